Context: an optimization exercise on an open-source flow, tuned for small area, a short achievable clock period and few clock cycles. The choices shown serve that exercise and are no tape-out recipe.
Function was checked by simulation only, so behaviour that the tests miss may differ from the original.
The runs stand in the order in which they began. Some may have run side by side, so a run need not build on the results above it, and the first need not be the original design.
The series may have gaps, and a smaller design here may also do less where the tests do not look.
Power is estimated from default activity; no workload was simulated.

==> design.v <==
package lscs_pkg;
  localparam int unsigned ChunkMaxBits = 52;
  localparam int unsigned ChunkW       = 53;
  localparam int unsigned CbW = 6;
  localparam int unsigned CcW = 7;
  localparam int unsigned CfgDataW = 7;
  localparam int unsigned LeadW = 12;
  typedef enum logic [0:0] {
    REG_CHUNK_BITS  = 1'b0,
    REG_CHUNK_COUNT = 1'b1
  } cfg_reg_e;
  typedef struct packed {
    logic             first;
    logic             last;
    logic             negative;
    logic [LeadW-1:0] lead;
  } limb_ctl_t;
endpackage
module lscs_front #(
  parameter int unsigned LIMB_BITS = 64
) (
  input  logic                     clk_i,
  input  logic                     rst_ni,
  input  logic                     in_valid_i,
  output logic                     in_ready_o,
  input  logic [LIMB_BITS-1:0]     limb_i,
  input  logic                     first_limb_i,
  input  logic                     last_limb_i,
  input  logic                     negative_i,
  input  logic [lscs_pkg::LeadW-1:0] lead_zero_bits_i,
  output logic                     q_valid_o,
  output lscs_pkg::limb_ctl_t      q_ctl_o,
  output logic [LIMB_BITS-1:0]     q_limb_o,
  input  logic                     q_pop_i
);
  localparam int unsigned LeadW = lscs_pkg::LeadW;
  logic [LIMB_BITS-1:0] limb_mem [2];
  logic [LeadW+2:0]     ctl_mem  [2];
  logic                 wr_ptr_q, wr_ptr_d;
  logic                 rd_ptr_q, rd_ptr_d;
  logic [1:0]           fill_q, fill_d;
  logic                 push, pop;
  assign in_ready_o = (fill_q != 2'd2);
  assign q_valid_o  = (fill_q != 2'd0);
  assign push       = in_valid_i && in_ready_o;
  assign pop        = q_pop_i && q_valid_o;
  assign q_ctl_o    = ctl_mem[rd_ptr_q];
  assign q_limb_o   = limb_mem[rd_ptr_q];
  always_comb begin
    wr_ptr_d = push ? ~wr_ptr_q : wr_ptr_q;
    rd_ptr_d = pop ? ~rd_ptr_q : rd_ptr_q;
    fill_d   = fill_q + {1'b0, push} - {1'b0, pop};
  end
  always_ff @(posedge clk_i or negedge rst_ni) begin
    if (!rst_ni) begin
      wr_ptr_q <= 1'b0;
      rd_ptr_q <= 1'b0;
      fill_q   <= 2'd0;
    end else begin
      wr_ptr_q <= wr_ptr_d;
      rd_ptr_q <= rd_ptr_d;
      fill_q   <= fill_d;
    end
  end
  always_ff @(posedge clk_i) begin
    if (push) begin
      limb_mem[wr_ptr_q]         <= limb_i;
      ctl_mem[wr_ptr_q]          <= {first_limb_i, last_limb_i, negative_i, lead_zero_bits_i};
    end
  end
endmodule
module lscs_back #(
  parameter int unsigned LIMB_BITS  = 64,
  parameter int unsigned MAX_CHUNKS = 64
) (
  input  logic                           clk_i,
  input  logic                           rst_ni,
  input  logic [lscs_pkg::CbW-1:0]       cb_i,
  input  logic [$clog2(MAX_CHUNKS+1)-1:0] cc_i,
  input  logic                           cfg_clear_i,
  input  logic                           q_valid_i,
  input  lscs_pkg::limb_ctl_t            q_ctl_i,
  input  logic [LIMB_BITS-1:0]           q_limb_i,
  output logic                           q_pop_o,
  output logic                           out_valid_o,
  input  logic                           out_ready_i,
  output logic signed [lscs_pkg::ChunkW-1:0] chunk_o,
  output logic                           last_chunk_o
);
  localparam int unsigned ChunkMaxBits = lscs_pkg::ChunkMaxBits;
  localparam int unsigned ChunkW = lscs_pkg::ChunkW;
  localparam int unsigned CbW = lscs_pkg::CbW;
  localparam int unsigned LeadW = lscs_pkg::LeadW;
  localparam int unsigned CW = $clog2(MAX_CHUNKS + 1);
  localparam int unsigned RW = $clog2(LIMB_BITS + 1);
  localparam int unsigned AW = $clog2(LIMB_BITS + ChunkMaxBits + 1);
  localparam int unsigned SW = 2 * ChunkMaxBits + LIMB_BITS;
  typedef enum logic [1:0] {
    ST_IDLE,
    ST_ZEROS,
    ST_LIMB,
    ST_TAIL
  } state_e;
  state_e                  state_q;
  logic                    sign_q;
  logic                    last_q;
  logic [CW-1:0]           count_q;
  logic [LeadW-1:0]        lead_q;
  logic [CbW-1:0]          rc_q;
  logic [ChunkMaxBits-1:0] res_q;
  logic [LIMB_BITS-1:0]    sr_q;
  logic [RW-1:0]           rem_q;
  logic                    out_valid_q;
  logic [ChunkW-1:0]       out_chunk_q;
  logic                    out_last_q;
  logic                    live, fits, emit_ok, emit;
  logic [AW-1:0]           need, kk, amount;
  logic [SW-1:0]           shift_in, shift_out;
  logic [ChunkMaxBits-1:0] val, emit_mag;
  logic [ChunkW-1:0]       mag_ext;
  logic [CW-1:0]           count_inc;
  assign live      = (count_q < cc_i);
  assign emit_ok   = !out_valid_q || out_ready_i;
  assign need      = AW'(cb_i) - AW'(rc_q);
  assign fits      = (AW'(rc_q) + AW'(rem_q)) >= AW'(cb_i);
  assign count_inc = count_q + CW'(1);
  assign q_pop_o   = (state_q == ST_IDLE) && q_valid_i;
  always_comb begin
    kk        = ((state_q == ST_LIMB) && !fits) ? AW'(rem_q) : need;
    amount    = AW'(LIMB_BITS + ChunkMaxBits) - kk;
    shift_in  = {res_q, sr_q, {ChunkMaxBits{1'b0}}};
    shift_out = shift_in >> amount;
    val       = shift_out[ChunkMaxBits-1:0];
  end
  always_comb begin
    emit     = 1'b0;
    emit_mag = '0;
    unique case (state_q)
      ST_ZEROS: emit = live && (lead_q >= LeadW'(cb_i)) && emit_ok;
      ST_LIMB: begin
        emit     = live && fits && emit_ok;
        emit_mag = val;
      end
      ST_TAIL: begin
        emit     = live && emit_ok;
        emit_mag = val;
      end
      default: emit = 1'b0;
    endcase
    mag_ext = {1'b0, emit_mag};
  end
  always_ff @(posedge clk_i or negedge rst_ni) begin
    if (!rst_ni) begin
      state_q     <= ST_IDLE;
      sign_q      <= 1'b0;
      last_q      <= 1'b0;
      count_q     <= '0;
      lead_q      <= '0;
      rc_q        <= '0;
      res_q       <= '0;
      sr_q        <= '0;
      rem_q       <= '0;
      out_valid_q <= 1'b0;
      out_chunk_q <= '0;
      out_last_q  <= 1'b0;
    end else begin
      if (emit) begin
        out_valid_q <= 1'b1;
        out_chunk_q <= sign_q ? (ChunkW'(0) - mag_ext) : mag_ext;
        out_last_q  <= (count_inc == cc_i);
        count_q     <= count_inc;
      end else if (out_ready_i) begin
        out_valid_q <= 1'b0;
      end
      if (cfg_clear_i) begin
        res_q   <= '0;
        rc_q    <= '0;
        count_q <= CW'(MAX_CHUNKS);
      end else begin
        unique case (state_q)
          ST_IDLE: begin
            if (q_valid_i) begin
              sr_q   <= q_limb_i;
              rem_q  <= RW'(LIMB_BITS);
              last_q <= q_ctl_i.last;
              if (q_ctl_i.first) begin
                sign_q  <= q_ctl_i.negative;
                count_q <= '0;
                res_q   <= '0;
                lead_q  <= q_ctl_i.lead;
                state_q <= ST_ZEROS;
              end else begin
                state_q <= ST_LIMB;
              end
            end
          end
          ST_ZEROS: begin
            if (live && (lead_q >= LeadW'(cb_i))) begin
              if (emit_ok) begin
                lead_q <= lead_q - LeadW'(cb_i);
              end
            end else begin
              rc_q    <= lead_q[CbW-1:0];
              state_q <= ST_LIMB;
            end
          end
          ST_LIMB: begin
            if (live && fits) begin
              if (emit_ok) begin
                res_q <= '0;
                rc_q  <= '0;
                sr_q  <= sr_q << need;
                rem_q <= rem_q - RW'(need);
              end
            end else begin
              if (live && (rem_q != '0)) begin
                res_q <= val;
                rc_q  <= rc_q + CbW'(rem_q);
                sr_q  <= '0;
                rem_q <= '0;
              end
              state_q <= last_q ? ST_TAIL : ST_IDLE;
            end
          end
          ST_TAIL: begin
            if (live) begin
              if (emit_ok) begin
                res_q <= '0;
                rc_q  <= '0;
              end
            end else begin
              res_q   <= '0;
              rc_q    <= '0;
              state_q <= ST_IDLE;
            end
          end
          default: state_q <= ST_IDLE;
        endcase
      end
    end
  end
  assign out_valid_o  = out_valid_q;
  assign chunk_o      = out_chunk_q;
  assign last_chunk_o = out_last_q;
endmodule
module limb_stream_to_chunk_splitter_core #(
  parameter int unsigned LIMB_BITS  = 64,
  parameter int unsigned MAX_CHUNKS = 64
) (
  input  logic                              clk_i,
  input  logic                              rst_ni,
  input  logic                              cfg_we_i,
  input  lscs_pkg::cfg_reg_e                cfg_index_i,
  input  logic [lscs_pkg::CfgDataW-1:0]     cfg_wdata_i,
  input  logic                              in_valid_i,
  output logic                              in_ready_o,
  input  logic [LIMB_BITS-1:0]              limb_i,
  input  logic                              first_limb_i,
  input  logic                              last_limb_i,
  input  logic                              negative_i,
  input  logic [lscs_pkg::LeadW-1:0]        lead_zero_bits_i,
  output logic                              out_valid_o,
  input  logic                              out_ready_i,
  output logic signed [lscs_pkg::ChunkW-1:0] chunk_o,
  output logic                              last_chunk_o
);
  localparam int unsigned CbW = lscs_pkg::CbW;
  localparam int unsigned CcW = lscs_pkg::CcW;
  localparam int unsigned ChunkMaxBits = lscs_pkg::ChunkMaxBits;
  typedef lscs_pkg::limb_ctl_t limb_ctl_t;
  localparam int unsigned CW = $clog2(MAX_CHUNKS + 1);
  logic [CbW-1:0]  chunk_bits_q;
  logic [CcW-1:0]  chunk_count_q;
  logic [CbW-1:0]  cb_eff;
  logic [CW-1:0]   cc_eff;
  logic            q_valid, q_pop;
  limb_ctl_t       q_ctl;
  logic [LIMB_BITS-1:0] q_limb;
  always_ff @(posedge clk_i or negedge rst_ni) begin
    if (!rst_ni) begin
      chunk_bits_q  <= CbW'(24);
      chunk_count_q <= CcW'(16);
    end else if (cfg_we_i) begin
      unique case (cfg_index_i)
        lscs_pkg::REG_CHUNK_BITS:  chunk_bits_q  <= cfg_wdata_i[CbW-1:0];
        lscs_pkg::REG_CHUNK_COUNT: chunk_count_q <= cfg_wdata_i[CcW-1:0];
        default:         chunk_bits_q  <= chunk_bits_q;
      endcase
    end
  end
  always_comb begin
    if (chunk_bits_q == '0) begin
      cb_eff = CbW'(1);
    end else if (chunk_bits_q > CbW'(ChunkMaxBits)) begin
      cb_eff = CbW'(ChunkMaxBits);
    end else begin
      cb_eff = chunk_bits_q;
    end
    if (chunk_count_q == '0) begin
      cc_eff = CW'(1);
    end else if (chunk_count_q > CcW'(MAX_CHUNKS)) begin
      cc_eff = CW'(MAX_CHUNKS);
    end else begin
      cc_eff = CW'(chunk_count_q);
    end
  end
  lscs_front #(
    .LIMB_BITS (LIMB_BITS)
  ) u_front (
    .clk_i            (clk_i),
    .rst_ni           (rst_ni),
    .in_valid_i       (in_valid_i),
    .in_ready_o       (in_ready_o),
    .limb_i           (limb_i),
    .first_limb_i     (first_limb_i),
    .last_limb_i      (last_limb_i),
    .negative_i       (negative_i),
    .lead_zero_bits_i (lead_zero_bits_i),
    .q_valid_o        (q_valid),
    .q_ctl_o          (q_ctl),
    .q_limb_o         (q_limb),
    .q_pop_i          (q_pop)
  );
  lscs_back #(
    .LIMB_BITS  (LIMB_BITS),
    .MAX_CHUNKS (MAX_CHUNKS)
  ) u_back (
    .clk_i        (clk_i),
    .rst_ni       (rst_ni),
    .cb_i         (cb_eff),
    .cc_i         (cc_eff),
    .cfg_clear_i  (cfg_we_i),
    .q_valid_i    (q_valid),
    .q_ctl_i      (q_ctl),
    .q_limb_i     (q_limb),
    .q_pop_o      (q_pop),
    .out_valid_o  (out_valid_o),
    .out_ready_i  (out_ready_i),
    .chunk_o      (chunk_o),
    .last_chunk_o (last_chunk_o)
  );
endmodule
==> run.sh <==
#!/bin/bash
# synth_recipe.tcl (not shown) runs the flow's synth.tcl, then flattens the netlist and writes it again
# the make line also repeats each setting of config.mk as NAME=value (left out here)
make -C /OpenROAD-flow-scripts/flow DESIGN_CONFIG=/design/flow/config.mk WORK_HOME=/design/flow/orfs CLKGATE_MAP_FILE= SYNTH_SCRIPT=/design/flow/synth_recipe.tcl finish
==> config.mk <==
export PLATFORM = sky130hd
export DESIGN_NAME = limb_stream_to_chunk_splitter_core
export DESIGN_NICKNAME = limb_stream_to_chunk_splitter_core
export VERILOG_FILES = /design/flow/design.v
export SDC_FILE = /design/flow/constraint.sdc
export NUM_CORES = 4
export LEC_CHECK = 0
export CAP_MARGIN = 20
export CORE_MARGIN = 2
export CORE_UTILIZATION = 40
export SLEW_MARGIN = 20
==> constraint.sdc <==
create_clock -name core_clock -period 10.0 [get_ports {clk_i}]
set_input_delay 2.0000 -clock core_clock [delete_from_list [all_inputs] [get_ports {clk_i}]]
set_output_delay 2.0000 -clock core_clock [all_outputs]
set_load 0.01 [all_outputs]
==> tab_implementation.tex, run 1 <==
\begin{tabular}{lr}
\hline
Metric & Value \\
\hline
\multicolumn{2}{l}{\textbf{Critical path}} \\
Crit path max fanout & 27 \\
Critical path class & reg -> reg \\
Beginning of the critical path & u\_back.rc\_q[0] \\
Arrival time of data at the critical path endpoint & between 9 and 10 ns \\
Type of element launching the critical path & flip-flop \\
Kind of capture point of the worst setup path & flip-flop \\
Slowest cell on the critical path & nor4\_1 \\
Required time at the endpoint of the critical path & about 10 ns \\
Max incr delay on CP & 1.00 ns \\
Dominant delay contributor by cell family on the critical path & simple AND/OR/NAND/NOR gates \\
Buffers plus inverters on the worst setup path & 3 \\
Launch point of the worst reg-to-reg path & u\_back.rc\_q[0] \\
\multicolumn{2}{l}{\textbf{Logic synthesis}} \\
Post-synth EDFFs & between 150 and 200 \\
Synthesized netlist cell count & between 4000 and 5000 \\
Nets in the synthesized netlist & 4450 \\
Unique cell type count in the Yosys netlist & between 100 and 150 \\
Fraction of registers with async set/reset & 0.586 \\
Synthesis-stage register bit count & approximately 380 \\
Netlist area before placement & 0.0352 mm² \\
Register area share after synthesis & 0.294 \\
Most instantiated flip-flop cell in the synthesis netlist & dfrtp\_1 \\
Synthesized area per cell & between 8 and 9 µm² \\
Number of warnings issued by yosys & 3 \\
\multicolumn{2}{l}{\textbf{Global route}} \\
Wire length of the first global-routing pass & 303 mm \\
Maximum number of pins on one net before global-route repair & 145 \\
Remaining Overflow, GRT & 0 \\
Number of global-route vias before repair & $\sim$38000 \\
Number of antenna violations at the first check in global routing & 12 \\
Total routing resource utilization after global routing & 0.474 \\
\multicolumn{2}{l}{\textbf{Job}} \\
Max Cap Violations & 0 \\
\multicolumn{2}{l}{\textbf{Route}} \\
DR pass1 iterations & 10 \\
Post-route DRC violation count & 0 \\
Via count & 40500 \\
Antenna-violating nets left & 0 \\
Final routed wire length divided by cell count & between 30 and 40 µm \\
Vias per cell & around 7.3 \\
Violation count after the first detailed-route iteration & approximately 6600 \\
Amount of wire on met3 after detailed routing & approximately 23 mm \\
Met2 Routed Length & 91.2 mm \\
DRT met1 WL & a little over 80 mm \\
Drt total wl & about 220 mm \\
Top metal layer carrying routed signals & met5 \\
\multicolumn{2}{l}{\textbf{Layout}} \\
Final core utilization & 0.461 \\
Highest-count cells in the layout ignoring fill and taps & nand2\_1, a21oi\_1, nor2\_1, o21ai\_0, dfrtp\_1 \\
Number of nets in the layout & roughly 4500 \\
Leading cell type in the layout, fill and taps excluded & nand2\_1 \\
Area added between synthesis and finish & 13.9\% \\
Fraction of final layout cells sized beyond drive strength 1 & 0.122 \\
\multicolumn{2}{l}{\textbf{STA}} \\
Worst-margin pin slew & approximately 1.3 ns \\
Share of the cycle needed by the critical path after routing & 0.943 \\
TNS Setup & 0 ns \\
Setup repair after global routing missed its margin & no \\
Final critical delay including setup and external delays & approximately 9.4 ns \\
Highest clock rate & between 0.1 and 0.15 GHz \\
Final setup violation count & 0 \\
Worst-case setup margin in the final layout & approximately 0.57 ns \\
Hold Fails Final Rpt & 0 \\
Max-slew violations & 0 \\
Post-route clock skew & roughly 0.059 ns \\
Hold Slack & approximately 0.48 ns \\
Relative max-transition margin & 0.131 \\
\multicolumn{2}{l}{\textbf{Placed design}} \\
Placed wire-length estimate & 168 mm \\
\# port buffers & about 150 \\
Pre-CTS setup slack & 1.09 ns \\
Last weighted congestion value of the routability-driven placer & approximately 1.1 \\
\multicolumn{2}{l}{\textbf{CTS}} \\
Total CTS buffers & 46 \\
Cts-stage hold buffer count & 0 \\
Clock Pin Slew Worst Setup and Hold Paths & 0.06 ns \\
Buffer count from post-CTS setup fixing & 0 \\
TritonCTS Sinks & around 380 \\
Clock latency on the worst-skew pair & $\sim$0.67 ns \\
TritonCTS clock tree & done \\
Maximum buffer depth of the clock tree & 3 \\
Cells resized by post-CTS repair & 0 \\
Number of H-tree levels & 2 \\
Root Driver & clkbuf\_16 \\
\multicolumn{2}{l}{\textbf{Floorplan}} \\
Placement Rows & $\sim$110 \\
Die area & approximately 0.090 mm² \\
Core Area & between 0.08 and 0.09 mm² \\
Chip height & 301 µm \\
Top-level I/O count & between 100 and 150 \\
Initial Util & 0.405 \\
Die width & $\sim$300 µm \\
\multicolumn{2}{l}{\textbf{Min path}} \\
Source of the worst hold timing path & u\_back.out\_chunk\_q[12] \\
Class of the tightest hold or removal check & reg -> reg \\
\multicolumn{2}{l}{\textbf{Outcome}} \\
Result of the run & no timing/DRC/antenna violations \\
\hline
\end{tabular}
==> state kept, by name (all words and copies together) (netlist names) <==
| name | flops |
|---|---|
| u_front.rd_ptr_q | 1 |
| u_back.rc_q | 6 |
| u_front.limb_mem | 128 |
| u_front.wr_ptr_q | 1 |
| chunk_bits_q | 6 |
| u_back.out_chunk_q | 53 |
| chunk_count_q | 7 |
| u_back.sign_q | 1 |
| u_back.out_valid_q | 1 |
| u_back.count_q | 7 |
| u_back.res_q | 52 |
| u_front.fill_q | 2 |
| u_back.out_last_q | 1 |
| u_back.sr_q | 64 |
| u_back.lead_q | 12 |
| u_back.state_q | 2 |
| u_front.ctl_mem | 30 |
| u_back.last_q | 1 |
| u_back.rem_q | 7 |
==> path summary, 6_finish.rpt <==
check / end / slack, ns / cells after the start
setup / recovery: u_back.out_chunk_q[47] / 0.57 / 25
setup reg to reg: u_back.out_chunk_q[47] / 0.57 / 25
max in group asynchronous: u_back.sr_q[49] / 6.70 / 3
min in group asynchronous: u_back.out_chunk_q[31] / 1.27 / 1
hold reg to reg: u_back.out_chunk_q[12] / 0.48 / 2
hold / removal: u_back.out_chunk_q[12] / 0.48 / 2
==> synth_stat cells (42+ instances only) <==
cell type	count	area [µm²]
a21o_1	42	315
o311ai_0	43	377
inv_1	58	218
nor2_1	352	1320
edfxtp_1	158	4740
a22oi_1	43	323
a21oi_1	370	1850
mux2_2	64	721
clkbuf_1	234	878
mux2i_1	201	2010
o32ai_1	102	893
nand3_1	73	365
xnor2_1	59	517
nor3_1	158	791
o211ai_1	56	420
nand2_1	498	1870
buf_2	87	435
dfrtp_1	221	5530
o21ai_0	325	1630
a211oi_1	84	631
o22ai_1	72	450
==> metrics by stage <==
| step | cell area (µm²) | instances |
|---|---|---|
| floorplan | 35200 | 4313 |
| global placement | 38400 | 5425 |
| detailed placement | 38400 | 5425 |
| CTS | 40000 | 5511 |
| global route | 40100 | 5517 |
| finish | 40100 | 5523 |
==> routing by layer <==
metal | global-route usage | vias to the layer above
met3 | 0.126 | 966
met1 | 0.578 | 19700
met5 | 0.00159 | -
met4 | 0.400 | 10
met2 | 0.696 | 3104
li1 | - | 16700
==> final cells by class <==
class                   count  area, µm²
flip-flops and latches    382      10400
clock buffers              60       1260
well taps                1155       1450
fillers                  8540      46900
repair buffers            376       3400
clock inverters            26        352
diodes                      9       22.5
inverters                  62        233
multi-input cells        3453      23000
==> worst min-delay path, cell delays in order (launching register included) <==
cell and delay, ns:
dfrtp_1 0.34, nand2_1 0.05, o21ai_0 0.06
==> kinds of logic after synthesis <==
| kind of cell | after synthesis | share of synthesized area |
|---|---|---|
| simple gates | 1343 | 0.175 |
| compound gates | 1690 | 0.336 |
| buf+inv | 478 | 0.0639 |
| xor+xnor | 85 | 0.0211 |
| flops | 382 | 0.294 |
| fa+ha+maj | 45 | 0.0168 |
| mux | 290 | 0.0936 |
Testbench counts, summed over its fixed seeds: cycles 22,606.
Power of run 1 is not shown: default switching activity piles up to over one toggle a cycle in this logic, so the estimate is an artifact.
==> inputs of run 2 (changes only) <==
==> design.v (replaced) <==
package lscs_pkg;
  localparam int unsigned ChunkMaxBits = 52;
  localparam int unsigned ChunkW       = 53;
  localparam int unsigned CbW = 6;
  localparam int unsigned CcW = 7;
  localparam int unsigned CfgDataW = 7;
  localparam int unsigned LeadW = 12;
endpackage
module lscs_front (
  input  logic [114:0] win_i,
  input  logic [5:0]   sh_i,
  input  logic [51:0]  mask_i,
  output logic [51:0]  mag_o
);
  logic [82:0] s1;
  logic [66:0] s2;
  logic [58:0] s3;
  logic [54:0] s4;
  logic [52:0] s5;
  logic [51:0] s6;
  assign s1 = sh_i[5] ? win_i[114:32] : win_i[82:0];
  assign s2 = sh_i[4] ? s1[82:16]     : s1[66:0];
  assign s3 = sh_i[3] ? s2[66:8]      : s2[58:0];
  assign s4 = sh_i[2] ? s3[58:4]      : s3[54:0];
  assign s5 = sh_i[1] ? s4[54:2]      : s4[52:0];
  assign s6 = sh_i[0] ? s5[52:1]      : s5[51:0];
  assign mag_o = s6 & mask_i;
endmodule
module lscs_back (
  input  logic        clk_i,
  input  logic        rst_ni,
  input  logic        push_i,
  input  logic [53:0] data_i,
  output logic        full_o,
  output logic        out_valid_o,
  input  logic        out_ready_i,
  output logic [53:0] data_o
);
  logic        o_v_q, s_v_q;
  logic [53:0] o_q, s_q;
  logic        o_free;
  assign o_free = !o_v_q || out_ready_i;
  always_ff @(posedge clk_i or negedge rst_ni) begin
    if (!rst_ni) begin
      o_v_q <= 1'b0;
      s_v_q <= 1'b0;
    end else if (o_free) begin
      o_v_q <= s_v_q || push_i;
      s_v_q <= 1'b0;
    end else if (push_i) begin
      s_v_q <= 1'b1;
    end
  end
  always_ff @(posedge clk_i) begin
    if (o_free) begin
      if (s_v_q) o_q <= s_q;
      else if (push_i) o_q <= data_i;
    end else if (push_i) begin
      s_q <= data_i;
    end
  end
  assign full_o      = s_v_q;
  assign out_valid_o = o_v_q;
  assign data_o      = o_q;
endmodule
module limb_stream_to_chunk_splitter_core #(
  parameter int unsigned LIMB_BITS  = 64,
  parameter int unsigned MAX_CHUNKS = 64
) (
  input  logic                              clk_i,
  input  logic                              rst_ni,
  input  logic                              cfg_we_i,
  input  logic [0:0]                        cfg_index_i,
  input  logic [lscs_pkg::CfgDataW-1:0]     cfg_wdata_i,
  input  logic                              in_valid_i,
  output logic                              in_ready_o,
  input  logic [LIMB_BITS-1:0]              limb_i,
  input  logic                              first_limb_i,
  input  logic                              last_limb_i,
  input  logic                              negative_i,
  input  logic [lscs_pkg::LeadW-1:0]        lead_zero_bits_i,
  output logic                              out_valid_o,
  input  logic                              out_ready_i,
  output logic signed [lscs_pkg::ChunkW-1:0] chunk_o,
  output logic                              last_chunk_o
);
  localparam int unsigned DW = 14;
  logic [5:0] cb_q;
  logic [6:0] cc_q;
  always_ff @(posedge clk_i or negedge rst_ni) begin
    if (!rst_ni) begin
      cb_q <= 6'd24;
      cc_q <= 7'd16;
    end else if (cfg_we_i) begin
      if (cfg_index_i == 1'b0) begin
        if (cfg_wdata_i[5:0] == 6'd0)       cb_q <= 6'd1;
        else if (cfg_wdata_i[5:0] > 6'd52) cb_q <= 6'd52;
        else                                cb_q <= cfg_wdata_i[5:0];
      end else begin
        if (cfg_wdata_i == 7'd0)       cc_q <= 7'd1;
        else if (cfg_wdata_i > 7'd64) cc_q <= 7'd64;
        else                           cc_q <= cfg_wdata_i;
      end
    end
  end
  logic [DW-1:0] cb_x, k1, k2;
  logic [51:0]   mask;
  assign cb_x = DW'(cb_q);
  assign k1   = DW'(64) - cb_x;
  assign k2   = DW'(64) - cb_x - cb_x;
  always_comb begin
    for (int j = 0; j < 52; j++) mask[j] = (6'(j) < cb_q);
  end
  logic [114:0]  win_q;
  logic [DW-1:0] d_q, dc_q;      
  logic [6:0]    rem_q;          
  logic          sign_q, pad_q;
  logic          live, emit, need, fin, done, full;
  logic          acc, ld_first, ld_cont, ld_pad;
  logic [DW-1:0] dd, ddc;
  logic          big;
  logic [51:0]   mag;
  logic [52:0]   val;
  assign live = (rem_q != 7'd0);
  assign emit = live && !d_q[DW-1] && !full;
  assign need = emit ? dc_q[DW-1] : d_q[DW-1];
  assign fin  = emit && (rem_q == 7'd1);
  assign done = !live || fin;
  assign in_ready_o = done || (need && !pad_q);
  assign acc        = in_valid_i && in_ready_o;
  assign ld_first   = acc && first_limb_i;
  assign ld_cont    = acc && !first_limb_i && !done;
  assign ld_pad     = pad_q && need && !done;
  assign dd  = emit ? dc_q : d_q;
  assign ddc = emit ? (dc_q - cb_x) : dc_q;
  always_ff @(posedge clk_i or negedge rst_ni) begin
    if (!rst_ni) begin
      d_q    <= 14'h3FE8;   
      dc_q   <= 14'h3FD0;   
      rem_q  <= 7'd16;
      sign_q <= 1'b0;
      pad_q  <= 1'b0;
    end else if (cfg_we_i) begin
      rem_q  <= 7'd0;
      pad_q  <= 1'b0;
    end else if (ld_first) begin
      d_q    <= DW'(lead_zero_bits_i) + k1;
      dc_q   <= DW'(lead_zero_bits_i) + k2;
      rem_q  <= cc_q;
      sign_q <= negative_i;
      pad_q  <= last_limb_i;
    end else begin
      if (emit) rem_q <= rem_q - 7'd1;
      if (ld_cont || ld_pad) begin
        d_q  <= DW'(dd[5:0]);
        dc_q <= DW'(dd[5:0]) - cb_x;
      end else begin
        d_q  <= dd;
        dc_q <= ddc;
      end
      if (ld_cont) pad_q <= last_limb_i;
    end
  end
  always_ff @(posedge clk_i) begin
    if (ld_first) begin
      win_q <= {51'd0, limb_i};
    end else if (ld_cont || ld_pad) begin
      win_q <= {win_q[50:0], ld_cont ? limb_i : 64'd0};
    end
  end
  assign big = |d_q[DW-2:6];
  lscs_front u_cut (
    .win_i  (win_q),
    .sh_i   (d_q[5:0]),
    .mask_i (mask & {52{!big}}),
    .mag_o  (mag)
  );
  assign val = sign_q ? (53'd0 - {1'b0, mag}) : {1'b0, mag};
  logic [53:0] out_data;
  lscs_back u_out (
    .clk_i       (clk_i),
    .rst_ni      (rst_ni),
    .push_i      (emit),
    .data_i      ({val, rem_q == 7'd1}),
    .full_o      (full),
    .out_valid_o (out_valid_o),
    .out_ready_i (out_ready_i),
    .data_o      (out_data)
  );
  assign chunk_o      = out_data[53:1];
  assign last_chunk_o = out_data[0];
endmodule
==> tab_implementation.tex, run 2 <==
\begin{tabular}{lr}
\hline
Metric & Value \\
\hline
\multicolumn{2}{l}{\textbf{STA}} \\
Setup repair after global routing missed its margin & no \\
Relative max-transition margin & 0.318 \\
Highest clock rate & approximately 0.15 GHz \\
Share of the cycle needed by the critical path after routing & 0.649 \\
Hold Fails Final Rpt & 0 \\
Worst-margin pin slew & approximately 1.0 ns \\
Max-slew violations & 0 \\
TNS Setup & 0 ns \\
Final setup violation count & 0 \\
Final critical delay including setup and external delays & approximately 6.5 ns \\
Post-route clock skew & approximately 0.017 ns \\
\multicolumn{2}{l}{\textbf{Floorplan}} \\
Die area & around 0.057 mm² \\
Chip height & around 240 µm \\
Die width & approximately 240 µm \\
Placement Rows & 85 \\
Initial Util & 0.405 \\
Core Area & 0.0540 mm² \\
Top-level I/O count & between 100 and 150 \\
\multicolumn{2}{l}{\textbf{Logic synthesis}} \\
Post-synthesis compound-gate area fraction & 0.182 \\
Most instantiated flip-flop cell in the synthesis netlist & edfxtp\_1 \\
Synth area leader & edfxtp\_1 \\
Most repeated cell in the gate-level netlist after synthesis & nand2\_1 \\
Synthesis-stage register bit count & $\sim$280 \\
Synthesized-area fraction occupied by xor and xnor cells & 0.0362 \\
Simple-gate area share of the yosys netlist & 0.162 \\
Portion of synthesized cell area occupied by the leading cell type & 0.236 \\
Netlist area before placement & 0.0219 mm² \\
Synthesized area per cell & between 9 and 10 µm² \\
Main combinational cell family by area after synthesis & multiplexers \\
Top cells by area, synth & edfxtp\_1, mux4\_2, mux2\_2 \\
Register area share after synthesis & 0.343 \\
Unique cell type count in the Yosys netlist & 87 \\
Leading cell types by count after synthesis & nand2\_1, edfxtp\_1, nor2\_1 \\
Number of warnings issued by yosys & 2 \\
Adder-cell area share of the yosys netlist & 0.0282 \\
Post-synth EDFFs & about 170 \\
Nets in the synthesized netlist & roughly 2400 \\
Synthesized netlist cell count & about 2300 \\
Post-synthesis mux area share & 0.207 \\
Fraction of registers with async set/reset & 0.189 \\
\multicolumn{2}{l}{\textbf{Critical path}} \\
Crit path max fanout & between 60 and 70 \\
Depth of the worst register-to-register path & 13 \\
Slowest cell on the critical path & dfrtp\_4 \\
Kind of capture point of the worst setup path & flip-flop \\
Type of element launching the critical path & flip-flop \\
Worst-path cell chain & buf\_4 > mux4\_2 > a22o\_1 > a31oi\_1 > a41oi\_1 > o211ai\_1 > ha\_1 > o211ai\_1 > nor3\_2 > nand3\_1 > o31ai\_1 > xnor2\_1 > mux2\_2 \\
Cell mode on critical path & o211ai\_1 \\
Required time at the endpoint of the critical path & 10.33 ns \\
Max incr delay on CP & $\sim$0.99 ns \\
Critical path class & reg -> reg \\
Arrival time of data at the critical path endpoint & slightly below 7 ns \\
\multicolumn{2}{l}{\textbf{Job}} \\
Max Cap Violations & 0 \\
\multicolumn{2}{l}{\textbf{Route}} \\
Final routed wire length divided by cell count & roughly 26 µm \\
Antenna-violating nets left & 0 \\
Vias per cell & 6.38 \\
DR pass1 iterations & 5 \\
Drt total wl & around 80 mm \\
Via count & 19700 \\
DRT met1 WL & 35.3 mm \\
Amount of wire on met3 after detailed routing & 6.07 mm \\
Top metal layer carrying routed signals & met4 \\
Post-route DRC violation count & 0 \\
Violation count after the first detailed-route iteration & 2247 \\
Met2 Routed Length & roughly 36 mm \\
\multicolumn{2}{l}{\textbf{Layout}} \\
Fill count & roughly 5200 \\
Top register by number of flip-flops & win\_q \\
Fraction of final layout cells sized beyond drive strength 1 & 0.164 \\
Max FFs per register & roughly 120 \\
Biggest registers after layout & win\_q x115, u\_out.o\_q x54, u\_out.s\_q x54 \\
Ant diodes & 0 \\
Number of nets in the layout & around 2500 \\
Leading cell type in the layout, fill and taps excluded & nand2\_1 \\
Area added between synthesis and finish & 13.9\% \\
Count of non-filler cells in the finished layout & between 3000 and 4000 \\
Highest-count cells in the layout ignoring fill and taps & nand2\_1, edfxtp\_1, nor2\_1, mux2\_2, clkdlybuf4s50\_1 \\
\multicolumn{2}{l}{\textbf{Global route}} \\
Maximum number of pins on one net before global-route repair & 74 \\
Wire length of the first global-routing pass & 122 mm \\
Number of antenna violations at the first check in global routing & 0 \\
Total routing resource utilization after global routing & 0.281 \\
Remaining Overflow, GRT & 0 \\
Number of global-route vias before repair & between 15000 and 20000 \\
\multicolumn{2}{l}{\textbf{Placed design}} \\
Last weighted congestion value of the routability-driven placer & 1.01 \\
\# port buffers & between 100 and 150 \\
DP Cell Count & $\sim$3000 \\
Placed wire-length estimate & a little over 60 mm \\
\multicolumn{2}{l}{\textbf{CTS}} \\
Buffer count from post-CTS setup fixing & 0 \\
Number of H-tree levels & 1 \\
TritonCTS clock tree & done \\
Maximum buffer depth of the clock tree & 3 \\
Clock latency on the worst-skew pair & between 0.5 and 0.6 ns \\
Cells resized by post-CTS repair & 0 \\
TritonCTS Sinks & 275 \\
Total CTS buffers & 30 \\
Clock Pin Slew Worst Setup and Hold Paths & approximately 0.070 ns \\
Root Driver & clkbuf\_16 \\
Cts-stage hold buffer count & 0 \\
\multicolumn{2}{l}{\textbf{Outcome}} \\
Result of the run & no timing/DRC/antenna violations \\
\multicolumn{2}{l}{\textbf{Min path}} \\
Class of the tightest hold or removal check & reg -> reg \\
Number of cells on the worst hold path & 2 \\
\hline
\end{tabular}
## run 2: cell count changes after synthesis, sizes merged, moves of 63 or more
cell / before / now
nand2: 500 / 286
dfrtp: 221 / 29
clkbuf: 235 / 106
buf: 181 / 56
nor2: 354 / 170
o32ai: 103 / 7
nor3: 167 / 50
a21oi: 374 / 146
mux2: 64 / 151
mux4: 25 / 88
mux2i: 201 / 85
o21ai: 362 / 123
## run 2: metal layers
metal  vias to the layer above  global-route usage
met2                       963               0.439
met3                       178              0.0469
met4                         0               0.110
met1                      9696               0.390
met5                         -                   0
li1                       8817                   -
## run 2: final cells by class
class                      instances  area [µm²]  area share
inverter                          54         203     0.00812
timing repair buffer             185        1750      0.0702
multi-input combinational       1816       13500       0.542
sequential                       275        7530       0.302
clock buffer                      34         787      0.0315
clock inverter                    22         278      0.0111
tap                              696         871      0.0349
## run 2: cell families (layout without fill, tap and decap cells)
logic type | after synthesis | after routing
buf+inv | 216 | 295
flops | 275 | 275
simple gates | 756 | 756
compound gates | 600 | 600
xor+xnor | 89 | 89
fa+ha+maj | 47 | 47
mux | 324 | 324
## run 2: path summary, 6_finish.rpt
kind / startpoint / endpoint / slack [ns]
min: win_q[112] / win_q[112] / 0.46
max: d_q[4] / u_out.o_q[49] / 3.51
min reg2reg: win_q[112] / win_q[112] / 0.46
max in group asynchronous: rst_ni / d_q[4] / 7.91
max reg2reg: d_q[4] / u_out.o_q[49] / 3.51
min in group asynchronous: rst_ni / rem_q[3] / 1.54
## run 2: through the flow
step | area, µm² | utilization | setup slack [ns] | hold WS [ns]
after floorplan | 21900 | - | 4.82 | 0.433
after global placement | 23900 | 0.442 | 3.84 | 0.443
after detailed placement | 23900 | 0.442 | 3.64 | 0.449
after CTS | 24900 | 0.462 | 3.61 | 0.458
after global routing | 24900 | 0.462 | 3.10 | 0.481
final | 24900 | 0.462 | 3.51 | 0.456
## run 2: critical path: cells and delay by family, from the launching register on
family                   cells  cell delay, ns
AND/OR/NAND/NOR              2            1.06
multiplexers                 2            0.92
buffers and inverters        1            0.85
flip-flops                   1            0.99
XOR/XNOR                     1            0.13
adder cells (fa/ha/maj)      1            0.28
AO/OA/AOI/OAI                6            1.89
Testbench counts for the RTL of run 2, summed over its fixed seeds: cycles 11,889.
Power of run 2 is not shown: the default activity estimate is doubtful for this run.
==> inputs of run 3 (changes only) <==
--- a/design.v
+++ b/design.v
@@ -31,36 +31,60 @@
   input  logic        rst_ni,
   input  logic        push_i,
-  input  logic [53:0] data_i,
-  output logic        full_o,
+  input  logic [51:0] mag_i,
+  input  logic        neg_i,
+  input  logic        last_i,
+  output logic        blk_o,
+  output logic        blk_n_o,
   output logic        out_valid_o,
   input  logic        out_ready_i,
-  output logic [53:0] data_o
+  output logic [52:0] chunk_o,
+  output logic        last_o
 );
-  logic        o_v_q, s_v_q;
-  logic [53:0] o_q, s_q;
-  logic        o_free;
+  logic        p_v_q, s_v_q, o_v_q;
+  logic [51:0] p_mag_q;
+  logic        p_neg_q, p_last_q;
+  logic [53:0] s_q, o_q;
+  logic [53:0] p_val;
+  logic        o_free, p_v_d, s_v_d;
+  assign p_val  = {p_neg_q ? (53'd0 - {1'b0, p_mag_q}) : {1'b0, p_mag_q}, p_last_q};
   assign o_free = !o_v_q || out_ready_i;
+  always_comb begin
+    if (o_free) begin
+      s_v_d = s_v_q && p_v_q;
+      p_v_d = push_i;
+    end else begin
+      s_v_d = s_v_q || p_v_q;
+      p_v_d = push_i || (p_v_q && s_v_q);
+    end
+  end
   always_ff @(posedge clk_i or negedge rst_ni) begin
     if (!rst_ni) begin
+      p_v_q <= 1'b0;
+      s_v_q <= 1'b0;
       o_v_q <= 1'b0;
-      s_v_q <= 1'b0;
-    end else if (o_free) begin
-      o_v_q <= s_v_q || push_i;
-      s_v_q <= 1'b0;
-    end else if (push_i) begin
-      s_v_q <= 1'b1;
+    end else begin
+      p_v_q <= p_v_d;
+      s_v_q <= s_v_d;
+      if (o_free) o_v_q <= s_v_q || p_v_q;
     end
   end
   always_ff @(posedge clk_i) begin
+    if (push_i) begin
+      p_mag_q  <= mag_i;
+      p_neg_q  <= neg_i;
+      p_last_q <= last_i;
+    end
     if (o_free) begin
-      if (s_v_q) o_q <= s_q;
-      else if (push_i) o_q <= data_i;
-    end else if (push_i) begin
-      s_q <= data_i;
-    end
-  end
-  assign full_o      = s_v_q;
+      o_q <= s_v_q ? s_q : p_val;
+    end
+    if (o_free || !s_v_q) begin
+      s_q <= p_val;
+    end
+  end
+  assign blk_o       = p_v_q && s_v_q;
+  assign blk_n_o     = p_v_d && s_v_d;
   assign out_valid_o = o_v_q;
-  assign data_o      = o_q;
+  assign chunk_o     = o_q[53:1];
+  assign last_o      = o_q[0];
 endmodule
 module limb_stream_to_chunk_splitter_core #(
@@ -115,18 +139,20 @@
   logic [DW-1:0] d_q, dc_q;      
   logic [6:0]    rem_q;          
+  logic          live_q, one_q;  
   logic          sign_q, pad_q;
-  logic          live, emit, need, fin, done, full;
+  logic          rdy_q;          
+  logic          emit, need, done, blk, blk_n;
   logic          acc, ld_first, ld_cont, ld_pad;
   logic [DW-1:0] dd, ddc;
   logic          big;
   logic [51:0]   mag;
-  logic [52:0]   val;
-  assign live = (rem_q != 7'd0);
-  assign emit = live && !d_q[DW-1] && !full;
+  logic [DW-1:0] d_n, dc_n;
+  logic [6:0]    rem_n;
+  logic          sign_n, pad_n;
+  logic          live_n, one_n, emit_n, need_n, rdy_n;
+  assign emit = live_q && !d_q[DW-1] && !blk;
   assign need = emit ? dc_q[DW-1] : d_q[DW-1];
-  assign fin  = emit && (rem_q == 7'd1);
-  assign done = !live || fin;
-  assign in_ready_o = done || (need && !pad_q);
-  assign acc        = in_valid_i && in_ready_o;
+  assign done = !live_q || (emit && one_q);
+  assign acc        = in_valid_i && rdy_q;
   assign ld_first   = acc && first_limb_i;
   assign ld_cont    = acc && !first_limb_i && !done;
@@ -134,4 +160,30 @@
   assign dd  = emit ? dc_q : d_q;
   assign ddc = emit ? (dc_q - cb_x) : dc_q;
+  always_comb begin
+    d_n    = dd;
+    dc_n   = ddc;
+    rem_n  = emit ? (rem_q - 7'd1) : rem_q;
+    sign_n = sign_q;
+    pad_n  = pad_q;
+    if (cfg_we_i) begin
+      rem_n = 7'd0;
+      pad_n = 1'b0;
+    end else if (ld_first) begin
+      d_n    = DW'(lead_zero_bits_i) + k1;
+      dc_n   = DW'(lead_zero_bits_i) + k2;
+      rem_n  = cc_q;
+      sign_n = negative_i;
+      pad_n  = last_limb_i;
+    end else if (ld_cont || ld_pad) begin
+      d_n  = DW'(dd[5:0]);
+      dc_n = DW'(dd[5:0]) - cb_x;
+      if (ld_cont) pad_n = last_limb_i;
+    end
+    live_n = (rem_n != 7'd0);
+    one_n  = (rem_n == 7'd1);
+    emit_n = live_n && !d_n[DW-1] && !blk_n;
+    need_n = emit_n ? dc_n[DW-1] : d_n[DW-1];
+    rdy_n  = !live_n || (emit_n && one_n) || (need_n && !pad_n);
+  end
   always_ff @(posedge clk_i or negedge rst_ni) begin
     if (!rst_ni) begin
@@ -139,25 +191,18 @@
       dc_q   <= 14'h3FD0;   
       rem_q  <= 7'd16;
+      live_q <= 1'b1;
+      one_q  <= 1'b0;
       sign_q <= 1'b0;
       pad_q  <= 1'b0;
-    end else if (cfg_we_i) begin
-      rem_q  <= 7'd0;
-      pad_q  <= 1'b0;
-    end else if (ld_first) begin
-      d_q    <= DW'(lead_zero_bits_i) + k1;
-      dc_q   <= DW'(lead_zero_bits_i) + k2;
-      rem_q  <= cc_q;
-      sign_q <= negative_i;
-      pad_q  <= last_limb_i;
+      rdy_q  <= 1'b1;
     end else begin
-      if (emit) rem_q <= rem_q - 7'd1;
-      if (ld_cont || ld_pad) begin
-        d_q  <= DW'(dd[5:0]);
-        dc_q <= DW'(dd[5:0]) - cb_x;
-      end else begin
-        d_q  <= dd;
-        dc_q <= ddc;
-      end
-      if (ld_cont) pad_q <= last_limb_i;
+      d_q    <= d_n;
+      dc_q   <= dc_n;
+      rem_q  <= rem_n;
+      live_q <= live_n;
+      one_q  <= one_n;
+      sign_q <= sign_n;
+      pad_q  <= pad_n;
+      rdy_q  <= rdy_n;
     end
   end
@@ -169,4 +214,5 @@
     end
   end
+  assign in_ready_o = rdy_q;
   assign big = |d_q[DW-2:6];
   lscs_front u_cut (
@@ -176,17 +222,17 @@
     .mag_o  (mag)
   );
-  assign val = sign_q ? (53'd0 - {1'b0, mag}) : {1'b0, mag};
-  logic [53:0] out_data;
   lscs_back u_out (
     .clk_i       (clk_i),
     .rst_ni      (rst_ni),
     .push_i      (emit),
-    .data_i      ({val, rem_q == 7'd1}),
-    .full_o      (full),
+    .mag_i       (mag),
+    .neg_i       (sign_q),
+    .last_i      (one_q),
+    .blk_o       (blk),
+    .blk_n_o     (blk_n),
     .out_valid_o (out_valid_o),
     .out_ready_i (out_ready_i),
-    .data_o      (out_data)
+    .chunk_o     (chunk_o),
+    .last_o      (last_chunk_o)
   );
-  assign chunk_o      = out_data[53:1];
-  assign last_chunk_o = out_data[0];
 endmodule
==> tab_implementation.tex, run 3 <==
\begin{tabular}{lr}
\hline
Metric & Value \\
\hline
\multicolumn{2}{l}{\textbf{Layout}} \\
Ant diodes & 0 \\
Number of nets in the layout & around 1900 \\
Combined area of the multi-input logic cells & $\sim$0.0097 mm² \\
Final core utilization & 0.474 \\
Biggest registers after layout & win\_q x115, u\_out.o\_q x54, u\_out.s\_q x54 \\
Fill count & 4341 \\
Leading cell type in the layout, fill and taps excluded & edfxtp\_1 \\
Fraction of final layout cells sized beyond drive strength 1 & 0.193 \\
Cell area after layout & around 0.023 mm² \\
Highest-count cells in the layout ignoring fill and taps & edfxtp\_1, clkdlybuf4s50\_1, mux2\_2, nor2\_1, nand2\_1 \\
Top register by number of flip-flops & win\_q \\
Sequential cell area & between 0.009 and 0.01 mm² \\
Area added between synthesis and finish & 16.7\% \\
Count of non-filler cells in the finished layout & around 2400 \\
Max FFs per register & around 120 \\
\multicolumn{2}{l}{\textbf{Critical path}} \\
Buffers plus inverters on the worst setup path & 1 \\
Max incr delay on CP & approximately 0.51 ns \\
Arrival time of data at the critical path endpoint & approximately 5 ns \\
Crit path max fanout & 4 \\
Kind of capture point of the worst setup path & flip-flop \\
Critical path class & in -> reg \\
Dominant delay contributor by cell family on the critical path & compound AO/OA/AOI/OAI gates \\
Required time at the endpoint of the critical path & 10.46 ns \\
Cell mode on critical path & a211oi\_1 \\
Type of element launching the critical path & primary input \\
Slowest cell on the critical path & clkdlybuf4s50\_1 \\
Worst-path cell chain & clkdlybuf4s50\_1 > xnor2\_1 > xnor2\_1 > fa\_1 > a211oi\_1 > o21ai\_0 > a211oi\_1 > o21ai\_0 > a31oi\_1 > a211oi\_1 > o221ai\_1 \\
\multicolumn{2}{l}{\textbf{Min path}} \\
Class of the tightest hold or removal check & reg -> reg \\
\multicolumn{2}{l}{\textbf{Global route}} \\
Maximum number of pins on one net before global-route repair & between 70 and 80 \\
Remaining Overflow, GRT & 0 \\
Number of global-route vias before repair & 13000 \\
Number of antenna violations at the first check in global routing & 1 \\
Total routing resource utilization after global routing & 0.190 \\
Wire length of the first global-routing pass & around 75 mm \\
\multicolumn{2}{l}{\textbf{CTS}} \\
Clock latency on the worst-skew pair & between 0.5 and 0.6 ns \\
Buffer count from post-CTS setup fixing & 0 \\
TritonCTS Sinks & 333 \\
Total CTS buffers & 38 \\
Maximum buffer depth of the clock tree & 3 \\
Clock Pin Slew Worst Setup and Hold Paths & 0.06 ns \\
TritonCTS clock tree & done \\
Cts-stage hold buffer count & 0 \\
Cells resized by post-CTS repair & 0 \\
Number of H-tree levels & 2 \\
Root Driver & clkbuf\_16 \\
\multicolumn{2}{l}{\textbf{Floorplan}} \\
Chip height & roughly 220 µm \\
Core Area & between 0.04 and 0.05 mm² \\
Die width & approximately 220 µm \\
Top-level I/O count & approximately 150 \\
Placement Rows & 80 \\
Initial Util & 0.406 \\
Die area & between 0.05 and 0.06 mm² \\
\multicolumn{2}{l}{\textbf{STA}} \\
Setup repair after global routing missed its margin & no \\
Share of the cycle needed by the critical path after routing & 0.456 \\
Final setup violation count & 0 \\
Hold Fails Final Rpt & 0 \\
TNS Setup & 0 ns \\
Relative max-transition margin & 0.398 \\
Final critical delay including setup and external delays & roughly 4.6 ns \\
Highest clock rate & 0.219 GHz \\
Post-route clock skew & around 0.020 ns \\
Worst-margin pin slew & between 0.9 and 1 ns \\
Max-slew violations & 0 \\
\multicolumn{2}{l}{\textbf{Logic synthesis}} \\
Post-synthesis mux area share & 0.210 \\
Top cells by area, synth & edfxtp\_1, mux4\_2, mux2\_2 \\
Main combinational cell family by area after synthesis & multiplexers \\
Portion of synthesized cell area occupied by the leading cell type & 0.349 \\
Synthesized-area fraction occupied by xor and xnor cells & 0.0392 \\
Adder-cell area share of the yosys netlist & 0.0310 \\
Most instantiated flip-flop cell in the synthesis netlist & edfxtp\_1 \\
Leading cell types by count after synthesis & edfxtp\_1, mux2\_2, nor2\_1 \\
Register area share after synthesis & 0.475 \\
Fraction of registers with async set/reset & 0.168 \\
Simple-gate area share of the yosys netlist & 0.100 \\
Synthesized area per cell & approximately 12 µm² \\
Synthesized netlist cell count & roughly 1600 \\
Number of warnings issued by yosys & 2 \\
Synth area leader & edfxtp\_1 \\
Netlist area before placement & approximately 0.02 mm² \\
Most repeated cell in the gate-level netlist after synthesis & edfxtp\_1 \\
Post-synth EDFFs & between 200 and 250 \\
Post-synthesis compound-gate area fraction & 0.115 \\
Nets in the synthesized netlist & approximately 1800 \\
Synthesis-stage register bit count & about 330 \\
Unique cell type count in the Yosys netlist & 74 \\
\multicolumn{2}{l}{\textbf{Placed design}} \\
DP Cell Count & 2304 \\
Placed cell areas & approximately 0.021 mm² \\
Placed wire-length estimate & between 30 and 40 mm \\
Last weighted congestion value of the routability-driven placer & between 0.8 and 0.9 \\
\# port buffers & 147 \\
\multicolumn{2}{l}{\textbf{Route}} \\
Post-route DRC violation count & 0 \\
Final routed wire length divided by cell count & approximately 20 µm \\
Drt total wl & 47.6 mm \\
Via count & 13400 \\
Antenna-violating nets left & 0 \\
DR pass1 iterations & 5 \\
Vias per cell & approximately 5.6 \\
Violation count after the first detailed-route iteration & 953 \\
\multicolumn{2}{l}{\textbf{Pwr}} \\
Maximum VDD drop & about 0.00017 V \\
Part of the power in the clock network & 0.166 \\
Total chip power & between 8 and 9 mW \\
Sequential cell fraction of total power & 0.335 \\
Sw frac & 0.385 \\
Share of power burned in combinational logic & 0.499 \\
Int Power & around 5.2 mW \\
Total power per unit cell area & 373 mW/mm² \\
Leakage power total & just over 8 nW \\
Net Switching & between 3 and 4 mW \\
\multicolumn{2}{l}{\textbf{Outcome}} \\
Result of the run & no timing/DRC/antenna violations \\
\multicolumn{2}{l}{\textbf{Job}} \\
Max Cap Violations & 0 \\
\hline
\end{tabular}
[run 3: cell types whose count changed after synthesis, moves of 41 or more]
| cell | change |
|---|---|
| edfxtp_1 | +54 |
| a22o_1 | +41 |
| a21oi_1 | -82 |
| o21ai_0 | -54 |
| nand2_1 | -179 |
| nor2_1 | -59 |
[run 3: worst register-to-register path, stage by stage (launching register included)]
cell and delay [ns]:
dfrtp_1 0.61, inv_1 0.51, ha_1 0.61, nand2_1 0.34, xnor2_1 0.22, ha_1 0.35
o21ai_0 0.12, o21ai_0 0.37, a211oi_1 0.14, o21ai_0 0.24, a31oi_1 0.13, a211oi_1 0.51
o221ai_1 0.22
[run 3: routing by layer]
metal	part of all wire	vias up	global-route usage	wire length, µm
li1	-	6368	-	-
met4	0.023	2	0.0540	1100
met2	0.45	355	0.291	21400
met5	0.00034	-	0	16
met3	0.047	67	0.0319	2240
met1	0.48	6589	0.278	22900
[run 3: cell type report]
type,instances,share of cell area
multi-input combinational,1150,0.426
sequential,333,0.408
timing repair buffer,164,0.0704
clock buffer,48,0.0445
tap,615,0.0339
clock inverter,21,0.0106
inverter,42,0.00695
[run 3: power groups by stage]
stage	clock [mW]	combinational (mW)	sequential (mW)
after floorplan	0	3.06	2.73
after global placement	0	4.15	2.83
after detailed placement	0	4.18	2.86
after CTS	1.43	4.22	2.84
after global routing	1.49	4.60	2.92
final	1.40	4.22	2.84
[run 3: cells by family after synthesis]
| kind of cell | Yosys count |
|---|---|
| xor+xnor | 87 |
| simple gates | 396 |
| flops | 333 |
| mux | 299 |
| fa+ha+maj | 46 |
| compound gates | 322 |
| buf+inv | 143 |
[run 3: path summary, 6_finish.rpt]
kind                                     start             to  slack [ns]  cells past startpoint
setup / recovery           lead_zero_bits_i[1]          rdy_q        5.44                     11
hold / removal                          sign_q  u_out.p_neg_q        0.45                      0
setup reg to reg                       cb_q[1]          rdy_q        5.53                     12
hold reg to reg                         sign_q  u_out.p_neg_q        0.45                      0
max in group asynchronous               rst_ni         d_q[4]        7.81                      2
min in group asynchronous               rst_ni        cc_q[2]        1.58                      2
[run 3: stage by stage]
| stage | setup slack [ns] | hold slack [ns] |
|---|---|---|
| 4_1_cts | 5.49 | 0.461 |
| 6_report | 5.44 | 0.455 |
| 3_5_place_dp | 4.95 | 0.447 |
| 5_1_grt | 5.24 | 0.484 |
| 3_3_place_gp | 4.97 | 0.442 |
| 2_1_floorplan | 5.25 | 0.422 |
Testbench counts for the RTL of run 3, summed over its fixed seeds: cycles 11,953.
==> inputs of run 4 (changes only) <==
--- a/design.v
+++ b/design.v
@@ -110,29 +110,34 @@
 );
   localparam int unsigned DW = 14;
-  logic [5:0] cb_q;
+  logic [5:0] cbw;
+  logic [5:0] k1_q;
+  logic [7:0] k2_q;
   logic [6:0] cc_q;
+  always_comb begin
+    if (cfg_wdata_i[5:0] == 6'd0)      cbw = 6'd1;
+    else if (cfg_wdata_i[5:0] > 6'd52) cbw = 6'd52;
+    else                               cbw = cfg_wdata_i[5:0];
+  end
   always_ff @(posedge clk_i or negedge rst_ni) begin
     if (!rst_ni) begin
-      cb_q <= 6'd24;
+      k1_q <= 6'd40;
+      k2_q <= 8'd16;
       cc_q <= 7'd16;
     end else if (cfg_we_i) begin
       if (cfg_index_i == 1'b0) begin
-        if (cfg_wdata_i[5:0] == 6'd0)       cb_q <= 6'd1;
-        else if (cfg_wdata_i[5:0] > 6'd52) cb_q <= 6'd52;
-        else                                cb_q <= cfg_wdata_i[5:0];
+        k1_q <= 6'd0 - cbw;
+        k2_q <= 8'd64 - {1'b0, cbw, 1'b0};
       end else begin
-        if (cfg_wdata_i == 7'd0)       cc_q <= 7'd1;
+        if (cfg_wdata_i == 7'd0)      cc_q <= 7'd1;
         else if (cfg_wdata_i > 7'd64) cc_q <= 7'd64;
-        else                           cc_q <= cfg_wdata_i;
+        else                          cc_q <= cfg_wdata_i;
       end
     end
   end
-  logic [DW-1:0] cb_x, k1, k2;
+  logic [DW-1:0] ncb;
   logic [51:0]   mask;
-  assign cb_x = DW'(cb_q);
-  assign k1   = DW'(64) - cb_x;
-  assign k2   = DW'(64) - cb_x - cb_x;
-  always_comb begin
-    for (int j = 0; j < 52; j++) mask[j] = (6'(j) < cb_q);
+  assign ncb = {{(DW-6){1'b1}}, k1_q};
+  always_comb begin
+    for (int j = 0; j < 52; j++) mask[j] = ({1'b0, k1_q} + 7'(j)) < 7'd64;
   end
   logic [114:0]  win_q;
@@ -143,46 +148,84 @@
   logic          rdy_q;          
   logic          emit, need, done, blk, blk_n;
-  logic          acc, ld_first, ld_cont, ld_pad;
-  logic [DW-1:0] dd, ddc;
+  logic          acc, ld_first, ld_cont, ld_pad, ld_app;
   logic          big;
   logic [51:0]   mag;
+  assign emit = live_q && !d_q[DW-1] && !blk;
+  assign need = emit ? dc_q[DW-1] : d_q[DW-1];
+  assign done = !live_q || (emit && one_q);
+  assign acc      = in_valid_i && rdy_q;
+  assign ld_first = acc && first_limb_i;
+  assign ld_cont  = acc && !first_limb_i && !done;
+  assign ld_pad   = pad_q && need && !done;
+  assign ld_app   = ld_cont || ld_pad;
+  logic [6:0]    f_lo;
+  logic [7:0]    g_lo;
+  logic [DW-1:0] f_d, g_dc;
+  logic [5:0]    lead_hi;
+  assign lead_hi = lead_zero_bits_i[11:6];
+  assign f_lo = {1'b0, lead_zero_bits_i[5:0]} + {1'b0, k1_q};
+  assign g_lo = {2'b0, lead_zero_bits_i[5:0]} + k2_q;
+  assign f_d  = f_lo[6] ? {1'b0, {1'b0, lead_hi} + 7'd1, f_lo[5:0]} : {2'b0, lead_hi, f_lo[5:0]};
+  always_comb begin
+    unique case (g_lo[7:6])
+      2'b01:   g_dc = {1'b0, {1'b0, lead_hi} + 7'd1, g_lo[5:0]};
+      2'b11:   g_dc = {2'b0, lead_hi, 6'd0} - DW'(64) + {8'd0, g_lo[5:0]};
+      default: g_dc = {2'b0, lead_hi, g_lo[5:0]};
+    endcase
+  end
+  logic [DW-1:0] e_dc;
+  logic [6:0]    c0, c1;
+  assign e_dc = dc_q + ncb;
+  assign c0   = {1'b0, d_q[5:0]} + {1'b1, k1_q};
+  assign c1   = {1'b0, dc_q[5:0]} + {1'b1, k1_q};
   logic [DW-1:0] d_n, dc_n;
   logic [6:0]    rem_n;
   logic          sign_n, pad_n;
-  logic          live_n, one_n, emit_n, need_n, rdy_n;
-  assign emit = live_q && !d_q[DW-1] && !blk;
-  assign need = emit ? dc_q[DW-1] : d_q[DW-1];
-  assign done = !live_q || (emit && one_q);
-  assign acc        = in_valid_i && rdy_q;
-  assign ld_first   = acc && first_limb_i;
-  assign ld_cont    = acc && !first_limb_i && !done;
-  assign ld_pad     = pad_q && need && !done;
-  assign dd  = emit ? dc_q : d_q;
-  assign ddc = emit ? (dc_q - cb_x) : dc_q;
-  always_comb begin
-    d_n    = dd;
-    dc_n   = ddc;
-    rem_n  = emit ? (rem_q - 7'd1) : rem_q;
+  always_comb begin
     sign_n = sign_q;
     pad_n  = pad_q;
+    rem_n  = emit ? (rem_q - 7'd1) : rem_q;
+    if (ld_first) begin
+      d_n  = f_d;
+      dc_n = g_dc;
+    end else if (ld_app) begin
+      d_n  = emit ? {8'd0, dc_q[5:0]} : {8'd0, d_q[5:0]};
+      dc_n = emit ? {{(DW-7){c1[6]}}, c1} : {{(DW-7){c0[6]}}, c0};
+    end else begin
+      d_n  = emit ? dc_q : d_q;
+      dc_n = emit ? e_dc : dc_q;
+    end
     if (cfg_we_i) begin
       rem_n = 7'd0;
       pad_n = 1'b0;
     end else if (ld_first) begin
-      d_n    = DW'(lead_zero_bits_i) + k1;
-      dc_n   = DW'(lead_zero_bits_i) + k2;
       rem_n  = cc_q;
       sign_n = negative_i;
       pad_n  = last_limb_i;
-    end else if (ld_cont || ld_pad) begin
-      d_n  = DW'(dd[5:0]);
-      dc_n = DW'(dd[5:0]) - cb_x;
-      if (ld_cont) pad_n = last_limb_i;
-    end
-    live_n = (rem_n != 7'd0);
-    one_n  = (rem_n == 7'd1);
-    emit_n = live_n && !d_n[DW-1] && !blk_n;
-    need_n = emit_n ? dc_n[DW-1] : d_n[DW-1];
-    rdy_n  = !live_n || (emit_n && one_n) || (need_n && !pad_n);
+    end else if (ld_cont) begin
+      pad_n  = last_limb_i;
+    end
+  end
+  logic live_e, one_e;           
+  logic two_q;
+  assign two_q  = (rem_q == 7'd2);
+  assign live_e = emit ? !one_q : live_q;
+  assign one_e  = emit ? two_q : one_q;
+  logic r_first, r_app, r_hold, rdy_n;
+  always_comb begin
+    r_first = !blk_n && ((cc_q == 7'd1) || (g_dc[DW-1] && !last_limb_i));
+    r_app   = !live_e || (!blk_n && (one_e ||
+              ((emit ? c1[6] : c0[6]) && !(ld_cont ? last_limb_i : pad_q))));
+    if (emit) begin
+      r_hold = !live_e || (!blk_n && !dc_q[DW-1] && (one_e || (e_dc[DW-1] && !pad_q)))
+               || ((blk_n || dc_q[DW-1]) && dc_q[DW-1] && !pad_q);
+    end else begin
+      r_hold = !live_e || (!blk_n && !d_q[DW-1] && (one_e || (dc_q[DW-1] && !pad_q)))
+               || ((blk_n || d_q[DW-1]) && d_q[DW-1] && !pad_q);
+    end
+    if (cfg_we_i)      rdy_n = 1'b1;
+    else if (ld_first) rdy_n = r_first;
+    else if (ld_app)   rdy_n = r_app;
+    else               rdy_n = r_hold;
   end
   always_ff @(posedge clk_i or negedge rst_ni) begin
@@ -200,6 +243,6 @@
       dc_q   <= dc_n;
       rem_q  <= rem_n;
-      live_q <= live_n;
-      one_q  <= one_n;
+      live_q <= (rem_n != 7'd0);
+      one_q  <= (rem_n == 7'd1);
       sign_q <= sign_n;
       pad_q  <= pad_n;
@@ -210,5 +253,5 @@
     if (ld_first) begin
       win_q <= {51'd0, limb_i};
-    end else if (ld_cont || ld_pad) begin
+    end else if (ld_app) begin
       win_q <= {win_q[50:0], ld_cont ? limb_i : 64'd0};
     end
==> tab_implementation.tex, run 4 <==
\begin{tabular}{lr}
\hline
Metric & Value \\
\hline
\multicolumn{2}{l}{\textbf{Floorplan}} \\
Placement Rows & 81 \\
Chip height & about 230 µm \\
Initial Util & 0.404 \\
Die area & between 0.05 and 0.06 mm² \\
Die width & 226 µm \\
Top-level I/O count & approximately 150 \\
Core Area & around 0.049 mm² \\
\multicolumn{2}{l}{\textbf{Logic synthesis}} \\
Number of warnings issued by yosys & 2 \\
Post-synth EDFFs & 226 \\
Netlist area before placement & 0.0197 mm² \\
Nets in the synthesized netlist & 1862 \\
Unique cell type count in the Yosys netlist & between 70 and 80 \\
Top cells by area, synth & edfxtp\_1, mux4\_2, mux2\_2 \\
Synthesized netlist cell count & 1737 \\
Register area share after synthesis & 0.471 \\
Leading cell types by count after synthesis & edfxtp\_1, nand2\_1, nor2\_1 \\
Synth area leader & edfxtp\_1 \\
Most repeated cell in the gate-level netlist after synthesis & edfxtp\_1 \\
Fraction of registers with async set/reset & 0.173 \\
Most instantiated flip-flop cell in the synthesis netlist & edfxtp\_1 \\
Synthesis-stage register bit count & roughly 340 \\
Synthesized area per cell & roughly 11 µm² \\
Portion of synthesized cell area occupied by the leading cell type & 0.344 \\
\multicolumn{2}{l}{\textbf{Global route}} \\
Remaining Overflow, GRT & 0 \\
Met1 track demand over resource & 0.273 \\
Total routing resource utilization after global routing & 0.194 \\
Number of antenna violations at the first check in global routing & 0 \\
Maximum number of pins on one net before global-route repair & 74 \\
Grt met2 use & 0.303 \\
Met3 Usage GRT & 0.0280 \\
Number of global-route vias before repair & about 14000 \\
Wire length of the first global-routing pass & just under 80 mm \\
Gr busiest metal & met2 \\
\multicolumn{2}{l}{\textbf{Placed design}} \\
DP Cell Count & 2453 \\
Last weighted congestion value of the routability-driven placer & 0.930 \\
Placed wire-length estimate & $\sim$35 mm \\
\# port buffers & 147 \\
Placed cell areas & roughly 0.022 mm² \\
\multicolumn{2}{l}{\textbf{STA}} \\
Setup repair after global routing missed its margin & no \\
Hold Fails Final Rpt & 0 \\
Highest clock rate & about 0.22 GHz \\
Share of the cycle needed by the critical path after routing & 0.447 \\
Worst-margin pin slew & $\sim$1.1 ns \\
Post-route clock skew & 0.0199 ns \\
Relative max-transition margin & 0.252 \\
Max-slew violations & 0 \\
Final setup violation count & 0 \\
TNS Setup & 0 ns \\
Final critical delay including setup and external delays & 4.47 ns \\
\multicolumn{2}{l}{\textbf{Route}} \\
Antenna-violating nets left & 0 \\
DR pass1 iterations & 5 \\
Final routed wire length divided by cell count & around 19 µm \\
Post-route DRC violation count & 0 \\
Via count & $\sim$14000 \\
Drt total wl & roughly 49 mm \\
Vias per cell & 5.54 \\
Violation count after the first detailed-route iteration & around 1100 \\
\multicolumn{2}{l}{\textbf{Outcome}} \\
Result of the run & no timing/DRC/antenna violations \\
\multicolumn{2}{l}{\textbf{Layout}} \\
Top register by number of flip-flops & win\_q \\
Leading cell type in the layout, fill and taps excluded & edfxtp\_1 \\
Area added between synthesis and finish & 17.0\% \\
Biggest registers after layout & win\_q x115, u\_out.o\_q x54, u\_out.s\_q x54 \\
Highest-count cells in the layout ignoring fill and taps & edfxtp\_1, nand2\_1, clkdlybuf4s50\_1, nor2\_1, a21oi\_1 \\
Number of nets in the layout & 1954 \\
Cell area after layout & about 0.023 mm² \\
Ant diodes & 0 \\
Max FFs per register & 115 \\
Fraction of final layout cells sized beyond drive strength 1 & 0.186 \\
Count of non-filler cells in the finished layout & $\sim$2500 \\
\multicolumn{2}{l}{\textbf{CTS}} \\
Buffer count from post-CTS setup fixing & 0 \\
Total CTS buffers & 38 \\
TritonCTS Sinks & between 300 and 400 \\
Number of H-tree levels & 2 \\
TritonCTS clock tree & done \\
Root Driver & clkbuf\_16 \\
Clock latency on the worst-skew pair & roughly 0.56 ns \\
Cells resized by post-CTS repair & 0 \\
Cts-stage hold buffer count & 0 \\
Clock Pin Slew Worst Setup and Hold Paths & 0.06 ns \\
Maximum buffer depth of the clock tree & 3 \\
\multicolumn{2}{l}{\textbf{Critical path}} \\
Type of element launching the critical path & primary input \\
Depth of the worst register-to-register path & 9 \\
Setup slack of the most critical reg-to-reg path & 5.78 ns \\
Required time at the endpoint of the critical path & roughly 10 ns \\
Crit path max fanout & 8 \\
Launch point of the worst reg-to-reg path & live\_q \\
Critical path class & in -> reg \\
Arrival time of data at the critical path endpoint & 4.94 ns \\
Kind of capture point of the worst setup path & flip-flop \\
Critical R2R Capture & one\_q \\
\multicolumn{2}{l}{\textbf{Min path}} \\
Number of cells on the worst hold path & 2 \\
Class of the tightest hold or removal check & reg -> reg \\
Source of the worst hold timing path & win\_q[102] \\
Hold Path Sink & win\_q[102] \\
\multicolumn{2}{l}{\textbf{Job}} \\
Max Cap Violations & 0 \\
\hline
\end{tabular}
## run 4: kinds of logic after synthesis
family,after synthesis,synth area share
buffers and inverters,146,0.0288
XOR/XNOR,85,0.0377
adder cells (fa/ha/maj),35,0.0235
AO/OA/AOI/OAI,317,0.101
multiplexers,282,0.209
flip-flops,335,0.471
AND/OR/NAND/NOR,537,0.129
## run 4: layout make-up
type	count	area [µm²]
fillers	4516	25800
multi-input cells	1256	9910
flip-flops and latches	335	9300
repair buffers	167	1620
clock buffers	46	1030
well taps	664	831
clock inverters	24	283
inverters	31	118
## run 4: worst max-delay path: stages
cell and delay, ns:
clkdlybuf4s50_1 0.45, ha_1 0.28, fa_1 0.41, a21oi_1 0.22
o211ai_1 0.15, xnor2_1 0.32, or4b_2 0.68, a21oi_1 0.19
xnor2_1 0.08, a32oi_1 0.15
## run 4: per-stage QoR
step | util | hold slack [ns] | setup slack [ns]
5_1_grt | 0.473 | 0.460 | 5.20
6_report | 0.473 | 0.452 | 5.53
3_3_place_gp | 0.446 | 0.435 | 5.04
2_1_floorplan | - | 0.421 | 5.24
4_1_cts | 0.472 | 0.452 | 5.48
3_5_place_dp | 0.446 | 0.444 | 4.88
## run 4: worst max path at each step
stage / cells past startpoint / from / to / slack, ns
global placement: 9 / in_valid_i / dc_q[7] / 5.04
CTS: 9 / in_valid_i / dc_q[7] / 5.48
detailed placement: 9 / in_valid_i / dc_q[7] / 4.88
finish: 10 / lead_zero_bits_i[1] / dc_q[11] / 5.53
global route: 9 / in_valid_i / dc_q[7] / 5.20
floorplan: 7 / in_valid_i / dc_q[11] / 5.24
## run 4: metal layers
| metal | up-vias | share of wire |
|---|---|---|
| met3 | 88 | 0.049 |
| li1 | 6687 | - |
| met5 | - | 0 |
| met1 | 6802 | 0.46 |
| met4 | 0 | 0.032 |
| met2 | 408 | 0.46 |
Testbench counts for the RTL of run 4, summed over its fixed seeds: cycles 11,953.
Power of run 4 is not shown: the default activity estimate is doubtful for this run.
==> inputs of run 5 (changes only) <==
--- a/design.v
+++ b/design.v
@@ -34,5 +34,4 @@
   input  logic        neg_i,
   input  logic        last_i,
-  output logic        blk_o,
   output logic        blk_n_o,
   output logic        out_valid_o,
@@ -82,5 +81,4 @@
     end
   end
-  assign blk_o       = p_v_q && s_v_q;
   assign blk_n_o     = p_v_d && s_v_d;
   assign out_valid_o = o_v_q;
@@ -147,9 +145,11 @@
   logic          sign_q, pad_q;
   logic          rdy_q;          
-  logic          emit, need, done, blk, blk_n;
+  logic          emit_q;         
+  logic [5:0]    sh_q;           
+  logic          big_q;          
+  logic          emit, need, done, blk_n;
   logic          acc, ld_first, ld_cont, ld_pad, ld_app;
-  logic          big;
   logic [51:0]   mag;
-  assign emit = live_q && !d_q[DW-1] && !blk;
+  assign emit = emit_q;
   assign need = emit ? dc_q[DW-1] : d_q[DW-1];
   assign done = !live_q || (emit && one_q);
@@ -212,5 +212,6 @@
   assign live_e = emit ? !one_q : live_q;
   assign one_e  = emit ? two_q : one_q;
-  logic r_first, r_app, r_hold, rdy_n;
+  logic r_first, r_app, r_hold, rdy_n, live_n, emit_n;
+  assign live_n = (rem_n != 7'd0);
   always_comb begin
     r_first = !blk_n && ((cc_q == 7'd1) || (g_dc[DW-1] && !last_limb_i));
@@ -224,4 +225,5 @@
                || ((blk_n || d_q[DW-1]) && d_q[DW-1] && !pad_q);
     end
+    emit_n = live_n && !blk_n && !(!ld_first && !ld_app && (emit ? dc_q[DW-1] : d_q[DW-1]));
     if (cfg_we_i)      rdy_n = 1'b1;
     else if (ld_first) rdy_n = r_first;
@@ -239,14 +241,20 @@
       pad_q  <= 1'b0;
       rdy_q  <= 1'b1;
+      emit_q <= 1'b0;
     end else begin
       d_q    <= d_n;
       dc_q   <= dc_n;
       rem_q  <= rem_n;
-      live_q <= (rem_n != 7'd0);
+      live_q <= live_n;
       one_q  <= (rem_n == 7'd1);
       sign_q <= sign_n;
       pad_q  <= pad_n;
       rdy_q  <= rdy_n;
-    end
+      emit_q <= emit_n;
+    end
+  end
+  always_ff @(posedge clk_i) begin
+    sh_q  <= d_n[5:0];
+    big_q <= |d_n[DW-2:6];
   end
   always_ff @(posedge clk_i) begin
@@ -258,9 +266,8 @@
   end
   assign in_ready_o = rdy_q;
-  assign big = |d_q[DW-2:6];
   lscs_front u_cut (
     .win_i  (win_q),
-    .sh_i   (d_q[5:0]),
-    .mask_i (mask & {52{!big}}),
+    .sh_i   (sh_q),
+    .mask_i (mask & {52{!big_q}}),
     .mag_o  (mag)
   );
@@ -272,5 +279,4 @@
     .neg_i       (sign_q),
     .last_i      (one_q),
-    .blk_o       (blk),
     .blk_n_o     (blk_n),
     .out_valid_o (out_valid_o),
==> tab_implementation.tex, run 5 <==
\begin{tabular}{lr}
\hline
Metric & Value \\
\hline
\multicolumn{2}{l}{\textbf{Outcome}} \\
Result of the run & no timing/DRC/antenna violations \\
\multicolumn{2}{l}{\textbf{Critical path}} \\
Cell mode on critical path & buf\_4 \\
Arrival time of data at the critical path endpoint & around 5.0 ns \\
Max incr delay on CP & 0.63 ns \\
Launch point of the worst reg-to-reg path & emit\_q \\
Kind of capture point of the worst setup path & flip-flop \\
Beginning of the critical path & in\_valid\_i \\
Worst-path cell chain & clkdlybuf4s50\_1 > and2\_1 > o21a\_1 > buf\_4 > a31o\_4 > buf\_4 > inv\_1 > a32oi\_1 > o21ai\_0 > or4\_1 \\
Slowest cell on the critical path & buf\_4 \\
Crit path max fanout & 75 \\
Required time at the endpoint of the critical path & between 10 and 15 ns \\
Critical path class & in -> reg \\
Type of element launching the critical path & primary input \\
\multicolumn{2}{l}{\textbf{STA}} \\
Max-slew violations & 0 \\
TNS Setup & 0 ns \\
Highest clock rate & 0.216 GHz \\
Hold Fails Final Rpt & 0 \\
Worst-margin pin slew & just under 1 ns \\
Setup repair after global routing missed its margin & no \\
Relative max-transition margin & 0.353 \\
Final critical delay including setup and external delays & approximately 4.6 ns \\
Post-route clock skew & 0.0239 ns \\
Share of the cycle needed by the critical path after routing & 0.462 \\
Final setup violation count & 0 \\
\multicolumn{2}{l}{\textbf{CTS}} \\
Number of H-tree levels & 2 \\
Cells resized by post-CTS repair & 0 \\
TritonCTS Sinks & around 340 \\
Total CTS buffers & 37 \\
Clock Pin Slew Worst Setup and Hold Paths & roughly 0.06 ns \\
Root Driver & clkbuf\_16 \\
Cts-stage hold buffer count & 0 \\
Maximum buffer depth of the clock tree & 3 \\
Buffer count from post-CTS setup fixing & 0 \\
TritonCTS clock tree & done \\
Clock latency on the worst-skew pair & roughly 0.56 ns \\
\multicolumn{2}{l}{\textbf{Logic synthesis}} \\
Netlist area before placement & a little over 0.02 mm² \\
Register area share after synthesis & 0.469 \\
Adder-cell area share of the yosys netlist & 0.0220 \\
Main combinational cell family by area after synthesis & multiplexers \\
Simple-gate area share of the yosys netlist & 0.125 \\
Fraction of registers with async set/reset & 0.172 \\
Synthesized-area fraction occupied by xor and xnor cells & 0.0343 \\
Synthesis-stage register bit count & roughly 340 \\
Number of warnings issued by yosys & 2 \\
Synth area leader & edfxtp\_1 \\
Nets in the synthesized netlist & roughly 1900 \\
Post-synthesis mux area share & 0.223 \\
Post-synth EDFFs & roughly 230 \\
Synthesized netlist cell count & about 1700 \\
Most instantiated flip-flop cell in the synthesis netlist & edfxtp\_1 \\
Leading cell types by count after synthesis & edfxtp\_1, nand2\_1, mux4\_2 \\
Unique cell type count in the Yosys netlist & 71 \\
Post-synthesis compound-gate area fraction & 0.0991 \\
Synthesized area per cell & 11.5 µm² \\
Top cells by area, synth & edfxtp\_1, mux4\_2, mux2\_2 \\
Portion of synthesized cell area occupied by the leading cell type & 0.337 \\
Most repeated cell in the gate-level netlist after synthesis & edfxtp\_1 \\
\multicolumn{2}{l}{\textbf{Route}} \\
Drt total wl & 48.9 mm \\
DR pass1 iterations & 5 \\
Violation count after the first detailed-route iteration & between 1000 and 1500 \\
Post-route DRC violation count & 0 \\
Antenna-violating nets left & 0 \\
Via count & $\sim$14000 \\
Vias per cell & between 5 and 6 \\
Final routed wire length divided by cell count & between 15 and 20 µm \\
\multicolumn{2}{l}{\textbf{Floorplan}} \\
Die area & roughly 0.052 mm² \\
Die width & $\sim$230 µm \\
Top-level I/O count & about 150 \\
Chip height & approximately 230 µm \\
Initial Util & 0.403 \\
Core Area & $\sim$0.05 mm² \\
Placement Rows & between 80 and 90 \\
\multicolumn{2}{l}{\textbf{Pwr}} \\
Total power per unit cell area & about 370 mW/mm² \\
Leakage power total & $\sim$8.3 nW \\
Maximum VDD drop & 0.000138 V \\
\multicolumn{2}{l}{\textbf{Layout}} \\
Max FFs per register & around 120 \\
Number of nets in the layout & 1958 \\
Final core utilization & 0.467 \\
Highest-count cells in the layout ignoring fill and taps & edfxtp\_1, nand2\_1, clkdlybuf4s50\_1, mux4\_2 \\
Fraction of final layout cells sized beyond drive strength 1 & 0.188 \\
Ant diodes & 0 \\
Biggest registers after layout & win\_q x115, u\_out.o\_q x54, u\_out.s\_q x54 \\
Area added between synthesis and finish & 15.9\% \\
Top register by number of flip-flops & win\_q \\
Leading cell type in the layout, fill and taps excluded & edfxtp\_1 \\
\multicolumn{2}{l}{\textbf{Min path}} \\
Class of the tightest hold or removal check & reg -> reg \\
Source of the worst hold timing path & sign\_q \\
\multicolumn{2}{l}{\textbf{Global route}} \\
Maximum number of pins on one net before global-route repair & between 70 and 80 \\
Number of global-route vias before repair & between 10000 and 15000 \\
Total routing resource utilization after global routing & 0.186 \\
Remaining Overflow, GRT & 0 \\
Wire length of the first global-routing pass & a little under 80 mm \\
Number of antenna violations at the first check in global routing & 0 \\
\multicolumn{2}{l}{\textbf{Job}} \\
Max Cap Violations & 0 \\
\multicolumn{2}{l}{\textbf{Placed design}} \\
Placed wire-length estimate & about 36 mm \\
Last weighted congestion value of the routability-driven placer & 0.884 \\
\# port buffers & approximately 150 \\
\hline
\end{tabular}
-- run 5: layout make-up --
| type | count | area [µm²] |
|---|---|---|
| multi-input combinational | 1258 | 10200 |
| clock inverter | 22 | 186 |
| clock buffer | 45 | 976 |
| sequential | 343 | 9470 |
| fill | 4565 | 26600 |
| inverter | 29 | 110 |
| tap | 672 | 841 |
| timing repair buffer | 164 | 1590 |
-- run 5: stage by stage --
stage	hold WS [ns]	total power [mW]	setup slack, ns	area (µm²)	instances
floorplan	0.419	5.95	4.77	20200	1747
CTS	0.454	8.59	5.33	23300	2533
global placement	0.430	7.16	4.83	22200	2466
detailed placement	0.439	7.24	4.77	22200	2466
finish	0.448	8.55	5.38	23400	2533
global route	0.472	9.10	5.04	23400	2533
-- run 5: power breakdown --
group | switching (mW) | internal, mW
logic | 2.26 | 2.14
registers | 0.446 | 2.39
clock network | 0.563 | 0.752
total | 3.27 | 5.28
-- run 5: kinds of logic (layout without fill, tap and decap cells) --
kind of cell | after synthesis | count (layout)
XOR/XNOR | 79 | 79
AND/OR/NAND/NOR | 527 | 527
adder cells (fa/ha/maj) | 33 | 33
AO/OA/AOI/OAI | 323 | 323
buffers and inverters | 146 | 260
flip-flops | 343 | 343
multiplexers | 296 | 296
-- run 5: per-layer routing --
layer	up-vias	track usage	routed length (µm)
met5	-	0	0
met4	0	0.0696	1520
met3	84	0.0256	2450
met2	424	0.294	22400
met1	6944	0.261	22500
li1	6714	-	-
-- run 5: worst paths after layout --
kind	end	cells after the start	slack, ns
worst max-delay path	big_q	10	5.38
worst min-delay path	u_out.p_neg_q	0	0.45
worst max register to register	big_q	9	6.18
worst min register to register	u_out.p_neg_q	0	0.45
max in group asynchronous	emit_q	2	7.77
min in group asynchronous	d_q[2]	2	1.62
-- run 5: worst max-delay path, delay by kind of cell --
kind            cells  cell delay [ns]
simple gates        2             0.64
compound gates      4             0.57
buf+inv             4             1.79
Testbench counts for the RTL of run 5, summed over its fixed seeds: cycles 11,953.
==> inputs of run 6 (changes only) <==
--- a/design.v
+++ b/design.v
@@ -181,18 +181,22 @@
   logic [DW-1:0] d_n, dc_n;
   logic [6:0]    rem_n;
-  logic          sign_n, pad_n;
+  logic          sign_n, pad_n, big_n;
   always_comb begin
     sign_n = sign_q;
     pad_n  = pad_q;
     rem_n  = emit ? (rem_q - 7'd1) : rem_q;
+    d_n[5:0] = ld_first ? f_d[5:0] : (emit ? dc_q[5:0] : d_q[5:0]);
     if (ld_first) begin
-      d_n  = f_d;
-      dc_n = g_dc;
+      d_n[DW-1:6] = f_d[DW-1:6];
+      dc_n        = g_dc;
+      big_n       = |f_d[DW-2:6];
     end else if (ld_app) begin
-      d_n  = emit ? {8'd0, dc_q[5:0]} : {8'd0, d_q[5:0]};
-      dc_n = emit ? {{(DW-7){c1[6]}}, c1} : {{(DW-7){c0[6]}}, c0};
-    end else begin
-      d_n  = emit ? dc_q : d_q;
-      dc_n = emit ? e_dc : dc_q;
+      d_n[DW-1:6] = '0;
+      dc_n        = emit ? {{(DW-7){c1[6]}}, c1} : {{(DW-7){c0[6]}}, c0};
+      big_n       = 1'b0;
+    end else begin
+      d_n[DW-1:6] = emit ? dc_q[DW-1:6] : d_q[DW-1:6];
+      dc_n        = emit ? e_dc : dc_q;
+      big_n       = emit ? |dc_q[DW-2:6] : big_q;
     end
     if (cfg_we_i) begin
@@ -256,5 +260,5 @@
   always_ff @(posedge clk_i) begin
     sh_q  <= d_n[5:0];
-    big_q <= |d_n[DW-2:6];
+    big_q <= big_n;
   end
   always_ff @(posedge clk_i) begin
==> flow/run.sh (new file) <==
#!/bin/bash
set -euo pipefail
export BUFFER_PORTS_ARGS="-buffer_cell sky130_fd_sc_hd__buf_2"
export SETUP_SLACK_MARGIN=6.7
bash standard.sh > flow_make.log 2>&1
==> standard.sh (new file) <==
#!/bin/bash
# synth_recipe.tcl (not shown) runs the flow's synth.tcl, then flattens the netlist and writes it again
# the make line also repeats each setting of config.mk as NAME=value (left out here)
make -C /OpenROAD-flow-scripts/flow DESIGN_CONFIG=/design/flow/config.mk WORK_HOME=/design/flow/orfs CLKGATE_MAP_FILE= SYNTH_SCRIPT=/design/flow/synth_recipe.tcl "${@:-finish}"
removed: run.sh
==> tab_implementation.tex, run 6 <==
\begin{tabular}{lr}
\hline
Metric & Value \\
\hline
\multicolumn{2}{l}{\textbf{Logic synthesis}} \\
Number of warnings issued by yosys & 2 \\
Post-synth EDFFs & about 230 \\
Nets in the synthesized netlist & roughly 1800 \\
Top cells by area, synth & edfxtp\_1, mux4\_2, mux2\_2 \\
Synthesized area per cell & around 11 µm² \\
Portion of synthesized cell area occupied by the leading cell type & 0.346 \\
Netlist area before placement & around 0.02 mm² \\
Synth area leader & edfxtp\_1 \\
Most repeated cell in the gate-level netlist after synthesis & edfxtp\_1 \\
Most instantiated flip-flop cell in the synthesis netlist & edfxtp\_1 \\
Register area share after synthesis & 0.470 \\
Synthesis-stage register bit count & between 300 and 400 \\
Synthesized netlist cell count & between 1500 and 2000 \\
Fraction of registers with async set/reset & 0.155 \\
Unique cell type count in the Yosys netlist & 70 \\
Leading cell types by count after synthesis & edfxtp\_1, nand2\_1, mux4\_2 \\
\multicolumn{2}{l}{\textbf{Floorplan}} \\
Top-level I/O count & roughly 150 \\
Chip height & around 230 µm \\
Placement Rows & just over 80 \\
Initial Util & 0.404 \\
Die width & roughly 230 µm \\
Die area & 0.0511 mm² \\
Core Area & 0.0488 mm² \\
\multicolumn{2}{l}{\textbf{CTS}} \\
TritonCTS clock tree & done \\
Root Driver & clkbuf\_16 \\
Maximum buffer depth of the clock tree & 3 \\
Total CTS buffers & 39 \\
Clock latency on the worst-skew pair & 0.57 ns \\
Clock Pin Slew Worst Setup and Hold Paths & 0.06 ns \\
TritonCTS Sinks & 336 \\
Number of H-tree levels & 2 \\
\multicolumn{2}{l}{\textbf{Min path}} \\
Class of the tightest hold or removal check & reg -> reg \\
Hold Path Sink & win\_q[106] \\
Number of cells on the worst hold path & 2 \\
Source of the worst hold timing path & win\_q[106] \\
\multicolumn{2}{l}{\textbf{STA}} \\
TNS Setup & 0 ns \\
Relative max-transition margin & 0.312 \\
Setup repair after global routing missed its margin & yes \\
Final critical delay including setup and external delays & between 3 and 4 ns \\
Share of the cycle needed by the critical path after routing & 0.348 \\
Final setup violation count & 0 \\
Highest clock rate & roughly 0.29 GHz \\
Max-slew violations & 0 \\
Worst-margin pin slew & slightly above 1 ns \\
Hold Slack & roughly 0.45 ns \\
Post-route clock skew & between 0.02 and 0.03 ns \\
Hold Fails Final Rpt & 0 \\
\multicolumn{2}{l}{\textbf{Layout}} \\
Max FFs per register & $\sim$120 \\
Number of nets in the layout & about 2000 \\
Fraction of final layout cells sized beyond drive strength 1 & 0.290 \\
Highest-count cells in the layout ignoring fill and taps & edfxtp\_1, nand2\_1, buf\_2, mux4\_2, mux2\_2 \\
Top register by number of flip-flops & win\_q \\
Final core utilization & 0.467 \\
Biggest registers after layout & win\_q x115, u\_out.o\_q x54, u\_out.s\_q x54 \\
Leading cell type in the layout, fill and taps excluded & edfxtp\_1 \\
Area added between synthesis and finish & 15.6\% \\
Ant diodes & 0 \\
\multicolumn{2}{l}{\textbf{Outcome}} \\
Result of the run & no timing/DRC/antenna violations \\
\multicolumn{2}{l}{\textbf{Global route}} \\
Wire length of the first global-routing pass & just under 80 mm \\
Maximum number of pins on one net before global-route repair & 76 \\
Number of global-route vias before repair & between 10000 and 15000 \\
Remaining Overflow, GRT & 0 \\
Number of antenna violations at the first check in global routing & 0 \\
Total routing resource utilization after global routing & 0.194 \\
\multicolumn{2}{l}{\textbf{Placed design}} \\
Placed wire-length estimate & approximately 35 mm \\
\# port buffers & roughly 150 \\
Last weighted congestion value of the routability-driven placer & 0.892 \\
\multicolumn{2}{l}{\textbf{Route}} \\
Antenna-violating nets left & 0 \\
Vias per cell & around 5.6 \\
Violation count after the first detailed-route iteration & approximately 1100 \\
DR pass1 iterations & 5 \\
Drt total wl & $\sim$50 mm \\
Final routed wire length divided by cell count & roughly 20 µm \\
Post-route DRC violation count & 0 \\
Via count & 14000 \\
\multicolumn{2}{l}{\textbf{Critical path}} \\
Setup slack of the most critical reg-to-reg path & between 6 and 7 ns \\
Crit path max fanout & 3 \\
Beginning of the critical path & lead\_zero\_bits\_i[1] \\
Required time at the endpoint of the critical path & between 10 and 15 ns \\
Launch point of the worst reg-to-reg path & k1\_q[1] \\
Depth of the worst register-to-register path & 9 \\
Kind of capture point of the worst setup path & flip-flop \\
Critical path class & in -> reg \\
Type of element launching the critical path & primary input \\
Arrival time of data at the critical path endpoint & $\sim$4.0 ns \\
Critical R2R Capture & rdy\_q \\
\multicolumn{2}{l}{\textbf{Job}} \\
Max Cap Violations & 0 \\
\hline
\end{tabular}
## run 6: changes by cell type after synthesis, moves of 7 or more
cell,delta
buf_1,-9
dfstp_2,-7
mux2_2,-7
nand2_1,+14
nand2b_1,-8
nor2_1,-10
nor3_1,-14
## run 6: worst max-delay path by stage
stage / end / slack, ns / cells after the start
2_1_floorplan: dc_q[11] / 5.99 / 9
3_3_place_gp: dc_q[9] / 5.38 / 9
3_5_place_dp: dc_q[9] / 5.30 / 9
4_1_cts: dc_q[11] / 6.55 / 10
5_1_grt: rdy_q / 6.44 / 10
6_report: rdy_q / 6.52 / 10
## run 6: layout make-up
type,count,area [µm²]
multi-input combinational,1238,10300
fill,4460,26000
clock inverter,25,238
timing repair inverter,1,8.76
inverter,34,144
tap,664,831
clock buffer,42,987
timing repair buffer,178,1030
sequential,336,9300
## run 6: repair_timing
| action | CTS | global route |
|---|---|---|
| pin swaps | 9 | 11 |
| hold buffers | 0 | 0 |
| setup buffers | 8 | 4 |
| resized for setup | 31 | 30 |
| cloned | 1 | 0 |
| setup endpoints to repair | 97 | 21 |
## run 6: worst max-delay path: stages
cell and delay [ns]:
buf_8 0.10, ha_4 0.15, fa_2 0.37, a21oi_4 0.18, o22ai_4 0.11, xnor2_4 0.16
nor4bb_2 0.40, nor3b_2 0.26, o21ai_0 0.10, o311ai_1 0.11
## run 6: per-stage QoR
stage	setup slack (ns)	area [µm²]	std cells
CTS	6.55	22600	2514
detailed placement	5.30	21200	2438
floorplan	5.99	19900	1718
global placement	5.38	21200	2438
finish	6.52	22800	2518
global route	6.44	22800	2518
## run 6: metal layers
layer,part of all wire,global-route usage,routed length [µm]
met1,0.46,0.277,22600
met5,0,0,0
met4,0.022,0.0601,1100
met3,0.051,0.0263,2520
met2,0.47,0.307,22800
## run 6: cell families after synthesis
logic type                 count (synthesis)  share of synthesized area
DFF                                      336                      0.470
and+or+nand+nor                          521                      0.126
muxes                                    289                      0.220
xor gates and xnor gates                  77                     0.0342
buffers and inverters                    144                     0.0280
adders and majority gates                 34                     0.0230
AOI/OAI and AO/OA                        317                     0.0977
Testbench counts for the RTL of run 6, summed over its fixed seeds: cycles 11,953.
Power of run 6 is not shown: the default activity estimate is doubtful for this run.
==> inputs of run 7 (changes only) <==
--- a/design.v
+++ b/design.v
@@ -216,8 +216,12 @@
   assign live_e = emit ? !one_q : live_q;
   assign one_e  = emit ? two_q : one_q;
-  logic r_first, r_app, r_hold, rdy_n, live_n, emit_n;
-  assign live_n = (rem_n != 7'd0);
-  always_comb begin
-    r_first = !blk_n && ((cc_q == 7'd1) || (g_dc[DW-1] && !last_limb_i));
+  logic r_first, r_app, r_hold, rdy_n, live_n, one_n, emit_n;
+  logic cc1, gneg;
+  assign cc1  = (cc_q == 7'd1);
+  assign gneg = (lead_hi == 6'd0) && g_lo[7];    
+  assign live_n = !cfg_we_i && (ld_first || live_e);
+  assign one_n  = !cfg_we_i && (ld_first ? cc1 : one_e);
+  always_comb begin
+    r_first = !blk_n && (cc1 || (gneg && !last_limb_i));
     r_app   = !live_e || (!blk_n && (one_e ||
               ((emit ? c1[6] : c0[6]) && !(ld_cont ? last_limb_i : pad_q))));
@@ -229,5 +233,6 @@
                || ((blk_n || d_q[DW-1]) && d_q[DW-1] && !pad_q);
     end
-    emit_n = live_n && !blk_n && !(!ld_first && !ld_app && (emit ? dc_q[DW-1] : d_q[DW-1]));
+    emit_n = !cfg_we_i && !blk_n &&
+             (ld_first || (live_e && (ld_app || !(emit ? dc_q[DW-1] : d_q[DW-1]))));
     if (cfg_we_i)      rdy_n = 1'b1;
     else if (ld_first) rdy_n = r_first;
@@ -251,5 +256,5 @@
       rem_q  <= rem_n;
       live_q <= live_n;
-      one_q  <= (rem_n == 7'd1);
+      one_q  <= one_n;
       sign_q <= sign_n;
       pad_q  <= pad_n;
==> tab_implementation.tex, run 7 <==
\begin{tabular}{lr}
\hline
Metric & Value \\
\hline
\multicolumn{2}{l}{\textbf{Outcome}} \\
Result of the run & no timing/DRC/antenna violations \\
\multicolumn{2}{l}{\textbf{Logic synthesis}} \\
Number of warnings issued by yosys & 2 \\
Synth area leader & edfxtp\_1 \\
Unique cell type count in the Yosys netlist & 67 \\
Portion of synthesized cell area occupied by the leading cell type & 0.348 \\
Netlist area before placement & $\sim$0.020 mm² \\
Top cells by area, synth & edfxtp\_1, mux2i\_1, mux2\_2 \\
Leading cell types by count after synthesis & edfxtp\_1, nand2\_1, mux2i\_1 \\
Register area share after synthesis & 0.474 \\
Synthesized area per cell & around 11 µm² \\
Synthesized netlist cell count & 1776 \\
Synthesis-stage register bit count & approximately 340 \\
Post-synth EDFFs & roughly 230 \\
Nets in the synthesized netlist & between 1500 and 2000 \\
Fraction of registers with async set/reset & 0.155 \\
Most instantiated flip-flop cell in the synthesis netlist & edfxtp\_1 \\
Most repeated cell in the gate-level netlist after synthesis & edfxtp\_1 \\
\multicolumn{2}{l}{\textbf{Floorplan}} \\
Die width & roughly 230 µm \\
Top-level I/O count & 148 \\
Die area & 0.0507 mm² \\
Core Area & between 0.04 and 0.05 mm² \\
Chip height & between 200 and 250 µm \\
Initial Util & 0.402 \\
Placement Rows & 81 \\
\multicolumn{2}{l}{\textbf{Critical path}} \\
Kind of capture point of the worst setup path & flip-flop \\
Arrival time of data at the critical path endpoint & just over 4 ns \\
Worst-path cell chain & buf\_8 > ha\_4 > inv\_2 > fa\_2 > nor2b\_4 > o211ai\_1 > a21boi\_2 > xnor2\_4 > mux2i\_1 > mux2i\_1 > o31ai\_1 > a21oi\_1 \\
Crit path max fanout & 6 \\
Type of element launching the critical path & primary input \\
Critical path class & in -> reg \\
Required time at the endpoint of the critical path & between 10 and 15 ns \\
Slowest cell on the critical path & fa\_2 \\
Cell mode on critical path & mux2i\_1 \\
Max incr delay on CP & $\sim$0.37 ns \\
\multicolumn{2}{l}{\textbf{STA}} \\
Final setup violation count & 0 \\
Share of the cycle needed by the critical path after routing & 0.359 \\
Hold Fails Final Rpt & 0 \\
Worst-margin pin slew & $\sim$1.1 ns \\
Relative max-transition margin & 0.295 \\
Final critical delay including setup and external delays & $\sim$3.6 ns \\
Post-route clock skew & around 0.016 ns \\
Max-slew violations & 0 \\
Setup repair after global routing missed its margin & yes \\
TNS Setup & 0 ns \\
Highest clock rate & roughly 0.28 GHz \\
\multicolumn{2}{l}{\textbf{Global route}} \\
Remaining Overflow, GRT & 0 \\
Maximum number of pins on one net before global-route repair & 93 \\
Total routing resource utilization after global routing & 0.190 \\
Number of global-route vias before repair & around 14000 \\
Number of antenna violations at the first check in global routing & 0 \\
Wire length of the first global-routing pass & 76.1 mm \\
\multicolumn{2}{l}{\textbf{Pwr}} \\
Leakage power total & around 8.4 nW \\
Maximum VDD drop & 0.000166 V \\
Total power per unit cell area & about 320 mW/mm² \\
\multicolumn{2}{l}{\textbf{CTS}} \\
TritonCTS Sinks & roughly 340 \\
Root Driver & clkbuf\_16 \\
Number of H-tree levels & 2 \\
TritonCTS clock tree & done \\
Total CTS buffers & 39 \\
Clock Pin Slew Worst Setup and Hold Paths & around 0.060 ns \\
Clock latency on the worst-skew pair & $\sim$0.56 ns \\
Maximum buffer depth of the clock tree & 3 \\
\multicolumn{2}{l}{\textbf{Route}} \\
Antenna-violating nets left & 0 \\
Vias per cell & around 5.5 \\
DR pass1 iterations & 5 \\
Drt total wl & between 40 and 50 mm \\
Via count & approximately 14000 \\
Final routed wire length divided by cell count & 19.1 µm \\
Violation count after the first detailed-route iteration & roughly 1100 \\
Post-route DRC violation count & 0 \\
\multicolumn{2}{l}{\textbf{Placed design}} \\
Placed wire-length estimate & 33.9 mm \\
\# port buffers & between 100 and 150 \\
Last weighted congestion value of the routability-driven placer & between 0.9 and 1 \\
\multicolumn{2}{l}{\textbf{Layout}} \\
Fill count & roughly 4500 \\
Area added between synthesis and finish & 14.8\% \\
Sequential cell area & 0.00930 mm² \\
Highest-count cells in the layout ignoring fill and taps & edfxtp\_1, nand2\_1, mux2i\_1, buf\_2, mux2\_2 \\
Top register by number of flip-flops & win\_q \\
Max FFs per register & approximately 120 \\
Number of nets in the layout & between 2000 and 2500 \\
Biggest registers after layout & win\_q x115, u\_out.o\_q x54, u\_out.s\_q x54 \\
Combined area of the multi-input logic cells & between 0.009 and 0.01 mm² \\
Ant diodes & 0 \\
Fraction of final layout cells sized beyond drive strength 1 & 0.262 \\
Leading cell type in the layout, fill and taps excluded & edfxtp\_1 \\
Final core utilization & 0.462 \\
\multicolumn{2}{l}{\textbf{Min path}} \\
Class of the tightest hold or removal check & reg -> reg \\
\multicolumn{2}{l}{\textbf{Job}} \\
Max Cap Violations & 0 \\
\hline
\end{tabular}
==> run 7: layout make-up <==
type,count,area share
clock buffers,45,0.0458
clock inverters,26,0.0112
inverters,30,0.00518
multi-input cells,1292,0.443
flip-flops and latches,336,0.414
well taps,622,0.0346
repair buffers,175,0.0462
repair inverters,1,0.000334
==> run 7: report_power, final <==
group          internal (mW)  total [mW]  switching [mW]
clock                  0.826        1.41           0.588
sequential              2.13        2.48           0.346
combinational           1.49        3.36            1.87
total                   4.44        7.25            2.80
==> run 7: logic make-up after synthesis <==
group / Yosys count / share of synthesized area
AO/OA/AOI/OAI: 342 / 0.108
multiplexers: 322 / 0.205
flip-flops: 336 / 0.474
adder cells (fa/ha/maj): 36 / 0.0243
XOR/XNOR: 73 / 0.0327
buffers and inverters: 149 / 0.0297
AND/OR/NAND/NOR: 518 / 0.126
==> run 7: path summary, 6_finish.rpt <==
kind                                startpoint          to  slack [ns]  cells after the start
min reg2reg                         win_q[103]  win_q[103]        0.45                      2
max reg2reg                            k1_q[1]    dc_q[10]        6.83                     11
min                                 win_q[103]  win_q[103]        0.45                      2
max in group asynchronous               rst_ni      emit_q        7.91                      2
min in group asynchronous               rst_ni     cc_q[3]        1.55                      2
max                        lead_zero_bits_i[1]    dc_q[11]        6.41                     12
==> run 7: per-stage QoR <==
step                      setup slack (ns)  total power, mW  hold slack (ns)  std cells  cell area (µm²)
after detailed placement              5.57             5.74            0.443       2441            20900
after global routing                  6.29             7.72            0.468       2527            22500
after floorplan                       6.00             4.84            0.421       1776            19700
after CTS                             6.43             7.21            0.450       2520            22300
after global placement                5.61             5.69            0.438       2441            20900
final                                 6.41             7.25            0.446       2527            22500
==> run 7: what timing repair did <==
item | in CTS | in global routing
pin swaps | 13 | 8
hold buffers | 0 | 0
resized for setup | 21 | 26
setup buffers | 6 | 6
gates cloned | 2 | 0
endpoints found under the setup margin | 163 | 26
==> run 7: metal layers <==
layer  global-route usage  routed length [µm]  up-vias  share of wire
li1                     -                   -     6744              -
met1                0.275               22800     6784           0.47
met2                0.292               21800      428           0.45
met3               0.0271                2540       68          0.053
met4               0.0622                1300        0          0.027
met5                    0                   0        -              0
==> run 7: critical path: cells and delay by family <==
family                     cells  cell delay, ns
AOI/OAI and AO/OA              4            0.63
xor gates and xnor gates       1            0.20
adders and majority gates      2            0.50
buffers and inverters          2            0.12
muxes                          2            0.51
and+or+nand+nor                1            0.13
Testbench counts for the RTL of run 7, summed over its fixed seeds: cycles 11,953.
==> inputs of run 8 (changes only) <==
--- a/design.v
+++ b/design.v
@@ -163,12 +163,15 @@
   logic [DW-1:0] f_d, g_dc;
   logic [5:0]    lead_hi;
+  logic [7:0]    hp1, hm1;
   assign lead_hi = lead_zero_bits_i[11:6];
+  assign hp1  = {2'b0, lead_hi} + 8'd1;
+  assign hm1  = {2'b0, lead_hi} - 8'd1;
   assign f_lo = {1'b0, lead_zero_bits_i[5:0]} + {1'b0, k1_q};
   assign g_lo = {2'b0, lead_zero_bits_i[5:0]} + k2_q;
-  assign f_d  = f_lo[6] ? {1'b0, {1'b0, lead_hi} + 7'd1, f_lo[5:0]} : {2'b0, lead_hi, f_lo[5:0]};
+  assign f_d  = f_lo[6] ? {hp1, f_lo[5:0]} : {2'b0, lead_hi, f_lo[5:0]};
   always_comb begin
     unique case (g_lo[7:6])
-      2'b01:   g_dc = {1'b0, {1'b0, lead_hi} + 7'd1, g_lo[5:0]};
-      2'b11:   g_dc = {2'b0, lead_hi, 6'd0} - DW'(64) + {8'd0, g_lo[5:0]};
+      2'b01:   g_dc = {hp1, g_lo[5:0]};
+      2'b11:   g_dc = {hm1, g_lo[5:0]};
       default: g_dc = {2'b0, lead_hi, g_lo[5:0]};
     endcase
--- a/config.mk
+++ b/config.mk
@@ -9,3 +9,4 @@
 export CORE_MARGIN = 2
 export CORE_UTILIZATION = 40
+export CTS_BUF_LIST = sky130_fd_sc_hd__clkbuf_8
 export SLEW_MARGIN = 20
==> tab_implementation.tex, run 8 <==
\begin{tabular}{lr}
\hline
Metric & Value \\
\hline
\multicolumn{2}{l}{\textbf{Pwr}} \\
Total power per unit cell area & roughly 320 mW/mm² \\
Maximum VDD drop & approximately 0.00014 V \\
Leakage power total & about 8.4 nW \\
\multicolumn{2}{l}{\textbf{Global route}} \\
Number of global-route vias before repair & between 10000 and 15000 \\
Wire length of the first global-routing pass & $\sim$80 mm \\
Total routing resource utilization after global routing & 0.195 \\
Number of antenna violations at the first check in global routing & 0 \\
Remaining Overflow, GRT & 0 \\
Maximum number of pins on one net before global-route repair & 77 \\
\multicolumn{2}{l}{\textbf{Layout}} \\
Fraction of final layout cells sized beyond drive strength 1 & 0.272 \\
Fill count & 4524 \\
Leading cell type in the layout, fill and taps excluded & nand2\_1 \\
Biggest registers after layout & win\_q x115, u\_out.o\_q x54, u\_out.s\_q x54 \\
Sequential cell area & between 0.009 and 0.01 mm² \\
Number of nets in the layout & slightly above 2000 \\
Max FFs per register & around 120 \\
Combined area of the multi-input logic cells & around 0.010 mm² \\
Top register by number of flip-flops & win\_q \\
Area added between synthesis and finish & 14.7\% \\
Highest-count cells in the layout ignoring fill and taps & nand2\_1, edfxtp\_1, buf\_2, a21oi\_1 \\
Ant diodes & 0 \\
Cell area after layout & between 0.02 and 0.025 mm² \\
\multicolumn{2}{l}{\textbf{STA}} \\
Max-slew violations & 0 \\
TNS Setup & 0 ns \\
Hold Fails Final Rpt & 0 \\
Setup repair after global routing missed its margin & yes \\
Share of the cycle needed by the critical path after routing & 0.345 \\
Final setup violation count & 0 \\
Highest clock rate & between 0.2 and 0.3 GHz \\
Hold Slack & $\sim$0.44 ns \\
Worst-margin pin slew & 1.01 ns \\
Post-route clock skew & approximately 0.028 ns \\
Relative max-transition margin & 0.323 \\
Final critical delay including setup and external delays & 3.45 ns \\
\multicolumn{2}{l}{\textbf{Route}} \\
DR pass1 iterations & 8 \\
Post-route DRC violation count & 0 \\
Violation count after the first detailed-route iteration & 1405 \\
Drt total wl & a little over 50 mm \\
Antenna-violating nets left & 0 \\
Vias per cell & approximately 5.6 \\
Final routed wire length divided by cell count & roughly 19 µm \\
Via count & approximately 15000 \\
\multicolumn{2}{l}{\textbf{Logic synthesis}} \\
Leading cell types by count after synthesis & nand2\_1, edfxtp\_1, a21oi\_1 \\
Most repeated cell in the gate-level netlist after synthesis & nand2\_1 \\
Fraction of registers with async set/reset & 0.155 \\
Synthesized netlist cell count & 1779 \\
Unique cell type count in the Yosys netlist & 77 \\
Synthesized area per cell & $\sim$11 µm² \\
Nets in the synthesized netlist & approximately 1900 \\
Portion of synthesized cell area occupied by the leading cell type & 0.344 \\
Netlist area before placement & slightly below 0.02 mm² \\
Synth area leader & edfxtp\_1 \\
Top cells by area, synth & edfxtp\_1, mux4\_2, dfxtp\_1 \\
Post-synth EDFFs & between 200 and 250 \\
Most instantiated flip-flop cell in the synthesis netlist & edfxtp\_1 \\
Register area share after synthesis & 0.468 \\
Synthesis-stage register bit count & between 300 and 400 \\
Number of warnings issued by yosys & 2 \\
\multicolumn{2}{l}{\textbf{Outcome}} \\
Result of the run & no timing/DRC/antenna violations \\
\multicolumn{2}{l}{\textbf{CTS}} \\
Root Driver & clkbuf\_8 \\
Clock Pin Slew Worst Setup and Hold Paths & around 0.060 ns \\
Maximum buffer depth of the clock tree & 3 \\
Number of H-tree levels & 2 \\
TritonCTS Sinks & around 340 \\
Total CTS buffers & 55 \\
Cts-stage hold buffer count & 0 \\
Clock latency on the worst-skew pair & 0.64 ns \\
TritonCTS clock tree & done \\
\multicolumn{2}{l}{\textbf{Critical path}} \\
Depth of the worst register-to-register path & 8 \\
Required time at the endpoint of the critical path & 10.54 ns \\
Critical path class & in -> reg \\
Critical R2R Capture & u\_out.p\_mag\_q[1] \\
Arrival time of data at the critical path endpoint & 3.99 ns \\
Launch point of the worst reg-to-reg path & sh\_q[4] \\
Max incr delay on CP & around 0.36 ns \\
Dominant delay contributor by cell family on the critical path & simple AND/OR/NAND/NOR gates \\
Setup slack of the most critical reg-to-reg path & slightly below 7 ns \\
Worst-path cell chain & buf\_8 > ha\_4 > inv\_2 > fa\_2 > nor2b\_4 > o2111ai\_2 > nand2\_2 > xor2\_4 > buf\_4 > mux2i\_2 > or3\_1 > a32oi\_2 \\
Kind of capture point of the worst setup path & flip-flop \\
Buffers plus inverters on the worst setup path & 3 \\
Type of element launching the critical path & primary input \\
Crit path max fanout & 3 \\
Slowest cell on the critical path & fa\_2 \\
\multicolumn{2}{l}{\textbf{Min path}} \\
Source of the worst hold timing path & win\_q[109] \\
Number of cells on the worst hold path & 2 \\
Hold Path Sink & win\_q[109] \\
Class of the tightest hold or removal check & reg -> reg \\
\multicolumn{2}{l}{\textbf{Floorplan}} \\
Die width & approximately 230 µm \\
Chip height & approximately 230 µm \\
Die area & between 0.05 and 0.06 mm² \\
Top-level I/O count & roughly 150 \\
Core Area & 0.0490 mm² \\
Initial Util & 0.405 \\
Placement Rows & a little over 80 \\
\multicolumn{2}{l}{\textbf{Job}} \\
Max Cap Violations & 0 \\
\multicolumn{2}{l}{\textbf{Placed design}} \\
Placed wire-length estimate & around 36 mm \\
Placed cell areas & 0.0212 mm² \\
\# port buffers & 147 \\
Last weighted congestion value of the routability-driven placer & 0.918 \\
\hline
\end{tabular}
[run 8: cell types whose count changed after synthesis, moves of 8 or more]
cell	previous run	this run
a311oi_1	3	11
mux2_2	123	89
mux2i_1	148	89
mux4_2	51	86
nand2_1	209	234
nand2b_1	23	13
nand3_1	10	19
nor2_1	106	91
nor4_1	7	16
o221ai_1	0	9
o22ai_1	4	12
o31ai_1	21	12
or2_2	13	3
[run 8: cell families (layout without fill, tap and decap cells)]
logic type | Yosys count | count (layout) | synth area share
AOI/OAI and AO/OA | 369 | 369 | 0.120
xor gates and xnor gates | 77 | 77 | 0.0340
adders and majority gates | 35 | 35 | 0.0235
buffers and inverters | 156 | 320 | 0.0306
DFF | 336 | 336 | 0.468
muxes | 264 | 264 | 0.193
and+or+nand+nor | 542 | 542 | 0.130
[run 8: timing repair]
action | in CTS | in global routing
gates resized for setup | 16 | 27
endpoints found under the setup margin | 51 | 26
setup buffers | 10 | 6
pin swaps | 5 | 9
[run 8: worst max path at each step]
stage | startpoint | end | slack (ns) | cells after the start
6_report | lead_zero_bits_i[1] | dc_q[11] | 6.55 | 12
5_1_grt | lead_zero_bits_i[1] | dc_q[11] | 6.51 | 12
2_1_floorplan | first_limb_i | dc_q[7] | 5.78 | 7
4_1_cts | lead_zero_bits_i[1] | dc_q[11] | 6.59 | 11
3_5_place_dp | in_valid_i | dc_q[7] | 5.58 | 9
3_3_place_gp | first_limb_i | dc_q[7] | 5.64 | 9
[run 8: layer usage]
layer | part of all wire | track usage | vias up
li1 | - | - | 6942
met4 | 0.022 | 0.0609 | 0
met5 | 0 | 0 | -
met1 | 0.47 | 0.277 | 7050
met3 | 0.050 | 0.0277 | 71
met2 | 0.46 | 0.308 | 460
[run 8: where the power goes]
| part | switching [mW] | leakage [nW] | internal (mW) | total [mW] |
|---|---|---|---|---|
| Clock | 0.565 | 0.664 | 0.721 | 1.29 |
| Sequential | 0.346 | 3.35 | 2.14 | 2.48 |
| Combinational | 2.00 | 4.39 | 1.57 | 3.57 |
[run 8: cell type report]
class	instances	share of cell area
Clock buffer	61	0.0370
Multi-Input combinational cell	1287	0.447
Timing Repair Buffer	183	0.0483
Inverter	36	0.00639
Tap cell	664	0.0366
Sequential cell	336	0.409
Clock inverter	40	0.0153
[run 8: worst register-to-register path: stages (launching register included)]
cell and delay, ns:
dfxtp_4 0.51, buf_16 0.33, mux4_2 0.63, mux2_2 0.33
a22o_1 0.24, a311oi_1 0.39, nor2_1 0.07, a21oi_1 0.24
a311oi_1 0.10
[run 8: through the flow]
| step | cells | total power, mW | util | setup WS [ns] |
|---|---|---|---|---|
| after floorplan | 1779 | 4.97 | - | 5.78 |
| after global placement | 2488 | 5.90 | 0.433 | 5.64 |
| after detailed placement | 2488 | 5.96 | 0.433 | 5.58 |
| after CTS | 2599 | 7.31 | 0.460 | 6.59 |
| after global routing | 2607 | 7.77 | 0.464 | 6.51 |
| final | 2607 | 7.34 | 0.464 | 6.55 |
Testbench counts for the RTL of run 8, summed over its fixed seeds: cycles 11,953.
==> inputs of run 9 (changes only) <==
--- a/config.mk
+++ b/config.mk
@@ -9,4 +9,6 @@
 export CORE_MARGIN = 2
 export CORE_UTILIZATION = 40
-export CTS_BUF_LIST = sky130_fd_sc_hd__clkbuf_8
+export CTS_BUF_LIST = sky130_fd_sc_hd__clkbuf_16
+export CTS_CLUSTER_DIAMETER = 100
+export CTS_CLUSTER_SIZE = 24
 export SLEW_MARGIN = 20
==> tab_implementation.tex, run 9 <==
\begin{tabular}{lr}
\hline
Metric & Value \\
\hline
\multicolumn{2}{l}{\textbf{Logic synthesis}} \\
Post-synthesis compound-gate area fraction & 0.120 \\
Post-synth EDFFs & 227 \\
Netlist area before placement & roughly 0.020 mm² \\
Leading cell types by count after synthesis & nand2\_1, edfxtp\_1, a21oi\_1 \\
Nets in the synthesized netlist & between 1500 and 2000 \\
Adder-cell area share of the yosys netlist & 0.0235 \\
Simple-gate area share of the yosys netlist & 0.130 \\
Register area share after synthesis & 0.468 \\
Main combinational cell family by area after synthesis & multiplexers \\
Synthesized area per cell & approximately 11 µm² \\
Synthesized netlist cell count & about 1800 \\
Most instantiated flip-flop cell in the synthesis netlist & edfxtp\_1 \\
Number of warnings issued by yosys & 2 \\
Portion of synthesized cell area occupied by the leading cell type & 0.344 \\
Top cells by area, synth & edfxtp\_1, mux4\_2, dfxtp\_1 \\
Unique cell type count in the Yosys netlist & slightly below 80 \\
Fraction of registers with async set/reset & 0.155 \\
Post-synthesis mux area share & 0.193 \\
Synthesis-stage register bit count & $\sim$340 \\
Synth area leader & edfxtp\_1 \\
Synthesized-area fraction occupied by xor and xnor cells & 0.0340 \\
Most repeated cell in the gate-level netlist after synthesis & nand2\_1 \\
\multicolumn{2}{l}{\textbf{Min path}} \\
Number of cells on the worst hold path & 2 \\
Source of the worst hold timing path & win\_q[109] \\
Hold Path Sink & win\_q[109] \\
Class of the tightest hold or removal check & reg -> reg \\
\multicolumn{2}{l}{\textbf{Route}} \\
Vias per cell & 5.67 \\
Violation count after the first detailed-route iteration & around 1300 \\
Final routed wire length divided by cell count & between 15 and 20 µm \\
Drt total wl & 50.1 mm \\
Post-route DRC violation count & 0 \\
DR pass1 iterations & 6 \\
Via count & 14400 \\
Antenna-violating nets left & 0 \\
\multicolumn{2}{l}{\textbf{Floorplan}} \\
Die width & between 200 and 250 µm \\
Core Area & around 0.049 mm² \\
Placement Rows & 81 \\
Top-level I/O count & 148 \\
Die area & about 0.051 mm² \\
Chip height & about 230 µm \\
Initial Util & 0.405 \\
\multicolumn{2}{l}{\textbf{CTS}} \\
Cts-stage hold buffer count & 0 \\
Clock latency on the worst-skew pair & approximately 0.55 ns \\
TritonCTS Sinks & 336 \\
TritonCTS clock tree & done \\
Number of H-tree levels & 1 \\
Maximum buffer depth of the clock tree & 3 \\
Clock Pin Slew Worst Setup and Hold Paths & approximately 0.09 ns \\
Root Driver & clkbuf\_16 \\
Total CTS buffers & 18 \\
\multicolumn{2}{l}{\textbf{Critical path}} \\
Arrival time of data at the critical path endpoint & a little under 4 ns \\
Kind of capture point of the worst setup path & flip-flop \\
Type of element launching the critical path & primary input \\
Depth of the worst register-to-register path & 8 \\
Critical path class & in -> reg \\
Setup slack of the most critical reg-to-reg path & approximately 7 ns \\
Max incr delay on CP & 0.36 ns \\
Slowest cell on the critical path & fa\_2 \\
Critical R2R Capture & u\_out.p\_mag\_q[1] \\
Worst-path cell chain & buf\_8 > ha\_4 > inv\_2 > fa\_2 > nor2b\_4 > o2111ai\_2 > nand2\_2 > xor2\_4 > mux2i\_1 > or3\_1 > a32oi\_1 \\
Beginning of the critical path & lead\_zero\_bits\_i[1] \\
Required time at the endpoint of the critical path & roughly 10 ns \\
Launch point of the worst reg-to-reg path & sh\_q[4] \\
Crit path max fanout & 5 \\
\multicolumn{2}{l}{\textbf{Layout}} \\
Biggest registers after layout & win\_q x115, u\_out.o\_q x54, u\_out.s\_q x54 \\
Final core utilization & 0.450 \\
Max FFs per register & $\sim$120 \\
Cell area after layout & about 0.022 mm² \\
Top register by number of flip-flops & win\_q \\
Count of non-filler cells in the finished layout & between 2000 and 3000 \\
Ant diodes & 0 \\
Area added between synthesis and finish & 11.2\% \\
Leading cell type in the layout, fill and taps excluded & nand2\_1 \\
Highest-count cells in the layout ignoring fill and taps & nand2\_1, edfxtp\_1, buf\_2, a21oi\_1 \\
Fraction of final layout cells sized beyond drive strength 1 & 0.247 \\
Number of nets in the layout & between 1500 and 2000 \\
\multicolumn{2}{l}{\textbf{Job}} \\
Max Cap Violations & 0 \\
\multicolumn{2}{l}{\textbf{Pwr}} \\
Sw frac & 0.409 \\
Leakage power total & about 8 nW \\
Net Switching & 2.79 mW \\
Part of the power in the clock network & 0.118 \\
Total chip power & 6.84 mW \\
Int Power & a little over 4 mW \\
Sequential cell fraction of total power & 0.362 \\
Maximum VDD drop & 0.000121 V \\
Total power per unit cell area & slightly above 300 mW/mm² \\
Share of power burned in combinational logic & 0.520 \\
\multicolumn{2}{l}{\textbf{Global route}} \\
Maximum number of pins on one net before global-route repair & 77 \\
Remaining Overflow, GRT & 0 \\
Number of antenna violations at the first check in global routing & 0 \\
Number of global-route vias before repair & around 14000 \\
Total routing resource utilization after global routing & 0.191 \\
Wire length of the first global-routing pass & $\sim$77 mm \\
\multicolumn{2}{l}{\textbf{STA}} \\
Hold Fails Final Rpt & 0 \\
Post-route clock skew & $\sim$0.026 ns \\
Share of the cycle needed by the critical path after routing & 0.351 \\
Max-slew violations & 0 \\
Relative max-transition margin & 0.369 \\
Highest clock rate & roughly 0.29 GHz \\
Final critical delay including setup and external delays & $\sim$3.5 ns \\
TNS Setup & 0 ns \\
Setup repair after global routing missed its margin & yes \\
Worst-margin pin slew & 0.938 ns \\
Final setup violation count & 0 \\
\multicolumn{2}{l}{\textbf{Placed design}} \\
\# port buffers & between 100 and 150 \\
Placed wire-length estimate & between 30 and 40 mm \\
DP Cell Count & between 2000 and 2500 \\
Placed cell areas & between 0.02 and 0.025 mm² \\
Last weighted congestion value of the routability-driven placer & 0.918 \\
\multicolumn{2}{l}{\textbf{Outcome}} \\
Result of the run & no timing/DRC/antenna violations \\
\hline
\end{tabular}
-- run 9: cell counts after synthesis --
No cell type changed its count.
-- run 9: timing repair --
item	in CTS	in global routing
cloned	1	0
endpoints found under the setup margin	114	27
setup buffers	9	3
gates resized for setup	23	25
pin swaps	8	11
-- run 9: power groups by stage --
| stage | Clock, mW | Combinational, mW | Sequential [mW] |
|---|---|---|---|
| floorplan | 0 | 2.53 | 2.44 |
| global route | 0.874 | 3.83 | 2.54 |
| detailed placement | 0 | 3.45 | 2.51 |
| CTS | 0.834 | 3.49 | 2.48 |
| finish | 0.804 | 3.56 | 2.48 |
| global placement | 0 | 3.41 | 2.49 |
-- run 9: final cells by class --
class	count	area, µm²
clock buffer	19	475
inverter	36	145
tap	664	831
timing repair inverter	1	7.51
clock inverter	13	66.3
fill	4556	26900
multi-input combinational	1287	10200
sequential	336	9290
timing repair buffer	178	1040
-- run 9: routing by layer --
metal | part of all wire | GRT usage | vias to the layer above | wire length [µm]
met5 | 0 | 0 | - | 0
met4 | 0.024 | 0.0465 | 0 | 1180
met3 | 0.051 | 0.0202 | 63 | 2580
met2 | 0.46 | 0.309 | 463 | 23200
met1 | 0.46 | 0.276 | 7019 | 23100
li1 | - | - | 6821 | -
-- run 9: cell families after synthesis --
family                   Yosys count
buffers and inverters            156
flip-flops                       336
adder cells (fa/ha/maj)           35
multiplexers                     264
XOR/XNOR                          77
AO/OA/AOI/OAI                    369
AND/OR/NAND/NOR                  542
-- run 9: how the worst max path moves through the flow --
stage,end
floorplan,dc_q[7]
global placement,dc_q[7]
detailed placement,dc_q[7]
CTS,dc_q[11]
global route,dc_q[9]
finish,dc_q[9]
-- run 9: worst max-delay path: cells and delay by family --
family / cells / cell delay, ns
multiplexers: 1 / 0.13
XOR/XNOR: 1 / 0.26
adder cells (fa/ha/maj): 2 / 0.50
AND/OR/NAND/NOR: 3 / 0.63
buffers and inverters: 2 / 0.12
AO/OA/AOI/OAI: 2 / 0.34
-- run 9: metrics by stage --
stage / hold WS [ns] / setup WS [ns]
CTS: 0.453 / 6.53
global placement: 0.436 / 5.64
floorplan: 0.421 / 5.78
detailed placement: 0.442 / 5.58
global route: 0.480 / 6.41
finish: 0.451 / 6.49
==> inputs of run 10 (changes only) <==
==> flow/run.sh (replaced) <==
#!/bin/bash
set -euo pipefail
export BUFFER_PORTS_ARGS="-buffer_cell sky130_fd_sc_hd__buf_1"
export SETUP_SLACK_MARGIN=6.7
bash standard.sh > flow_make.log 2>&1
==> tab_implementation.tex, run 10 <==
\begin{tabular}{lr}
\hline
Metric & Value \\
\hline
\multicolumn{2}{l}{\textbf{Outcome}} \\
Result of the run & no timing/DRC/antenna violations \\
\multicolumn{2}{l}{\textbf{Route}} \\
Via count & 14400 \\
Drt total wl & between 50 and 60 mm \\
Final routed wire length divided by cell count & roughly 20 µm \\
DR pass1 iterations & 5 \\
Violation count after the first detailed-route iteration & roughly 1100 \\
Vias per cell & about 5.7 \\
Post-route DRC violation count & 0 \\
Antenna-violating nets left & 0 \\
\multicolumn{2}{l}{\textbf{Logic synthesis}} \\
Unique cell type count in the Yosys netlist & 77 \\
Leading cell types by count after synthesis & nand2\_1, edfxtp\_1, a21oi\_1 \\
Synthesis-stage register bit count & roughly 340 \\
Fraction of registers with async set/reset & 0.155 \\
Most instantiated flip-flop cell in the synthesis netlist & edfxtp\_1 \\
Register area share after synthesis & 0.468 \\
Netlist area before placement & $\sim$0.02 mm² \\
Synthesized netlist cell count & around 1800 \\
Post-synth EDFFs & between 200 and 250 \\
Number of warnings issued by yosys & 2 \\
Synthesized area per cell & 11.1 µm² \\
Portion of synthesized cell area occupied by the leading cell type & 0.344 \\
Most repeated cell in the gate-level netlist after synthesis & nand2\_1 \\
Synth area leader & edfxtp\_1 \\
Nets in the synthesized netlist & 1905 \\
Top cells by area, synth & edfxtp\_1, mux4\_2, dfxtp\_1 \\
\multicolumn{2}{l}{\textbf{Layout}} \\
Final core utilization & 0.447 \\
Biggest registers after layout & win\_q x115, u\_out.o\_q x54, u\_out.s\_q x54 \\
Max FFs per register & between 100 and 150 \\
Area added between synthesis and finish & 10.4\% \\
Top register by number of flip-flops & win\_q \\
Highest-count cells in the layout ignoring fill and taps & nand2\_1, edfxtp\_1, buf\_1, a21oi\_1 \\
Sequential cell area & just over 0.009 mm² \\
Leading cell type in the layout, fill and taps excluded & nand2\_1 \\
Combined area of the multi-input logic cells & 0.0101 mm² \\
Number of nets in the layout & about 2000 \\
Fill count & 4603 \\
Ant diodes & 0 \\
Fraction of final layout cells sized beyond drive strength 1 & 0.170 \\
\multicolumn{2}{l}{\textbf{Critical path}} \\
Required time at the endpoint of the critical path & around 10 ns \\
Worst-path cell chain & buf\_8 > ha\_4 > inv\_2 > fa\_2 > nor2b\_4 > o2111ai\_2 > nand2\_2 > xor2\_4 > mux2i\_1 > or3\_1 > a32oi\_1 \\
Launch point of the worst reg-to-reg path & u\_out.p\_mag\_q[13] \\
Slowest cell on the critical path & fa\_2 \\
Setup slack of the most critical reg-to-reg path & between 6 and 7 ns \\
Critical R2R Capture & u\_out.o\_q[46] \\
Depth of the worst register-to-register path & 7 \\
Crit path max fanout & 6 \\
Buffers plus inverters on the worst setup path & 2 \\
Dominant delay contributor by cell family on the critical path & simple AND/OR/NAND/NOR gates \\
Max incr delay on CP & about 0.36 ns \\
Critical path class & in -> reg \\
Kind of capture point of the worst setup path & flip-flop \\
Arrival time of data at the critical path endpoint & between 3 and 4 ns \\
Type of element launching the critical path & primary input \\
\multicolumn{2}{l}{\textbf{CTS}} \\
Clock latency on the worst-skew pair & 0.55 ns \\
Maximum buffer depth of the clock tree & 3 \\
Number of H-tree levels & 1 \\
Total CTS buffers & 18 \\
Clock Pin Slew Worst Setup and Hold Paths & approximately 0.10 ns \\
Root Driver & clkbuf\_16 \\
TritonCTS Sinks & 336 \\
TritonCTS clock tree & done \\
\multicolumn{2}{l}{\textbf{Floorplan}} \\
Initial Util & 0.405 \\
Core Area & a little under 0.05 mm² \\
Top-level I/O count & about 150 \\
Die width & approximately 230 µm \\
Placement Rows & approximately 80 \\
Chip height & between 200 and 250 µm \\
Die area & 0.0513 mm² \\
\multicolumn{2}{l}{\textbf{STA}} \\
Relative max-transition margin & 0.418 \\
Post-route clock skew & 0.0229 ns \\
TNS Setup & 0 ns \\
Max-slew violations & 0 \\
Final setup violation count & 0 \\
Worst-case setup margin in the final layout & 6.49 ns \\
Share of the cycle needed by the critical path after routing & 0.351 \\
Hold Fails Final Rpt & 0 \\
Worst-margin pin slew & $\sim$0.87 ns \\
Highest clock rate & about 0.29 GHz \\
Setup repair after global routing missed its margin & yes \\
Final critical delay including setup and external delays & about 3.5 ns \\
\multicolumn{2}{l}{\textbf{Global route}} \\
Remaining Overflow, GRT & 0 \\
Wire length of the first global-routing pass & between 70 and 80 mm \\
Maximum number of pins on one net before global-route repair & between 80 and 90 \\
Total routing resource utilization after global routing & 0.194 \\
Number of global-route vias before repair & roughly 14000 \\
Number of antenna violations at the first check in global routing & 0 \\
\multicolumn{2}{l}{\textbf{Min path}} \\
Hold Path Sink & u\_out.p\_neg\_q \\
Number of cells on the worst hold path & 0 \\
Source of the worst hold timing path & sign\_q \\
Class of the tightest hold or removal check & reg -> reg \\
\multicolumn{2}{l}{\textbf{Pwr}} \\
Part of the power in the clock network & 0.121 \\
Sw frac & 0.410 \\
Maximum VDD drop & approximately 0.0002 V \\
Total power per unit cell area & 313 mW/mm² \\
Leakage power total & 7.66 nW \\
Share of power burned in combinational logic & 0.519 \\
Sequential cell fraction of total power & 0.360 \\
Total chip power & between 6 and 7 mW \\
Int Power & 4.04 mW \\
Net Switching & roughly 2.8 mW \\
\multicolumn{2}{l}{\textbf{Job}} \\
Max Cap Violations & 0 \\
\multicolumn{2}{l}{\textbf{Placed design}} \\
Pre-CTS setup slack & 5.47 ns \\
\# port buffers & 147 \\
Last weighted congestion value of the routability-driven placer & $\sim$0.90 \\
Placed wire-length estimate & between 30 and 40 mm \\
\hline
\end{tabular}
## run 10: power groups by stage
stage | logic, mW | registers [mW] | clock network, mW
detailed placement | 3.45 | 2.50 | 0
global route | 3.84 | 2.53 | 0.906
finish | 3.55 | 2.46 | 0.831
global placement | 3.41 | 2.47 | 0
CTS | 3.49 | 2.46 | 0.863
floorplan | 2.53 | 2.44 | 0
## run 10: cell families (layout without fill, tap and decap cells)
| family | after synthesis | after routing | share of synthesized area |
|---|---|---|---|
| AND/OR/NAND/NOR | 542 | 542 | 0.130 |
| adder cells (fa/ha/maj) | 35 | 35 | 0.0235 |
| flip-flops | 336 | 336 | 0.468 |
| AO/OA/AOI/OAI | 369 | 369 | 0.120 |
| XOR/XNOR | 77 | 77 | 0.0340 |
| buffers and inverters | 156 | 251 | 0.0306 |
| multiplexers | 264 | 264 | 0.193 |
## run 10: how the worst max path moves through the flow
stage / endpoint / startpoint / depth (start not counted) / slack, ns
finish: dc_q[9] / lead_zero_bits_i[1] / 11 / 6.49
global route: dc_q[9] / lead_zero_bits_i[1] / 11 / 6.41
CTS: dc_q[9] / lead_zero_bits_i[1] / 11 / 6.55
detailed placement: dc_q[7] / first_limb_i / 9 / 5.47
global placement: dc_q[7] / first_limb_i / 9 / 5.54
floorplan: dc_q[7] / first_limb_i / 7 / 5.78
## run 10: final cells by class
cell class,count,share of cell area
timing repair buffer,182,0.0411
timing repair inverter,1,0.000343
inverter,36,0.00646
clock inverter,13,0.00423
multi-input combinational,1287,0.463
tap,664,0.0380
clock buffer,19,0.0217
sequential,336,0.425
## run 10: timing repair
item | in CTS | in global routing
endpoints found under the setup margin | 111 | 19
pin swaps | 8 | 6
gates cloned | 1 | 0
setup buffers | 10 | 5
hold buffers | 0 | 0
gates resized for setup | 26 | 19
## run 10: routing by layer
layer | part of all wire | track usage | up-vias
li1 | - | - | 6833
met1 | 0.46 | 0.277 | 6971
met2 | 0.46 | 0.305 | 475
met3 | 0.050 | 0.0275 | 82
met4 | 0.032 | 0.0613 | 2
met5 | 0.00080 | 0.00587 | -
## run 10: through the flow
| step | hold WS, ns | cells | area (µm²) |
|---|---|---|---|
| global route | 0.470 | 2538 | 21900 |
| global placement | 0.428 | 2489 | 21000 |
| finish | 0.454 | 2538 | 21900 |
| CTS | 0.458 | 2532 | 21800 |
| detailed placement | 0.435 | 2489 | 21000 |
| floorplan | 0.421 | 1779 | 20000 |
==> inputs of run 11 (changes only) <==
--- a/design.v
+++ b/design.v
@@ -110,5 +110,5 @@
   logic [5:0] cbw;
   logic [5:0] k1_q;
-  logic [7:0] k2_q;
+  logic [7:0] k2;
   logic [6:0] cc_q;
   always_comb begin
@@ -120,10 +120,8 @@
     if (!rst_ni) begin
       k1_q <= 6'd40;
-      k2_q <= 8'd16;
       cc_q <= 7'd16;
     end else if (cfg_we_i) begin
       if (cfg_index_i == 1'b0) begin
         k1_q <= 6'd0 - cbw;
-        k2_q <= 8'd64 - {1'b0, cbw, 1'b0};
       end else begin
         if (cfg_wdata_i == 7'd0)      cc_q <= 7'd1;
@@ -133,4 +131,5 @@
     end
   end
+  assign k2 = {~k1_q[5], ~k1_q[5], k1_q[4:0], 1'b0};
   logic [DW-1:0] ncb;
   logic [51:0]   mask;
@@ -168,5 +167,5 @@
   assign hm1  = {2'b0, lead_hi} - 8'd1;
   assign f_lo = {1'b0, lead_zero_bits_i[5:0]} + {1'b0, k1_q};
-  assign g_lo = {2'b0, lead_zero_bits_i[5:0]} + k2_q;
+  assign g_lo = {2'b0, lead_zero_bits_i[5:0]} + k2;
   assign f_d  = f_lo[6] ? {hp1, f_lo[5:0]} : {2'b0, lead_hi, f_lo[5:0]};
   always_comb begin
--- a/config.mk
+++ b/config.mk
@@ -8,5 +8,5 @@
 export CAP_MARGIN = 20
 export CORE_MARGIN = 2
-export CORE_UTILIZATION = 40
+export CORE_UTILIZATION = 55
 export CTS_BUF_LIST = sky130_fd_sc_hd__clkbuf_16
 export CTS_CLUSTER_DIAMETER = 100
==> tab_implementation.tex, run 11 <==
\begin{tabular}{lr}
\hline
Metric & Value \\
\hline
\multicolumn{2}{l}{\textbf{Global route}} \\
Wire length of the first global-routing pass & about 76 mm \\
Number of global-route vias before repair & between 10000 and 15000 \\
Remaining Overflow, GRT & 0 \\
Maximum number of pins on one net before global-route repair & 71 \\
Total routing resource utilization after global routing & 0.262 \\
Number of antenna violations at the first check in global routing & 1 \\
\multicolumn{2}{l}{\textbf{STA}} \\
Max-slew violations & 0 \\
Final critical delay including setup and external delays & 3.42 ns \\
Hold Fails Final Rpt & 0 \\
Share of the cycle needed by the critical path after routing & 0.342 \\
Worst-margin pin slew & 0.906 ns \\
Highest clock rate & roughly 0.29 GHz \\
Setup repair after global routing missed its margin & yes \\
Relative max-transition margin & 0.396 \\
Final setup violation count & 0 \\
Post-route clock skew & 0.0311 ns \\
TNS Setup & 0 ns \\
\multicolumn{2}{l}{\textbf{Outcome}} \\
Result of the run & no timing/DRC/antenna violations \\
\multicolumn{2}{l}{\textbf{Min path}} \\
Source of the worst hold timing path & win\_q[106] \\
Number of cells on the worst hold path & 2 \\
Class of the tightest hold or removal check & reg -> reg \\
Hold Path Sink & win\_q[106] \\
\multicolumn{2}{l}{\textbf{Logic synthesis}} \\
Register area share after synthesis & 0.471 \\
Unique cell type count in the Yosys netlist & 70 \\
Post-synth EDFFs & between 200 and 250 \\
Top cells by area, synth & edfxtp\_1, mux4\_2, dfxtp\_1 \\
Leading cell types by count after synthesis & nand2\_1, edfxtp\_1, nor2\_1 \\
Most repeated cell in the gate-level netlist after synthesis & nand2\_1 \\
Netlist area before placement & $\sim$0.02 mm² \\
Fraction of registers with async set/reset & 0.150 \\
Synthesized netlist cell count & between 1500 and 2000 \\
Number of warnings issued by yosys & 2 \\
Nets in the synthesized netlist & about 1900 \\
Portion of synthesized cell area occupied by the leading cell type & 0.348 \\
Synth area leader & edfxtp\_1 \\
Synthesized area per cell & about 11 µm² \\
Most instantiated flip-flop cell in the synthesis netlist & edfxtp\_1 \\
Synthesis-stage register bit count & between 300 and 400 \\
\multicolumn{2}{l}{\textbf{Pwr}} \\
Share of power burned in combinational logic & 0.518 \\
Net Switching & about 2.8 mW \\
Maximum VDD drop & approximately 0.00018 V \\
Int Power & around 4 mW \\
Sw frac & 0.411 \\
Total power per unit cell area & around 310 mW/mm² \\
Leakage power total & about 7.7 nW \\
Total chip power & 6.76 mW \\
Part of the power in the clock network & 0.121 \\
Sequential cell fraction of total power & 0.361 \\
\multicolumn{2}{l}{\textbf{Layout}} \\
Number of nets in the layout & 2008 \\
Fraction of final layout cells sized beyond drive strength 1 & 0.169 \\
Max FFs per register & 115 \\
Biggest registers after layout & win\_q x115, u\_out.o\_q x54, u\_out.s\_q x54 \\
Count of non-filler cells in the finished layout & 2355 \\
Ant diodes & 0 \\
Area added between synthesis and finish & 9.62\% \\
Top register by number of flip-flops & win\_q \\
Highest-count cells in the layout ignoring fill and taps & nand2\_1, edfxtp\_1, buf\_1, nor2\_1, a21oi\_1 \\
Leading cell type in the layout, fill and taps excluded & nand2\_1 \\
Fill count & between 2000 and 3000 \\
\multicolumn{2}{l}{\textbf{Route}} \\
Antenna-violating nets left & 0 \\
DR pass1 iterations & 7 \\
Violation count after the first detailed-route iteration & roughly 1100 \\
Via count & $\sim$14000 \\
Post-route DRC violation count & 0 \\
Vias per cell & between 6 and 7 \\
Final routed wire length divided by cell count & approximately 21 µm \\
Drt total wl & about 49 mm \\
\multicolumn{2}{l}{\textbf{Floorplan}} \\
Chip height & roughly 190 µm \\
Top-level I/O count & between 100 and 150 \\
Die area & approximately 0.037 mm² \\
Core Area & $\sim$0.035 mm² \\
Initial Util & 0.555 \\
Placement Rows & 69 \\
Die width & 193 µm \\
\multicolumn{2}{l}{\textbf{Placed design}} \\
Last weighted congestion value of the routability-driven placer & a little over 0.9 \\
\# port buffers & 147 \\
DP Cell Count & around 2300 \\
Placed wire-length estimate & around 35 mm \\
\multicolumn{2}{l}{\textbf{Critical path}} \\
Required time at the endpoint of the critical path & between 10 and 15 ns \\
Type of element launching the critical path & primary input \\
Depth of the worst register-to-register path & 9 \\
Arrival time of data at the critical path endpoint & $\sim$3.8 ns \\
Launch point of the worst reg-to-reg path & k1\_q[1] \\
Crit path max fanout & 4 \\
Setup slack of the most critical reg-to-reg path & 6.82 ns \\
Critical path class & in -> reg \\
Critical R2R Capture & dc\_q[10] \\
Kind of capture point of the worst setup path & flip-flop \\
\multicolumn{2}{l}{\textbf{CTS}} \\
Clock latency on the worst-skew pair & roughly 0.53 ns \\
Maximum buffer depth of the clock tree & 3 \\
TritonCTS Sinks & 334 \\
Total CTS buffers & 18 \\
Number of H-tree levels & 1 \\
TritonCTS clock tree & done \\
Root Driver & clkbuf\_16 \\
Clock Pin Slew Worst Setup and Hold Paths & $\sim$0.080 ns \\
\multicolumn{2}{l}{\textbf{Job}} \\
Max Cap Violations & 0 \\
\hline
\end{tabular}
run 11: cell count changes in the layout (fill, tap and decap cells not counted), moves of 6 or more:
cell       before  now
a211oi_1       22   39
buf_4          26   32
and2_1         72   66
nand2_1       230  246
nor4_1         15    8
a2111oi_0       6    0
nand3_1        17   23
nor2_1         89  121
nor3_1         34   25
mux4_2         86   79
run 11: cells by family after synthesis:
logic type      after synthesis  synth area share
simple gates                582             0.138
buf+inv                     148            0.0291
xor+xnor                     72            0.0322
flops                       334             0.471
compound gates              370             0.122
fa+ha+maj                    36            0.0242
mux                         251             0.184
run 11: worst max-delay path by stage:
stage | slack, ns | cells after the start | start | to
after detailed placement | 5.74 | 7 | first_limb_i | big_q
after global placement | 5.83 | 7 | first_limb_i | big_q
final | 6.58 | 11 | lead_zero_bits_i[1] | dc_q[8]
after global routing | 6.47 | 12 | lead_zero_bits_i[1] | dc_q[12]
after CTS | 6.59 | 12 | lead_zero_bits_i[1] | dc_q[10]
after floorplan | 6.18 | 11 | lead_zero_bits_i[1] | dc_q[8]
run 11: critical path, stage by stage:
cell	delay, ns
buf_8	0.11
ha_4	0.15
inv_2	0.05
fa_2	0.20
nor2b_2	0.05
o31a_1	0.32
or3_4	0.35
a32o_1	0.26
a211oi_2	0.13
o21a_1	0.16
a31oi_1	0.05
run 11: stage by stage:
| stage | util | setup WS (ns) | area [µm²] | hold WS [ns] |
|---|---|---|---|---|
| after global routing | 0.609 | 6.47 | 21500 | 0.468 |
| after global placement | 0.582 | 5.83 | 20500 | 0.436 |
| after detailed placement | 0.583 | 5.74 | 20600 | 0.444 |
| final | 0.609 | 6.58 | 21500 | 0.451 |
| after CTS | 0.604 | 6.59 | 21300 | 0.454 |
| after floorplan | - | 6.18 | 19700 | 0.421 |
run 11: layout make-up:
class / count / area (µm²) / area share
Inverter: 29 / 113 / 0.00524
Timing Repair Buffer: 186 / 923 / 0.0430
Clock buffer: 19 / 475 / 0.0221
Clock inverter: 13 / 95.1 / 0.00442
Tap cell: 461 / 577 / 0.0268
Multi-Input combinational cell: 1313 / 10100 / 0.468
Sequential cell: 334 / 9240 / 0.430
run 11: what timing repair did:
action | CTS | global route
hold endpoints to repair | 0 | 0
pin swaps | 9 | 9
setup endpoints to repair | 102 | 82
setup buffers | 9 | 8
resized for setup | 28 | 24
gates cloned | 1 | 1
hold buffers | 0 | 0
run 11: per-layer routing:
layer / track usage / vias to the layer above / share of wire
li1: - / 6840 / -
met1: 0.383 / 6993 / 0.46
met2: 0.423 / 436 / 0.47
met3: 0.0266 / 53 / 0.052
met4: 0.0575 / 0 / 0.019
met5: 0 / - / 0
run 11: power groups by stage:
| stage | registers [mW] | logic [mW] | clock network (mW) |
|---|---|---|---|
| after global placement | 2.45 | 3.36 | 0 |
| after CTS | 2.44 | 3.43 | 0.846 |
| after global routing | 2.51 | 3.80 | 0.891 |
| final | 2.44 | 3.50 | 0.819 |
| after floorplan | 2.44 | 2.48 | 0 |
| after detailed placement | 2.47 | 3.39 | 0 |
Testbench counts for the RTL of run 11, summed over its fixed seeds: cycles 11,953.

[port drivers added, routing unchanged]
The results above use ideal ports. As a check the final layouts listed here were re-extracted and re-timed, cells and wires unchanged.
Step 1 assumes that a clkbuf_16 drives the clock port and a buf_2 every other input.
Step 2 moves the port delays by t, midway between the first and last clock arrival at a register: inputs arrive t later, outputs are due t later. That takes back most of the time a late clock gives input paths.
Slacks: no drivers / after step 1 / after step 2; pairs: no drivers / after step 1.
run	t, ns	slack for setup (ns)	hold WS [ns]	cell pins on the clock port's net
run 1	0.718	0.568 / 0.568 / 0.568	0.476 / 0.476 / 0.476	1
run 2	0.639	3.514 / 3.514 / 3.514	0.456 / 0.456 / 0.456	1
run 3	0.612	5.439 / 5.475 / 4.863	0.455 / 0.455 / 0.455	1
run 4	0.605	5.526 / 5.561 / 4.956	0.452 / 0.452 / 0.452	1
run 5	0.608	5.378 / 5.411 / 4.803	0.448 / 0.448 / 0.448	1
run 6	0.605	6.518 / 6.527 / 5.921	0.450 / 0.450 / 0.450	1
run 7	0.615	6.408 / 6.412 / 5.797	0.446 / 0.446 / 0.446	1
run 8	0.683	6.551 / 6.558 / 5.875	0.445 / 0.445 / 0.445	1
run 9	0.587	6.494 / 6.499 / 5.912	0.451 / 0.451 / 0.451	1
run 10	0.591	6.492 / 6.499 / 5.908	0.454 / 0.454 / 0.454	1
run 11	0.570	6.582 / 6.590 / 6.020	0.451 / 0.451 / 0.451	1
After both steps every run listed still meets setup and hold. For run 8, which loses most, drivers alone change the setup slack by +0.007 ns; drivers and shift together by -0.676 ns.
